This design comes from an exercise in tuning for small area on the open sky130 flow, not from production work.
Only simulation tests tie the RTL to the original design; equivalence was not proved.
The runs stand in the order in which they began. Some may have run side by side, so a run need not build on the results above it, and the first need not be the original design.
Some runs may be left out. An edit can pass the tests and still lose a function that they never use.
Power is estimated from default activity; no workload was simulated.

--- config.mk ---
export PLATFORM = sky130hd
export DESIGN_NAME = rv3n_core_top
export DESIGN_NICKNAME = rv3n_core_top
export VERILOG_FILES = /design/flow/design.v
export SDC_FILE = /design/flow/constraint.sdc
export NUM_CORES = 4
export LEC_CHECK = 0
export CAP_MARGIN = 20
export CORE_MARGIN = 2
export CORE_UTILIZATION = 45
export CTS_CLUSTER_DIAMETER = 100
export CTS_CLUSTER_SIZE = 25
export PLACE_DENSITY = 0.6
export SLEW_MARGIN = 20
export SYNTH_HIERARCHICAL = 1
--- run.sh ---
#!/bin/bash
# synth_recipe.tcl (not shown) runs the flow's synth.tcl, then flattens the netlist and writes it again
# the make line also repeats each setting of config.mk as NAME=value (left out here)
make -C /OpenROAD-flow-scripts/flow DESIGN_CONFIG=/design/flow/config.mk WORK_HOME=/design/flow/orfs CLKGATE_MAP_FILE= SYNTH_SCRIPT=/design/flow/synth_recipe.tcl finish
--- design.v ---
package rv3n_pkg;
	typedef enum logic [2:0] {
		ALU_ADD = 3'd0,
		ALU_SUB = 3'd1,
		ALU_AND = 3'd2,
		ALU_OR  = 3'd3,
		ALU_XOR = 3'd4,
		ALU_SLL = 3'd5,
		ALU_SRL = 3'd6,
		ALU_SLT = 3'd7
	} alu_op_t;
	function automatic logic [32-1:0] alu_eval(
		input logic [2:0]            op,
		input logic [32-1:0] a,
		input logic [32-1:0] b
	);
		logic [32-1:0] res;
		case (op)
			3'd0: res = a + b;
			3'd1: res = a - b;
			3'd2: res = a & b;
			3'd3: res = a | b;
			3'd4: res = a ^ b;
			3'd5: res = a << b[4:0];
			3'd6: res = a >> b[4:0];
			3'd7: res = {{(32-1){1'b0}}, ($signed(a) < $signed(b))};
			default: res = '0;
		endcase
		alu_eval = res;
	endfunction
endpackage
module rv3n_issue (
	input  logic                   i_clk,
	input  logic                   i_rst,
	input  logic                   i_req,
	input  logic [2:0]             i_op,
	input  logic [5-1:0] i_rd,
	input  logic [5-1:0] i_rs0,
	input  logic [5-1:0] i_rs1,
	input  logic                   i_use_imm,
	input  logic                   i_hold,
	output logic                   o_ready,
	input  logic [32-1:0]  i_result,
	output logic                   o_valid,
	output logic [5-1:0] o_rd,
	output logic [32-1:0]  o_result,
	output logic                   o_step,
	output logic                   o_run
);
	logic                   run_q;
	logic                   step;
	logic                   accept;
	logic                   rd_pend;
	logic                   rs0_pend;
	logic                   rs1_pend;
	logic                   valid_q;
	logic [5-1:0] rd_q;
	logic [32-1:0]  result_q;
	assign rd_pend  = valid_q && (rd_q != '0);
	assign rs0_pend = rd_pend && (i_rs0 == rd_q);
	assign rs1_pend = rd_pend && (i_rs1 == rd_q) && !i_use_imm;
	assign step    = !i_hold;
	assign o_ready = run_q && step && !rs0_pend && !rs1_pend;
	assign accept  = i_req && o_ready;
	always_ff @(posedge i_clk) begin
		if (i_rst) begin
			run_q   <= 1'b0;
			valid_q <= 1'b0;
		end else begin
			run_q <= 1'b1;
			if (step) begin
				valid_q <= accept;
			end
		end
	end
	always_ff @(posedge i_clk) begin
		if (step) begin
			rd_q <= i_rd;
		end
		if (step || i_rst) begin
			result_q <= i_result;
		end
	end
	assign o_valid  = valid_q;
	assign o_rd     = rd_q;
	assign o_result = result_q;
	assign o_step   = step;
	assign o_run    = run_q;
endmodule
module rv3n_stage_ch (
	input  logic                   i_clk,
	input  logic                   i_rst,
	input  logic                   in_step,
	input  logic                   in_valid,
	input  logic [5-1:0] in_rd,
	input  logic [32-1:0]  in_result,
	output logic                   out_valid,
	output logic [5-1:0] out_rd,
	output logic [32-1:0]  out_result
);
	always_ff @(posedge i_clk) begin
		if (i_rst) begin
			out_valid <= 1'b0;
		end else if (in_step) begin
			out_valid <= in_valid;
		end
	end
	always_ff @(posedge i_clk) begin
		if (in_step) begin
			out_rd     <= in_rd;
			out_result <= in_result;
		end
	end
endmodule
module rv3n_alu_pg (
	input  logic i_a,
	input  logic i_b,
	input  logic i_sub,
	output logic o_p,
	output logic o_g
);
	logic bx;
	assign bx  = i_b ^ i_sub;
	assign o_p = i_a ^ bx;
	assign o_g = i_a & bx;
endmodule
module rv3n_alu_carry #(
	parameter int W = 32,
	parameter int LW = 5
) (
	input  logic [W-1:0] i_p,
	input  logic [W-1:0] i_g,
	input  logic         i_cin,
	output logic [W-1:0] o_c
);
	logic [W-1:0] gp;
	logic [W-1:0] pp;
	always_comb begin
		gp    = i_g;
		pp    = i_p;
		gp[0] = i_g[0] | (i_p[0] & i_cin);
		for (int l = 1; (1 << l) <= W; l++) begin
			for (int i = (1 << l) - 1; i < W; i += (1 << l)) begin
				gp[i] = gp[i] | (pp[i] & gp[i - (1 << (l - 1))]);
				pp[i] = pp[i] & pp[i - (1 << (l - 1))];
			end
		end
		for (int l = LW - 1; l >= 1; l--) begin
			for (int i = 3 * (1 << (l - 1)) - 1; i < W; i += (1 << l)) begin
				gp[i] = gp[i] | (pp[i] & gp[i - (1 << (l - 1))]);
				pp[i] = pp[i] & pp[i - (1 << (l - 1))];
			end
		end
	end
	assign o_c = {gp[W-2:0], i_cin};
endmodule
module rv3n_alu_aoi22 (
	input  logic [1:0] i_s,
	input  logic [1:0] i_d,
	output logic       o_yn
);
	assign o_yn = !(|(i_s & i_d));
endmodule
module rv3n_alu_ao4n (
	input  logic [3:0] i_sn,
	input  logic [3:0] i_dn,
	output logic       o_yn
);
	assign o_yn = !(|(~i_sn & ~i_dn));
endmodule
module rv3n_alu_ao3n (
	input  logic [2:0] i_sn,
	input  logic [2:0] i_dn,
	output logic       o_yn
);
	assign o_yn = !(|(~i_sn & ~i_dn));
endmodule
module rv3n_alu_ao2n (
	input  logic [1:0] i_sn,
	input  logic [1:0] i_dn,
	output logic       o_yn
);
	assign o_yn = !(|(~i_sn & ~i_dn));
endmodule
module rv3n_alu_ao2 (
	input  logic [1:0] i_sn,
	input  logic [1:0] i_dn,
	output logic       o_y
);
	assign o_y = |(~i_sn & ~i_dn);
endmodule
module rv3n_alu_shstage #(
	parameter int K = 1
) (
	input  logic [3:0]  i_sn,
	input  logic [31:0] i_xn,
	output logic [31:0] o_yn
);
	for (genvar i = 0; i < 32; i++) begin : g_bit
		if (i + 3 * K < 32) begin : g_4
			rv3n_alu_ao4n u_ao (
				.i_sn (i_sn),
				.i_dn ({i_xn[i+3*K], i_xn[i+2*K], i_xn[i+K], i_xn[i]}),
				.o_yn (o_yn[i])
			);
		end else if (i + 2 * K < 32) begin : g_3
			rv3n_alu_ao3n u_ao (
				.i_sn (i_sn[2:0]),
				.i_dn ({i_xn[i+2*K], i_xn[i+K], i_xn[i]}),
				.o_yn (o_yn[i])
			);
		end else if (i + K < 32) begin : g_2
			rv3n_alu_ao2n u_ao (
				.i_sn (i_sn[1:0]),
				.i_dn ({i_xn[i+K], i_xn[i]}),
				.o_yn (o_yn[i])
			);
		end else begin : g_1
			assign o_yn[i] = i_sn[0] | i_xn[i];
		end
	end
endmodule
module rv3n_alu_shr (
	input  logic [31:0] i_an,
	input  logic [4:0]  i_s,
	output logic [31:0] o_y
);
	logic [3:0]  s0n;
	logic [3:0]  s1n;
	logic [31:0] x1n;
	logic [31:0] x2n;
	always_comb begin
		for (int k = 0; k < 4; k++) begin
			s0n[k] = (i_s[1:0] != k);
			s1n[k] = (i_s[3:2] != k);
		end
	end
	rv3n_alu_shstage #(.K(1)) u_st0 (.i_sn(s0n), .i_xn(i_an), .o_yn(x1n));
	rv3n_alu_shstage #(.K(4)) u_st1 (.i_sn(s1n), .i_xn(x1n), .o_yn(x2n));
	for (genvar i = 0; i < 32; i++) begin : g_st2
		if (i < 16) begin : g_2
			rv3n_alu_ao2 u_ao (
				.i_sn ({!i_s[4], i_s[4]}),
				.i_dn ({x2n[i+16], x2n[i]}),
				.o_y  (o_y[i])
			);
		end else begin : g_1
			assign o_y[i] = !(i_s[4] | x2n[i]);
		end
	end
endmodule
module rv3n_alu_out (
	input  logic i_s_sum,
	input  logic i_sum,
	input  logic i_s_g,
	input  logic i_g,
	input  logic i_s_p,
	input  logic i_p,
	input  logic i_s_srl,
	input  logic i_srl,
	input  logic i_s_sll,
	input  logic i_sll,
	output logic o_y
);
	assign o_y = (i_s_sum & i_sum) | (i_s_g & i_g) | (i_s_p & i_p) |
	             (i_s_srl & i_srl) | (i_s_sll & i_sll);
endmodule
module rv3n_alu (
	input  logic [2:0]            i_op,
	input  logic                  i_zero,
	input  logic [32-1:0] i_a,
	input  logic [32-1:0] i_b,
	output logic [32-1:0] o_res
);
	localparam int W = 32;
	logic         sub;
	logic [W-1:0] p;
	logic [W-1:0] g;
	logic [W-1:0] c;
	logic [W-1:0] sum;
	logic         lt;
	logic         is_sll;
	logic [W-1:0] sh_inn;
	logic [W-1:0] sh;
	logic [W-1:0] sh_rev;
	logic         s_sum;
	logic         s_g;
	logic         s_p;
	logic         s_srl;
	logic         s_sll;
	logic         s_slt;
	logic [W-1:0] res;
	assign sub = (i_op == 3'd1) || (i_op == 3'd7);
	for (genvar i = 0; i < W; i++) begin : g_pg
		rv3n_alu_pg u_pg (.i_a(i_a[i]), .i_b(i_b[i]), .i_sub(sub), .o_p(p[i]), .o_g(g[i]));
	end
	rv3n_alu_carry #(.W(W)) u_carry (.i_p(p), .i_g(g), .i_cin(sub), .o_c(c));
	assign sum = p ^ c;
	assign lt  = p[W-1] ? sum[W-1] : i_a[W-1];
	assign is_sll = (i_op == 3'd5);
	always_comb begin
		for (int i = 0; i < W; i++) begin
			sh_rev[i] = sh[W-1-i];
		end
	end
	for (genvar i = 0; i < W; i++) begin : g_rev
		rv3n_alu_aoi22 u_rev (
			.i_s  ({is_sll, !is_sll}),
			.i_d  ({i_a[W-1-i], i_a[i]}),
			.o_yn (sh_inn[i])
		);
	end
	rv3n_alu_shr u_shr (.i_an(sh_inn), .i_s(i_b[4:0]), .o_y(sh));
	assign s_sum = !i_zero && ((i_op == 3'd0) || (i_op == 3'd1));
	assign s_g   = !i_zero && ((i_op == 3'd2) || (i_op == 3'd3));
	assign s_p   = !i_zero && ((i_op == 3'd3) || (i_op == 3'd4));
	assign s_sll = !i_zero && is_sll;
	assign s_srl = !i_zero && (i_op == 3'd6);
	assign s_slt = !i_zero && (i_op == 3'd7);
	for (genvar i = 0; i < W; i++) begin : g_out
		rv3n_alu_out u_out (
			.i_s_sum (s_sum), .i_sum (sum[i]),
			.i_s_g   (s_g),   .i_g   (g[i]),
			.i_s_p   (s_p),   .i_p   (p[i]),
			.i_s_srl (s_srl), .i_srl (sh[i]),
			.i_s_sll (s_sll), .i_sll (sh_rev[i]),
			.o_y     (res[i])
		);
	end
	assign o_res = {res[W-1:1], res[0] | (s_slt & lt)};
endmodule
module rv3n_aoi222 (
	input  logic a0,
	input  logic a1,
	input  logic b0,
	input  logic b1,
	input  logic c0,
	input  logic c1,
	output logic y
);
	assign y = !((a0 && a1) || (b0 && b1) || (c0 && c1));
endmodule
module rv3n_rdbit #(
	parameter int N = 32
) (
	input  logic [N-1:0] i_sel,
	input  logic [N-1:0] i_d,
	output logic         o_q
);
	logic [10:0] y;
	for (genvar g = 0; g < 10; g++) begin : g_aoi
		rv3n_aoi222 u_aoi (
			.a0 (i_sel[3*g]),   .a1 (i_d[3*g]),
			.b0 (i_sel[3*g+1]), .b1 (i_d[3*g+1]),
			.c0 (i_sel[3*g+2]), .c1 (i_d[3*g+2]),
			.y  (y[g])
		);
	end
	if (N == 32) begin : g_two
		assign y[10] = !((i_sel[30] && i_d[30]) || (i_sel[31] && i_d[31]));
	end else begin : g_one
		assign y[10] = !(i_sel[30] && i_d[30]);
	end
	assign o_q = !(&y);
endmodule
module rv3n_gsr (
	input  logic                   i_clk,
	input  logic                   i_clr,
	input  logic [5-1:0] i_rs0,
	output logic [32-1:0]  o_rs0_data,
	input  logic [5-1:0] i_rs1,
	input  logic                   i_use_imm,
	input  logic [32-1:0]  i_imm,
	output logic [32-1:0]  o_opb_data,
	input  logic                   i_we,
	input  logic [5-1:0] i_wr_rd,
	input  logic [32-1:0]  i_wr_data
);
	localparam int N = 32;
	logic [N-1:1][32-1:0] regs;
	logic [N-1:1]                 wr;
	logic [N-1:1]                 sel0;
	logic [N-1:0]                 sel1;
	always_comb begin
		sel1[0] = i_use_imm;
		for (int r = 1; r < N; r++) begin
			wr[r]   = i_clr || (i_we && (i_wr_rd == r));
			sel0[r] = (i_rs0 == r);
			sel1[r] = !i_use_imm && (i_rs1 == r);
		end
	end
	always_ff @(posedge i_clk) begin
		for (int r = 1; r < N; r++) begin
			if (wr[r]) begin
				regs[r] <= i_wr_data;
			end
		end
	end
	for (genvar b = 0; b < 32; b++) begin : g_bit
		logic [N-1:1] d0;
		logic [N-1:0] d1;
		always_comb begin
			d1[0] = i_imm[b];
			for (int r = 1; r < N; r++) begin
				d0[r] = regs[r][b];
				d1[r] = regs[r][b];
			end
		end
		rv3n_rdbit #(.N(N-1)) u_rd0 (.i_sel(sel0), .i_d(d0), .o_q(o_rs0_data[b]));
		rv3n_rdbit #(.N(N)) u_rd1 (.i_sel(sel1), .i_d(d1), .o_q(o_opb_data[b]));
	end
endmodule
module rv3n_core_top (
	input  logic                   i_clk,
	input  logic                   i_rst,
	input  logic                   i_req,
	input  logic [2:0]             i_op,
	input  logic [5-1:0] i_rd,
	input  logic [5-1:0] i_rs0,
	input  logic [5-1:0] i_rs1,
	input  logic                   i_use_imm,
	input  logic [32-1:0]  i_imm,
	input  logic                   i_hold,
	output logic                   o_ready,
	output logic                   o_wb_valid,
	output logic [5-1:0] o_wb_rd,
	output logic [32-1:0]  o_wb_data
);
	localparam int NL = 4 + 1;
	logic [NL-1:0]                  l_valid;
	logic [NL-1:0][5-1:0] l_rd;
	logic [NL-1:0][32-1:0]  l_result;
	logic                  step;
	logic                  run;
	logic [32-1:0] opa;
	logic [32-1:0] opb;
	logic [32-1:0] alu_res;
	genvar k;
	rv3n_gsr u_gsr (
		.i_clk      (i_clk),
		.i_clr      (!run),
		.i_rs0      (i_rs0),
		.o_rs0_data (opa),
		.i_rs1      (i_rs1),
		.i_use_imm  (i_use_imm),
		.i_imm      (i_imm),
		.o_opb_data (opb),
		.i_we       (step && l_valid[0]),
		.i_wr_rd    (l_rd[0]),
		.i_wr_data  (l_result[0])
	);
	rv3n_alu u_alu (
		.i_op  (i_op),
		.i_zero(i_rst),
		.i_a   (opa),
		.i_b   (opb),
		.o_res (alu_res)
	);
	rv3n_issue u_issue (
		.i_clk     (i_clk),
		.i_rst     (i_rst),
		.i_req     (i_req),
		.i_op      (i_op),
		.i_rd      (i_rd),
		.i_rs0     (i_rs0),
		.i_rs1     (i_rs1),
		.i_use_imm (i_use_imm),
		.i_hold    (i_hold),
		.o_ready   (o_ready),
		.i_result  (alu_res),
		.o_valid   (l_valid[0]),
		.o_rd      (l_rd[0]),
		.o_result  (l_result[0]),
		.o_step    (step),
		.o_run     (run)
	);
	generate
	for (k = 0; k < 4; k++) begin : gen_stage_ch
		rv3n_stage_ch u_stage_ch (
			.i_clk      (i_clk),
			.i_rst      (i_rst),
			.in_step    (step),
			.in_valid   (l_valid[k]),
			.in_rd      (l_rd[k]),
			.in_result  (l_result[k]),
			.out_valid  (l_valid[k+1]),
			.out_rd     (l_rd[k+1]),
			.out_result (l_result[k+1])
		);
	end
	endgenerate
	assign o_wb_valid = l_valid[NL-1];
	assign o_wb_rd    = l_rd[NL-1];
	assign o_wb_data  = l_result[NL-1];
endmodule
--- constraint.sdc ---
create_clock -name core_clock -period 8.0 [get_ports {i_clk}]
set_input_delay 1.6000 -clock core_clock [delete_from_list [all_inputs] [get_ports {i_clk}]]
set_output_delay 1.6000 -clock core_clock [all_outputs]
set_load 0.01 [all_outputs]
==> run summary, run 1 <==
PLACEMENT
------------------------------------------------------------------------------------------
Global placement routability congestion .....................................        1.050
Placed Cells incl. Taps .....................................................         4523
Total placed instance area ..................................................    54280 µm²
Quantity of I/O buffers inserted on ports ...................................           93
Worst setup slack after placement ...........................................    0.2674 ns
HPWL reported at the end of detailed placement ..............................     134.8 mm

CELLS AND AREA
------------------------------------------------------------------------------------------
Final non-filler cell area ..................................................    56150 µm²
Synthesis-to-layout area growth .............................................       14.21%
Final Non-Filler Cells ......................................................         4614
Final nets ..................................................................         3271
Share of layout cells above drive strength 1 ................................       14.41%
Post-layout util ............................................................       51.73%

GLOBAL ROUTING
------------------------------------------------------------------------------------------
Largest net degree at the start of global routing ...........................           67
Number of antenna violations at the first check in global routing ...........            7
All-Layer GR Usage ..........................................................       38.14%
Global-route wire length before repair ......................................     292.1 mm
Total overflow reported by the global router ................................            0
Via count of the first global-routing pass ..................................       35.98k

FLOORPLAN
------------------------------------------------------------------------------------------
Core Footprint ..............................................................   108600 µm²
Rows ........................................................................          121
Number of I/O pins ..........................................................           94
Die area ....................................................................   111900 µm²
Height of the die ...........................................................     334.5 µm
Horizontal die dimension ....................................................     334.5 µm
Initial Util ................................................................       45.29%

LOGIC SYNTHESIS
------------------------------------------------------------------------------------------
Dominant cell type by area after synthesis .................................. sky130_fd_sc_hd__edfxtp_1
Share of the synthesized area in the top cell type ..........................       71.89%
Proportion of synthesized chip area in sequential cells .....................       72.13%
Warnings, synthesis .........................................................           12
Most frequently used flop master after synthesis ............................ sky130_fd_sc_hd__edfxtp_1
Distinct cell type count of the synthesized netlist .........................           66
Instance count of the mapped netlist ........................................         2872
Number of synthesized flops with an enable pin ..............................         1177
Area of the mapped netlist ..................................................    49160 µm²
Avg Synthesized Cell Area ...................................................    17.12 µm²
Most area-consuming cells after synthesis ................................... sky130_fd_sc_hd__edfxtp_1 (72%), sky130_fd_sc_hd__a222oi_1 (14%), sky130_fd_sc_hd__nand4_1 (1.7%)
Flip-flop and latch count after synthesis ...................................         1183
Share of async-settable or async-resettable flops after synthesis ...........           0%
Net count after synthesis ...................................................         2959

DETAILED ROUTING
------------------------------------------------------------------------------------------
Vias post-DR ................................................................       38.60k
Initial drt markers .........................................................       12.41k
Avg Vias per Cell ...........................................................        8.366
Residual antenna-violating net count after detailed routing .................            0
WL final ....................................................................     219.6 mm
Total DRC errors in the routed layout .......................................            0
Routed len/inst .............................................................     47.59 µm
Router iterations before antenna repair .....................................           15

SETUP PATH
------------------------------------------------------------------------------------------
Slack of the worst reg-to-reg path ..........................................      2.93 ns
Ordered cell list for the critical path ..................................... clkdlybuf4s50_1, nand4bb_1, nor2_4, buf_4, a222oi_1, nand4_1, or4_4, xor2_1, ha_1, a21oi_1, o21ai_0, a221oi_2, o41ai_4, a31oi_1, inv_1, a21o_1, xor2_1, a222oi_1, nand2_1
Cell count of the worst reg-to-reg path .....................................           15
Type of origin of the critical path ......................................... primary input
Max FO, Critical Path .......................................................           18
CP max stage cell ........................................................... sky130_fd_sc_hd__clkdlybuf4s50_1
Critical path class ......................................................... primary input to flip-flop
Combined buffer and inverter count along the critical path ..................            3
RR Endpoint ................................................................. u_issue.result_q[25]
Arrival time at the worst endpoint ..........................................      7.68 ns
Critical path's top delay family ............................................ compound AO/OA/AOI/OAI gates
Worst R2R Start ............................................................. u_gsr.regs[743]
Data required time of the worst path ........................................      8.46 ns
Worst setup path startpoint .................................................     i_rs1[2]
Max stage delay on crit path ................................................      0.75 ns
Nature of the critical path endpoint ........................................    flip-flop

CLOCK TREE
------------------------------------------------------------------------------------------
Clock tree from TritonCTS ...................................................         done
CTS hold repair buffers .....................................................            0
Worst-skew pair later-pin latency ...........................................      0.72 ns
Clock edge transition at the registers on the reported setup and hold paths .      0.10 ns
Setup fix buffers added after clock tree synthesis ..........................            0
Clock tree buffer depth .....................................................            3
CTS Buf Count ...............................................................           56
CTS H-tree lvls .............................................................            2
Clock sinks .................................................................         1183
Buffer type at the clock tree root .......................................... sky130_fd_sc_hd__clkbuf_16
CTS resizes .................................................................            0

MIN PATH
------------------------------------------------------------------------------------------
Hold EP ..................................................................... gen_stage_ch[2].u_stage_ch.out_result[30]
Worst hold path depth .......................................................            0
Worst min-delay path category ............................................... flip-flop to flip-flop
Min-delay src ............................................................... gen_stage_ch[1].u_stage_ch.out_result[30]

STA
------------------------------------------------------------------------------------------
Total of endpoints with negative setup slack in the final report ............            0
Maximum achievable frequency ................................................   0.1385 GHz
Final hold vios .............................................................            0
Clock Skew ..................................................................   0.02658 ns
Final setup margin ..........................................................    0.7820 ns
Unrepaired setup endpoints after global routing .............................        false
Worst rel slew slack ........................................................       9.722%
Setup TNS after final layout ................................................         0 ns
Hold Worst Slack ............................................................    0.4215 ns
Actual slew at the worst max-slew pin .......................................     1.351 ns
Tmin final ..................................................................     7.218 ns
Number of pins exceeding their max-slew limit in the final report ...........            0
Final Cycle Share ...........................................................       90.22%

PWR
------------------------------------------------------------------------------------------
Total power of the final layout .............................................     14.52 mW
IR drop worst, VDD ..........................................................    0.1758 mV
Power density cells ......................................................... 258.6 nW/µm²
Leak Pwr ....................................................................     18.83 nW

JOB
------------------------------------------------------------------------------------------
Max Cap Viol ................................................................            0

OUTCOME
------------------------------------------------------------------------------------------
Outcome ..................................................................... finished clean

==> modules after synthesis (local to each module, per instance), excerpt <==
module,flops+latches,cells,area [µm²],times used
rv3n_stage_ch,38,40,1145,4
rv3n_alu_out,0,3,21.27,32
rv3n_alu,0,79,621.8,1
rv3n_issue,39,63,1323,1
rv3n_alu_ao2,0,1,6.256,16
rv3n_alu_ao4n,0,3,16.27,49
rv3n_alu_ao3n,0,3,13.76,5
rv3n_alu_ao2n,0,1,8.758,5
==> per-layer routing <==
metal	GRT usage, %	vias up	share of wire [%]
met4	22.60	12	7.1
met3	15.49	887	18
met2	52.49	4463	40
met5	0	-	0.096
met1	50.56	19010	35
li1	-	14230	-
==> report_power, final <==
group / internal [mW] / switching [mW]
sequential: 8.11 / 0.740
clock: 1.33 / 1.96
combinational: 0.758 / 1.62
==> state kept, by name (all words and copies together) (netlist names) <==
signal and cells:
u_gsr.regs 992, gen_stage_ch.u_stage_ch.out_result 128, u_issue.result_q 32, gen_stage_ch.u_stage_ch.out_rd 20, u_issue.rd_q 5, gen_stage_ch.u_stage_ch.out_valid 4, u_issue.run_q 1, u_issue.valid_q 1
==> layout by cell type, fill, tap and decap left out, drive strengths merged, types with 27 or more instances in the layout <==
| cell | n |
|---|---|
| a2111o | 32 |
| a21o | 27 |
| a222oi | 672 |
| a22o | 32 |
| a22oi | 64 |
| buf | 207 |
| clkbuf | 58 |
| clkdlybuf4s50 | 92 |
| edfxtp | 1177 |
| ha | 32 |
| nand2 | 114 |
| nand4 | 134 |
| nor2 | 147 |
| o22ai | 120 |
| or4 | 34 |
| xor2 | 68 |
==> area by class of cell <==
class	count	area, µm²
Antenna cell	8	20.02
Clock buffer	58	1430
Clock inverter	8	135.1
Fill cell	8625	52400
Inverter	15	63.81
Multi-Input combinational cell	1629	14030
Sequential cell	1183	35460
Tap cell	1414	1769
Timing Repair Buffer	299	3242
==> cell usage after synthesis, types with 6 or more instances <==
master                     count
sky130_fd_sc_hd__a2111o_1     32
sky130_fd_sc_hd__a21o_1       25
sky130_fd_sc_hd__a21oi_1      15
sky130_fd_sc_hd__a222oi_1    672
sky130_fd_sc_hd__a22o_1       32
sky130_fd_sc_hd__a22oi_1      32
sky130_fd_sc_hd__a22oi_2      32
sky130_fd_sc_hd__buf_4        32
sky130_fd_sc_hd__clkbuf_1      9
sky130_fd_sc_hd__dfxtp_1       6
sky130_fd_sc_hd__edfxtp_1   1177
sky130_fd_sc_hd__ha_1         32
sky130_fd_sc_hd__inv_1        14
sky130_fd_sc_hd__nand2_1     114
sky130_fd_sc_hd__nand2b_1     10
sky130_fd_sc_hd__nand4_1     134
sky130_fd_sc_hd__nor2_1      143
sky130_fd_sc_hd__o21ai_0      14
sky130_fd_sc_hd__o21bai_1     18
sky130_fd_sc_hd__o22ai_1     120
sky130_fd_sc_hd__or2_1         7
sky130_fd_sc_hd__or4_4        33
sky130_fd_sc_hd__xnor2_1       7
sky130_fd_sc_hd__xor2_1       68
==> worst reg2reg max path, cell delays in order (launching register included) <==
cell and delay (ns):
sky130_fd_sc_hd__edfxtp_1 0.49, sky130_fd_sc_hd__a222oi_1 0.63, sky130_fd_sc_hd__nand4_1 0.16, sky130_fd_sc_hd__or4_4 0.57
sky130_fd_sc_hd__xor2_1 0.18, sky130_fd_sc_hd__ha_1 0.44, sky130_fd_sc_hd__a21oi_1 0.23, sky130_fd_sc_hd__o21ai_0 0.25
sky130_fd_sc_hd__a221oi_2 0.39, sky130_fd_sc_hd__o41ai_4 0.22, sky130_fd_sc_hd__a31oi_1 0.33, sky130_fd_sc_hd__inv_1 0.14
sky130_fd_sc_hd__a21o_1 0.21, sky130_fd_sc_hd__xor2_1 0.16, sky130_fd_sc_hd__a222oi_1 0.33, sky130_fd_sc_hd__nand2_1 0.11
==> cells by family after synthesis <==
logic type	share of synthesized area [%]
flops	72.13
fa+ha+maj	0.8144
buf+inv	0.7456
xor+xnor	1.336
mux	0.1018
compound gates	19.34
simple gates	5.525
==> how the worst max path moves through the flow <==
stage	end	depth (start not counted)	slack, ns
6_report	u_issue.result_q[25]	19	0.78
5_1_grt	u_issue.result_q[30]	18	0.64
4_1_cts	u_issue.result_q[25]	19	1.00
3_5_place_dp	u_issue.result_q[25]	19	0.27
3_3_place_gp	u_issue.result_q[31]	18	0.33
2_1_floorplan	u_gsr.regs[608]	4	0.64
==> inputs of run 2 (changes only) <==
==> flow/run.sh (new file) <==
#!/bin/bash
# Layout flow: the standard flow (standard.sh: standard synthesis,
# floorplan, power grid, placement, CTS, routing), with one change: the
# buffers that placement puts on every input and output port are
# sky130_fd_sc_hd__buf_1 instead of the flow's default choice.
# make's full output goes to standard.log; each ORFS step keeps its own
# log under orfs/logs/.
set -euo pipefail
bash standard.sh \
	"BUFFER_PORTS_ARGS=-buffer_cell sky130_fd_sc_hd__buf_1" \
	finish > standard.log 2>&1
==> standard.sh (new file) <==
#!/bin/bash
# synth_recipe.tcl (not shown) runs the flow's synth.tcl, then flattens the netlist and writes it again
# the make line also repeats each setting of config.mk as NAME=value (left out here)
make -C /OpenROAD-flow-scripts/flow DESIGN_CONFIG=/design/flow/config.mk WORK_HOME=/design/flow/orfs CLKGATE_MAP_FILE= SYNTH_SCRIPT=/design/flow/synth_recipe.tcl "${@:-finish}"
removed: run.sh
==> run summary, run 2 <==
LOGIC SYNTHESIS
------------------------------------------------------------------------------------------
Share of synthesized cell area in and, or, nand and nor gates ...............       5.525%
Avg Synthesized Cell Area ...................................................    17.12 µm²
Flip-flop and latch count after synthesis ...................................         1183
Multiplexer area fraction after synthesis ...................................      0.1018%
Proportion of synthesized chip area in sequential cells .....................       72.13%
Distinct cell type count of the synthesized netlist .........................           66
Area of the mapped netlist ..................................................    49160 µm²
Instance count of the mapped netlist ........................................         2872
Most frequently used flop master after synthesis ............................ sky130_fd_sc_hd__edfxtp_1
Dominant cell type by area after synthesis .................................. sky130_fd_sc_hd__edfxtp_1
Most area-consuming cells after synthesis ................................... sky130_fd_sc_hd__edfxtp_1 (72%), sky130_fd_sc_hd__a222oi_1 (14%), sky130_fd_sc_hd__nand4_1 (1.7%)
Xor/xnor share of the synthesized area ......................................       1.336%
Warnings, synthesis .........................................................           12
Combinational family with the most area after synthesis ..................... compound AO/OA/AOI/OAI gates
Net count after synthesis ...................................................         2959
Share of async-settable or async-resettable flops after synthesis ...........           0%
Number of synthesized flops with an enable pin ..............................         1177
Most used standard cells in the synthesized netlist ......................... sky130_fd_sc_hd__edfxtp_1 (1177), sky130_fd_sc_hd__a222oi_1 (672), sky130_fd_sc_hd__nor2_1 (143), sky130_fd_sc_hd__nand4_1 (134), sky130_fd_sc_hd__o22ai_1 (120)
Fraction of the mapped netlist area in adder cells ..........................      0.8144%
Share of the synthesized area in the top cell type ..........................       71.89%
Post-synthesis compound-gate area fraction ..................................       19.34%
Most used standard cell by instance count after synthesis ................... sky130_fd_sc_hd__edfxtp_1

PLACEMENT
------------------------------------------------------------------------------------------
Quantity of I/O buffers inserted on ports ...................................           93
Global placement routability congestion .....................................        1.039
Worst setup slack after placement ...........................................    0.7083 ns
HPWL reported at the end of detailed placement ..............................     129.7 mm
Total placed instance area ..................................................    53010 µm²

GLOBAL ROUTING
------------------------------------------------------------------------------------------
Number of antenna violations at the first check in global routing ...........            9
Global-route wire length before repair ......................................     286.7 mm
All-Layer GR Usage ..........................................................       37.25%
Via count of the first global-routing pass ..................................       35.53k
Largest net degree at the start of global routing ...........................          108
Total overflow reported by the global router ................................            0

CELLS AND AREA
------------------------------------------------------------------------------------------
Filler cell count ...........................................................         8788
Final nets ..................................................................         3226
Footprint of the flip-flops and latches .....................................    35460 µm²
Register ranked first by flip-flop count ....................................   u_gsr.regs
Footprint of the multi-input gates ..........................................    14020 µm²
Share of layout cells above drive strength 1 ................................       13.16%
Most common cell after layout, fill and taps aside .......................... sky130_fd_sc_hd__edfxtp_1
Synthesis-to-layout area growth .............................................       11.49%
Most used cells in the layout excluding fill and tap cells .................. sky130_fd_sc_hd__edfxtp_1 (1177), sky130_fd_sc_hd__a222oi_1 (672), sky130_fd_sc_hd__nand4_1 (134), sky130_fd_sc_hd__buf_4 (129), sky130_fd_sc_hd__o22ai_1 (120)
Largest registers in the final layout ....................................... u_gsr.regs x992, gen_stage_ch.u_stage_ch.out_result x128, u_issue.result_q x32
Largest register FFs ........................................................          992
Final non-filler cell area ..................................................    54820 µm²

JOB
------------------------------------------------------------------------------------------
Max Cap Viol ................................................................            0

STA
------------------------------------------------------------------------------------------
Actual slew at the worst max-slew pin .......................................     1.332 ns
Number of pins exceeding their max-slew limit in the final report ...........            0
Final Cycle Share ...........................................................       86.05%
Tmin final ..................................................................     6.884 ns
Clock Skew ..................................................................   0.05971 ns
Worst rel slew slack ........................................................       11.02%
Final hold vios .............................................................            0
Unrepaired setup endpoints after global routing .............................        false
Maximum achievable frequency ................................................   0.1453 GHz
Total of endpoints with negative setup slack in the final report ............            0
Setup TNS after final layout ................................................         0 ns
Hold Worst Slack ............................................................    0.4176 ns
Final setup margin ..........................................................     1.116 ns

SETUP PATH
------------------------------------------------------------------------------------------
Type of origin of the critical path ......................................... primary input
Slack of the worst reg-to-reg path ..........................................      3.28 ns
Nature of the critical path endpoint ........................................    flip-flop
Cell count of the worst reg-to-reg path .....................................           14
Data required time of the worst path ........................................      8.45 ns
Max FO, Critical Path .......................................................           15
Critical path class ......................................................... primary input to flip-flop
Arrival time at the worst endpoint ..........................................      7.33 ns

CLOCK TREE
------------------------------------------------------------------------------------------
Clock tree buffer depth .....................................................            3
Clock tree from TritonCTS ...................................................         done
Buffer type at the clock tree root .......................................... sky130_fd_sc_hd__clkbuf_16
Setup fix buffers added after clock tree synthesis ..........................            0
CTS hold repair buffers .....................................................            0
Worst-skew pair later-pin latency ...........................................      0.72 ns
CTS resizes .................................................................            0
Clock edge transition at the registers on the reported setup and hold paths .      0.10 ns
CTS Buf Count ...............................................................           55
CTS H-tree lvls .............................................................            2
Clock sinks .................................................................         1183

DETAILED ROUTING
------------------------------------------------------------------------------------------
Initial drt markers .........................................................       12.81k
Residual antenna-violating net count after detailed routing .................            0
WL final ....................................................................     215.1 mm
Total DRC errors in the routed layout .......................................            0
Routed len/inst .............................................................     47.06 µm
Router iterations before antenna repair .....................................           19
Avg Vias per Cell ...........................................................        8.401
Vias post-DR ................................................................       38.40k

MIN PATH
------------------------------------------------------------------------------------------
Worst hold path depth .......................................................            0
Worst min-delay path category ............................................... flip-flop to flip-flop

FLOORPLAN
------------------------------------------------------------------------------------------
Height of the die ...........................................................     334.5 µm
Die area ....................................................................   111900 µm²
Rows ........................................................................          121
Initial Util ................................................................       45.29%
Core Footprint ..............................................................   108600 µm²
Number of I/O pins ..........................................................           94
Horizontal die dimension ....................................................     334.5 µm

PWR
------------------------------------------------------------------------------------------
Total power of the final layout .............................................     14.26 mW
Power density cells ......................................................... 260.1 nW/µm²
IR drop worst, VDD ..........................................................    0.1756 mV
Leak Pwr ....................................................................     18.24 nW

OUTCOME
------------------------------------------------------------------------------------------
Outcome ..................................................................... finished clean

-- run 2: worst max-delay path, cell delays in order --
cell and delay [ns]:
sky130_fd_sc_hd__buf_1 0.23, sky130_fd_sc_hd__nand2b_1 0.50, sky130_fd_sc_hd__nor2_4 1.10, sky130_fd_sc_hd__buf_4 0.50, sky130_fd_sc_hd__a222oi_1 0.13, sky130_fd_sc_hd__nand4_1 0.15, sky130_fd_sc_hd__a2111o_1 0.55, sky130_fd_sc_hd__ha_1 0.45
sky130_fd_sc_hd__and4_2 0.30, sky130_fd_sc_hd__a221oi_2 0.32, sky130_fd_sc_hd__o41ai_4 0.21, sky130_fd_sc_hd__a21oi_1 0.36, sky130_fd_sc_hd__inv_2 0.08, sky130_fd_sc_hd__a21o_1 0.20, sky130_fd_sc_hd__xor2_1 0.16, sky130_fd_sc_hd__a222oi_1 0.35
sky130_fd_sc_hd__nand2_1 0.12
-- run 2: final timing paths --
check	start	end
worst max-delay path	i_rs0[3]	u_issue.result_q[21]
worst min register to register	gen_stage_ch[1].u_stage_ch.out_result[31]	gen_stage_ch[2].u_stage_ch.out_result[31]
worst max register to register	u_gsr.regs[833]	u_issue.result_q[26]
worst min-delay path	gen_stage_ch[1].u_stage_ch.out_result[31]	gen_stage_ch[2].u_stage_ch.out_result[31]
-- run 2: per-layer routing --
layer  up-vias  GRT usage (%)  wire length [µm]  part of all wire, %
met5         -         0.5211               299                 0.14
met4        10          20.93             14790                  6.9
met3       853          16.45             39760                   18
met2      4532          50.62             86000                   40
met1     18850          49.47             74280                   35
li1      14150              -                 -                    -
-- run 2: cells by family (layout without fill, tap and decap cells) --
| logic type | after synthesis | after routing |
|---|---|---|
| AOI/OAI and AO/OA | 1023 | 1023 |
| xor gates and xnor gates | 75 | 75 |
| adders and majority gates | 32 | 32 |
| buffers and inverters | 60 | 334 |
| DFF | 1183 | 1183 |
| muxes | 5 | 5 |
| other | 0 | 11 |
| and+or+nand+nor | 494 | 494 |
-- run 2: area by class of cell --
class / count / share of cell area (%)
multi-input cells: 1629 / 25.58
inverters: 15 / 0.1164
clock inverters: 8 / 0.2077
flip-flops and latches: 1183 / 64.70
repair buffers: 255 / 3.600
clock buffers: 56 / 2.518
well taps: 1414 / 3.228
diodes: 11 / 0.05022
-- run 2: report_power, final --
group,switching (mW),internal (mW)
clock network,1.92,1.29
registers,0.763,8.11
logic,1.51,0.665
-- run 2: Yosys stat by module, one instance, submodules excluded, excerpt --
module	flops+latches	times used
rv3n_stage_ch	38	4
rv3n_alu_ao4n	0	49
rv3n_alu_out	0	32
rv3n_core_top	0	1
rv3n_alu_shr	0	1
rv3n_alu_ao3n	0	5
rv3n_gsr	992	1
-- run 2: through the flow --
step           std cells  util (%)
6_report            4571     50.50
4_1_cts             4545     50.21
3_5_place_dp        4481     48.83
2_1_floorplan       2872         -
3_3_place_gp        4479     48.79
5_1_grt             4560     50.47
==> inputs of run 3 (changes only) <==
--- a/design.v
+++ b/design.v
@@ -155,10 +155,10 @@
 	assign o_c = {gp[W-2:0], i_cin};
 endmodule
-module rv3n_alu_aoi22 (
-	input  logic [1:0] i_s,
+module rv3n_mux2i (
+	input  logic       i_s,
 	input  logic [1:0] i_d,
 	output logic       o_yn
 );
-	assign o_yn = !(|(i_s & i_d));
+	assign o_yn = !(i_s ? i_d[1] : i_d[0]);
 endmodule
 module rv3n_alu_ao4n (
@@ -305,6 +305,6 @@
 	end
 	for (genvar i = 0; i < W; i++) begin : g_rev
-		rv3n_alu_aoi22 u_rev (
-			.i_s  ({is_sll, !is_sll}),
+		rv3n_mux2i u_rev (
+			.i_s  (is_sll),
 			.i_d  ({i_a[W-1-i], i_a[i]}),
 			.o_yn (sh_inn[i])
@@ -341,4 +341,29 @@
 	assign y = !((a0 && a1) || (b0 && b1) || (c0 && c1));
 endmodule
+module rv3n_aoi22 (
+	input  logic [1:0] i_s,
+	input  logic [1:0] i_d,
+	output logic       o_yn
+);
+	assign o_yn = !(|(i_s & i_d));
+endmodule
+module rv3n_nand4 (
+	input  logic [3:0] i_a,
+	output logic       o_y
+);
+	assign o_y = !(&i_a);
+endmodule
+module rv3n_nand3 (
+	input  logic [2:0] i_a,
+	output logic       o_y
+);
+	assign o_y = !(&i_a);
+endmodule
+module rv3n_or3 (
+	input  logic [2:0] i_a,
+	output logic       o_y
+);
+	assign o_y = |i_a;
+endmodule
 module rv3n_rdbit #(
 	parameter int N = 32
@@ -349,4 +374,5 @@
 );
 	logic [10:0] y;
+	logic [3:0]  z;
 	for (genvar g = 0; g < 10; g++) begin : g_aoi
 		rv3n_aoi222 u_aoi (
@@ -358,9 +384,18 @@
 	end
 	if (N == 32) begin : g_two
-		assign y[10] = !((i_sel[30] && i_d[30]) || (i_sel[31] && i_d[31]));
+		assign y[10] = 1'b1;
+		assign z[3]  = (i_sel[30] && i_d[30]) || (i_sel[31] && i_d[31]);
+		rv3n_nand4 u_z0 (.i_a(y[3:0]), .o_y(z[0]));
+		rv3n_nand4 u_z1 (.i_a(y[7:4]), .o_y(z[1]));
+		assign z[2] = !(y[8] && y[9]);
+		assign o_q  = |z;
 	end else begin : g_one
 		assign y[10] = !(i_sel[30] && i_d[30]);
+		assign z[3]  = 1'b0;
+		rv3n_nand4 u_z0 (.i_a(y[3:0]),  .o_y(z[0]));
+		rv3n_nand4 u_z1 (.i_a(y[7:4]),  .o_y(z[1]));
+		rv3n_nand3 u_z2 (.i_a(y[10:8]), .o_y(z[2]));
+		rv3n_or3   u_q  (.i_a(z[2:0]),  .o_y(o_q));
 	end
-	assign o_q = !(&y);
 endmodule
 module rv3n_gsr (
==> run summary, run 3 <==
SETUP PATH
------------------------------------------------------------------------------------------
Critical path class ......................................................... primary input to flip-flop
Worst R2R Start ............................................................. u_gsr.regs[258]
Data required time of the worst path ........................................      8.44 ns
Slack of the worst reg-to-reg path ..........................................      3.05 ns
Ordered cell list for the critical path ..................................... buf_1, or4_4, nor2_2, buf_4, a222oi_1, nand4_1, nor2_1, nand4_1, xor2_1, ha_1, a21oi_1, o21ai_2, a21oi_2, o21ai_0, a21o_1, a21o_2, xor2_1, a222oi_1, nand2_1
Arrival time at the worst endpoint ..........................................      7.36 ns
Nature of the critical path endpoint ........................................    flip-flop
Type of origin of the critical path ......................................... primary input
Max stage delay on crit path ................................................      0.94 ns
Max FO, Critical Path .......................................................           17
CP max stage cell ........................................................... sky130_fd_sc_hd__nor2_2
Cell count of the worst reg-to-reg path .....................................           15
RR Endpoint ................................................................. u_issue.result_q[10]

STA
------------------------------------------------------------------------------------------
Final hold vios .............................................................            0
Number of pins exceeding their max-slew limit in the final report ...........            0
Tmin final ..................................................................     6.913 ns
Clock Skew ..................................................................   0.04216 ns
Worst rel slew slack ........................................................       17.42%
Final setup margin ..........................................................     1.087 ns
Final Cycle Share ...........................................................       86.42%
Hold Worst Slack ............................................................    0.4205 ns
Unrepaired setup endpoints after global routing .............................        false
Actual slew at the worst max-slew pin .......................................     1.237 ns
Setup TNS after final layout ................................................         0 ns
Total of endpoints with negative setup slack in the final report ............            0
Maximum achievable frequency ................................................   0.1446 GHz

DETAILED ROUTING
------------------------------------------------------------------------------------------
WL final ....................................................................     182.2 mm
Residual antenna-violating net count after detailed routing .................            0
Routed len/inst .............................................................     39.76 µm
Avg Vias per Cell ...........................................................        7.885
Initial drt markers .........................................................       10.72k
Vias post-DR ................................................................       36.13k
Router iterations before antenna repair .....................................           17
Total DRC errors in the routed layout .......................................            0

LOGIC SYNTHESIS
------------------------------------------------------------------------------------------
Warnings, synthesis .........................................................           12
Most area-consuming cells after synthesis ................................... sky130_fd_sc_hd__edfxtp_1 (72%), sky130_fd_sc_hd__a222oi_1 (14%), sky130_fd_sc_hd__nand4_1 (2.1%)
Distinct cell type count of the synthesized netlist .........................           64
Share of async-settable or async-resettable flops after synthesis ...........           0%
Most frequently used flop master after synthesis ............................ sky130_fd_sc_hd__edfxtp_1
Most used standard cell by instance count after synthesis ................... sky130_fd_sc_hd__edfxtp_1
Flip-flop and latch count after synthesis ...................................         1183
Most used standard cells in the synthesized netlist ......................... sky130_fd_sc_hd__edfxtp_1 (1177), sky130_fd_sc_hd__a222oi_1 (672), sky130_fd_sc_hd__nor2_1 (177), sky130_fd_sc_hd__nand4_1 (166), sky130_fd_sc_hd__o22ai_1 (120)
Dominant cell type by area after synthesis .................................. sky130_fd_sc_hd__edfxtp_1
Net count after synthesis ...................................................         2992
Share of the synthesized area in the top cell type ..........................       72.29%
Area of the mapped netlist ..................................................    48890 µm²
Number of synthesized flops with an enable pin ..............................         1177
Instance count of the mapped netlist ........................................         2905
Avg Synthesized Cell Area ...................................................    16.83 µm²
Proportion of synthesized chip area in sequential cells .....................       72.53%

CLOCK TREE
------------------------------------------------------------------------------------------
CTS resizes .................................................................            0
Clock tree buffer depth .....................................................            3
Buffer type at the clock tree root .......................................... sky130_fd_sc_hd__clkbuf_16
Worst-skew pair later-pin latency ...........................................      0.74 ns
CTS Buf Count ...............................................................           56
Clock edge transition at the registers on the reported setup and hold paths .      0.09 ns
Clock tree from TritonCTS ...................................................         done
CTS hold repair buffers .....................................................            0
CTS H-tree lvls .............................................................            2
Setup fix buffers added after clock tree synthesis ..........................            0
Clock sinks .................................................................         1183

GLOBAL ROUTING
------------------------------------------------------------------------------------------
Number of antenna violations at the first check in global routing ...........           15
Largest net degree at the start of global routing ...........................           68
Global-route wire length before repair ......................................     253.7 mm
All-Layer GR Usage ..........................................................       31.61%
Total overflow reported by the global router ................................            0
Via count of the first global-routing pass ..................................       33.91k

CELLS AND AREA
------------------------------------------------------------------------------------------
Filler cell count ...........................................................         8810
Largest registers in the final layout ....................................... u_gsr.regs x992, gen_stage_ch.u_stage_ch.out_result x128, u_issue.result_q x32
Most used cells in the layout excluding fill and tap cells .................. sky130_fd_sc_hd__edfxtp_1 (1177), sky130_fd_sc_hd__a222oi_1 (672), sky130_fd_sc_hd__nand4_1 (166), sky130_fd_sc_hd__o22ai_1 (120)
Final nets ..................................................................         3249
Most common cell after layout, fill and taps aside .......................... sky130_fd_sc_hd__edfxtp_1
Largest register FFs ........................................................          992
Register ranked first by flip-flop count ....................................   u_gsr.regs
Synthesis-to-layout area growth .............................................       10.65%
Share of layout cells above drive strength 1 ................................       10.35%

MIN PATH
------------------------------------------------------------------------------------------
Worst hold path depth .......................................................            0
Min-delay src ............................................................... gen_stage_ch[0].u_stage_ch.out_result[5]
Hold EP ..................................................................... gen_stage_ch[1].u_stage_ch.out_result[5]
Worst min-delay path category ............................................... flip-flop to flip-flop

FLOORPLAN
------------------------------------------------------------------------------------------
Core Footprint ..............................................................   107400 µm²
Rows ........................................................................          120
Horizontal die dimension ....................................................     333.6 µm
Die area ....................................................................   111300 µm²
Number of I/O pins ..........................................................           94
Initial Util ................................................................       45.54%
Height of the die ...........................................................     333.6 µm

PLACEMENT
------------------------------------------------------------------------------------------
Quantity of I/O buffers inserted on ports ...................................           93
Global placement routability congestion .....................................       0.9718
HPWL reported at the end of detailed placement ..............................     113.7 mm
Worst setup slack after placement ...........................................    0.5887 ns

PWR
------------------------------------------------------------------------------------------
Leak Pwr ....................................................................     17.81 nW
IR drop worst, VDD ..........................................................    0.1854 mV
Power density cells ......................................................... 265.6 nW/µm²

JOB
------------------------------------------------------------------------------------------
Max Cap Viol ................................................................            0

OUTCOME
------------------------------------------------------------------------------------------
Outcome ..................................................................... finished clean

## run 3: power breakdown
group / leakage [nW] / internal, mW / switching, mW
registers: 12.0 / 8.10 / 0.655
logic: 5.04 / 0.679 / 1.64
clock network: 0.777 / 1.33 / 1.97
total: 17.8 / 10.1 / 4.26
## run 3: metrics by stage
step	utilization (%)	power, mW	instances	area (µm²)
after floorplan	-	9.876	2905	48890
after global placement	48.44	10.92	4476	52000
after detailed placement	48.51	11.00	4481	52080
after CTS	50.01	14.21	4555	53690
after global routing	50.39	14.80	4581	54100
final	50.40	14.37	4582	54100
## run 3: area by class of cell
class                   instances  area [µm²]  area share (%)
flip-flops and latches       1183       35460           65.55
multi-input cells            1662       13430           24.83
repair buffers                245        1783           3.296
well taps                    1403        1755           3.245
clock buffers                  64        1453           2.685
clock inverters                10       155.1          0.2868
inverters                      14       57.56          0.1064
diodes                          1       2.502        0.004625
## run 3: layer usage
| layer | vias to the layer above | wire length [µm] | GRT usage (%) |
|---|---|---|---|
| li1 | 14150 | - | - |
| met1 | 17950 | 65810 | 43.36 |
| met2 | 3509 | 79920 | 47.72 |
| met3 | 513 | 29680 | 10.15 |
| met4 | 10 | 6615 | 10.25 |
| met5 | - | 161 | 0.7382 |
## run 3: cells by family after synthesis
group / Yosys count / share of synthesized area [%]
simple gates: 559 / 5.983
buf+inv: 60 / 0.7523
mux: 37 / 0.7575
fa+ha+maj: 32 / 0.8189
flops: 1183 / 72.53
compound gates: 959 / 17.81
xor+xnor: 75 / 1.344
## run 3: modules after synthesis (local to each module, per instance), a selection
module | copies in the design | flip-flops and latches | cells inside | area (µm²)
rv3n_issue | 1 | 39 | 63 | 1323
rv3n_alu | 1 | 0 | 80 | 630.6
rv3n_alu_shr | 1 | 0 | 27 | 135.1
rv3n_alu_pg | 32 | 0 | 2 | 21.27
rv3n_alu_out | 32 | 0 | 3 | 21.27
rv3n_mux2i | 32 | 0 | 1 | 10.01
rv3n_core_top | 1 | 0 | 2 | 10.01
rv3n_nand4 | 128 | 0 | 1 | 6.256
rv3n_or3 | 32 | 0 | 1 | 6.256
rv3n_nand3 | 32 | 0 | 1 | 5.005
## run 3: critical path: cells and delay by family
family / cells / cell delay, ns
xor gates and xnor gates: 2 / 0.38
buffers and inverters: 2 / 0.68
AOI/OAI and AO/OA: 8 / 2.12
adders and majority gates: 1 / 0.31
and+or+nand+nor: 6 / 2.22
## run 3: how the worst max path moves through the flow
stage / from / endpoint / slack (ns) / cells after the start
after floorplan: i_hold / u_gsr.regs[608] / 0.64 / 4
after global placement: i_rs1[1] / u_issue.result_q[10] / 0.66 / 19
after detailed placement: i_rs1[2] / u_issue.result_q[10] / 0.59 / 19
after CTS: i_rs1[1] / u_issue.result_q[10] / 1.37 / 19
after global routing: i_rs1[1] / u_issue.result_q[10] / 0.90 / 19
final: i_rs1[2] / u_issue.result_q[10] / 1.09 / 19
==> inputs of run 4 (changes only) <==
--- a/config.mk
+++ b/config.mk
@@ -6,5 +6,5 @@
 export NUM_CORES = 4
 export LEC_CHECK = 0
-export CAP_MARGIN = 20
+export CAP_MARGIN = 10
 export CORE_MARGIN = 2
 export CORE_UTILIZATION = 45
@@ -12,4 +12,4 @@
 export CTS_CLUSTER_SIZE = 25
 export PLACE_DENSITY = 0.6
-export SLEW_MARGIN = 20
+export SLEW_MARGIN = 10
 export SYNTH_HIERARCHICAL = 1
==> run summary, run 4 <==
OUTCOME
------------------------------------------------------------------------------------------
Outcome ..................................................................... finished clean

DETAILED ROUTING
------------------------------------------------------------------------------------------
Avg Vias per Cell ...........................................................        7.947
Routed len/inst .............................................................     40.10 µm
Router iterations before antenna repair .....................................           14
Residual antenna-violating net count after detailed routing .................            0
Vias post-DR ................................................................       36.26k
Total DRC errors in the routed layout .......................................            0
WL final ....................................................................     183.0 mm
Initial drt markers .........................................................       10.54k

GLOBAL ROUTING
------------------------------------------------------------------------------------------
Number of antenna violations at the first check in global routing ...........            9
Via count of the first global-routing pass ..................................       33.85k
Global-route wire length before repair ......................................     254.2 mm
Largest net degree at the start of global routing ...........................           68
All-Layer GR Usage ..........................................................       31.60%
Total overflow reported by the global router ................................            0

STA
------------------------------------------------------------------------------------------
Unrepaired setup endpoints after global routing .............................        false
Setup TNS after final layout ................................................         0 ns
Final Cycle Share ...........................................................       87.52%
Clock Skew ..................................................................   0.04646 ns
Maximum achievable frequency ................................................   0.1428 GHz
Number of pins exceeding their max-slew limit in the final report ...........            0
Final setup margin ..........................................................    0.9984 ns
Final hold vios .............................................................            0
Total of endpoints with negative setup slack in the final report ............            0
Tmin final ..................................................................     7.002 ns
Actual slew at the worst max-slew pin .......................................     1.387 ns
Worst rel slew slack ........................................................       7.458%

CLOCK TREE
------------------------------------------------------------------------------------------
Clock sinks .................................................................         1183
CTS Buf Count ...............................................................           56
CTS H-tree lvls .............................................................            2
Setup fix buffers added after clock tree synthesis ..........................            0
CTS resizes .................................................................            0
Worst-skew pair later-pin latency ...........................................      0.72 ns
CTS hold repair buffers .....................................................            0
Clock tree buffer depth .....................................................            3
Clock edge transition at the registers on the reported setup and hold paths .      0.09 ns
Clock tree from TritonCTS ...................................................         done
Buffer type at the clock tree root .......................................... sky130_fd_sc_hd__clkbuf_16

MIN PATH
------------------------------------------------------------------------------------------
Worst min-delay path category ............................................... flip-flop to flip-flop
Hold EP ..................................................................... gen_stage_ch[1].u_stage_ch.out_result[22]
Min-delay src ............................................................... gen_stage_ch[0].u_stage_ch.out_result[22]
Worst hold path depth .......................................................            0

LOGIC SYNTHESIS
------------------------------------------------------------------------------------------
Most area-consuming cells after synthesis ................................... sky130_fd_sc_hd__edfxtp_1 (72%), sky130_fd_sc_hd__a222oi_1 (14%), sky130_fd_sc_hd__nand4_1 (2.1%)
Most frequently used flop master after synthesis ............................ sky130_fd_sc_hd__edfxtp_1
Most used standard cell by instance count after synthesis ................... sky130_fd_sc_hd__edfxtp_1
Dominant cell type by area after synthesis .................................. sky130_fd_sc_hd__edfxtp_1
Warnings, synthesis .........................................................           12
Distinct cell type count of the synthesized netlist .........................           64
Share of the synthesized area in the top cell type ..........................       72.29%
Avg Synthesized Cell Area ...................................................    16.83 µm²
Net count after synthesis ...................................................         2992
Area of the mapped netlist ..................................................    48890 µm²
Share of async-settable or async-resettable flops after synthesis ...........           0%
Most used standard cells in the synthesized netlist ......................... sky130_fd_sc_hd__edfxtp_1 (1177), sky130_fd_sc_hd__a222oi_1 (672), sky130_fd_sc_hd__nor2_1 (177), sky130_fd_sc_hd__nand4_1 (166), sky130_fd_sc_hd__o22ai_1 (120)
Proportion of synthesized chip area in sequential cells .....................       72.53%
Number of synthesized flops with an enable pin ..............................         1177
Flip-flop and latch count after synthesis ...................................         1183
Instance count of the mapped netlist ........................................         2905

JOB
------------------------------------------------------------------------------------------
Max Cap Viol ................................................................            0

FLOORPLAN
------------------------------------------------------------------------------------------
Initial Util ................................................................       45.54%
Height of the die ...........................................................     333.6 µm
Rows ........................................................................          120
Core Footprint ..............................................................   107400 µm²
Die area ....................................................................   111300 µm²
Horizontal die dimension ....................................................     333.6 µm
Number of I/O pins ..........................................................           94

SETUP PATH
------------------------------------------------------------------------------------------
Max stage delay on crit path ................................................      1.02 ns
Slack of the worst reg-to-reg path ..........................................      3.06 ns
Max FO, Critical Path .......................................................           17
Critical path class ......................................................... primary input to flip-flop
Data required time of the worst path ........................................      8.42 ns
Ordered cell list for the critical path ..................................... buf_1, or4_4, nor2_2, buf_4, a222oi_1, nand4_1, nor2_1, nand4_1, xor2_1, ha_1, a21oi_1, o21ai_2, a21oi_2, o21ai_0, a21o_1, a21o_2, xor2_1, a222oi_1, nand2_1
Arrival time at the worst endpoint ..........................................      7.42 ns
Cell count of the worst reg-to-reg path .....................................           12
Worst R2R Start ............................................................. u_gsr.regs[641]
RR Endpoint ................................................................. u_issue.result_q[9]
CP max stage cell ........................................................... sky130_fd_sc_hd__nor2_2
Type of origin of the critical path ......................................... primary input
Nature of the critical path endpoint ........................................    flip-flop

CELLS AND AREA
------------------------------------------------------------------------------------------
Filler cell count ...........................................................         8772
Share of layout cells above drive strength 1 ................................       9.721%
Most used cells in the layout excluding fill and tap cells .................. sky130_fd_sc_hd__edfxtp_1 (1177), sky130_fd_sc_hd__a222oi_1 (672), sky130_fd_sc_hd__nand4_1 (166), sky130_fd_sc_hd__o22ai_1 (120)
Synthesis-to-layout area growth .............................................       10.09%
Largest registers in the final layout ....................................... u_gsr.regs x992, gen_stage_ch.u_stage_ch.out_result x128, u_issue.result_q x32
Most common cell after layout, fill and taps aside .......................... sky130_fd_sc_hd__edfxtp_1
Register ranked first by flip-flop count ....................................   u_gsr.regs
Final nets ..................................................................         3229
Largest register FFs ........................................................          992

PWR
------------------------------------------------------------------------------------------
Power density cells ......................................................... 265.7 nW/µm²
IR drop worst, VDD ..........................................................    0.1822 mV
Leak Pwr ....................................................................     17.69 nW

PLACEMENT
------------------------------------------------------------------------------------------
Worst setup slack after placement ...........................................    0.5570 ns
HPWL reported at the end of detailed placement ..............................     113.5 mm
Quantity of I/O buffers inserted on ports ...................................           93
Global placement routability congestion .....................................       0.9718

-- run 4: final cells by class --
class	instances	area, µm²	area share (%)
sequential	1183	35460	65.89
multi-input combinational	1662	13410	24.92
tap	1403	1755	3.261
timing repair buffer	225	1567	2.910
clock buffer	63	1428	2.652
clock inverter	11	136.4	0.2534
inverter	14	57.56	0.1069
antenna	2	5.005	0.009298
-- run 4: metal layers --
metal  track usage (%)  vias up  share of wire, %
met2             47.66     3645                44
met5                 0        -             0.010
met1             43.32    18010                36
li1                  -    14110                 -
met3             10.42      494                16
met4             10.11        4               3.5
-- run 4: cell families after synthesis --
family,Yosys count,share of synthesized area (%)
simple gates,559,5.983
xor+xnor,75,1.344
buf+inv,60,0.7523
flops,1183,72.53
mux,37,0.7575
compound gates,959,17.81
fa+ha+maj,32,0.8189
-- run 4: worst max-delay path, delay by kind of cell --
family | cells | cell delay (ns)
AND/OR/NAND/NOR | 6 | 2.26
AO/OA/AOI/OAI | 8 | 2.16
adder cells (fa/ha/maj) | 1 | 0.39
XOR/XNOR | 2 | 0.32
buffers and inverters | 2 | 0.67
-- run 4: worst max-delay path by stage --
stage | startpoint | cells after the start | slack [ns] | end
final | i_rs1[2] | 19 | 1.0 | u_issue.result_q[10]
after global routing | i_rs1[1] | 19 | 0.86 | u_issue.result_q[10]
after CTS | i_rs1[2] | 19 | 1.29 | u_issue.result_q[10]
after detailed placement | i_rs1[2] | 19 | 0.56 | u_issue.result_q[10]
after global placement | i_rs1[1] | 19 | 0.66 | u_issue.result_q[10]
after floorplan | i_hold | 4 | 0.64 | u_gsr.regs[608]
-- run 4: per-stage QoR --
step / util, % / power (mW) / hold WS (ns) / instances / cell area, µm²
6_report: 50.14 / 14.30 / 0.4166 / 4563 / 53830
5_1_grt: 50.14 / 14.73 / 0.4186 / 4561 / 53820
2_1_floorplan: - / 9.876 / 0.4003 / 2905 / 48890
3_5_place_dp: 48.44 / 10.99 / 0.4045 / 4476 / 52000
3_3_place_gp: 48.44 / 10.92 / 0.4001 / 4476 / 52000
4_1_cts: 49.90 / 14.16 / 0.4182 / 4550 / 53560
-- run 4: report_power, final --
group | internal, mW | switching [mW] | total, mW
combinational | 0.643 | 1.50 | 2.14
clock | 1.30 | 1.95 | 3.25
sequential | 8.11 | 0.797 | 8.91
total | 10.1 | 4.24 | 14.3
-- run 4: modules after synthesis (local to each module, per instance), a selection --
module         cells  area (µm²)
rv3n_alu_ao2n      1       8.758
rv3n_stage_ch     40        1145
rv3n_mux2i         1       10.01
rv3n_alu_pg        2       21.27
rv3n_alu_shr      27       135.1
rv3n_or3           1       6.256
rv3n_issue        63        1323
rv3n_alu_out       3       21.27
==> inputs of run 5 (changes only) <==
--- a/config.mk
+++ b/config.mk
@@ -6,5 +6,5 @@
 export NUM_CORES = 4
 export LEC_CHECK = 0
-export CAP_MARGIN = 10
+export CAP_MARGIN = 0
 export CORE_MARGIN = 2
 export CORE_UTILIZATION = 45
@@ -12,4 +12,4 @@
 export CTS_CLUSTER_SIZE = 25
 export PLACE_DENSITY = 0.6
-export SLEW_MARGIN = 10
+export SLEW_MARGIN = 0
 export SYNTH_HIERARCHICAL = 1
==> run summary, run 5 <==
LOGIC SYNTHESIS
------------------------------------------------------------------------------------------
Most area-consuming cells after synthesis ................................... sky130_fd_sc_hd__edfxtp_1 (72%), sky130_fd_sc_hd__a222oi_1 (14%), sky130_fd_sc_hd__nand4_1 (2.1%)
Area of the mapped netlist ..................................................    48890 µm²
Most frequently used flop master after synthesis ............................ sky130_fd_sc_hd__edfxtp_1
Proportion of synthesized chip area in sequential cells .....................       72.53%
Most used standard cells in the synthesized netlist ......................... sky130_fd_sc_hd__edfxtp_1 (1177), sky130_fd_sc_hd__a222oi_1 (672), sky130_fd_sc_hd__nor2_1 (177), sky130_fd_sc_hd__nand4_1 (166), sky130_fd_sc_hd__o22ai_1 (120)
Most used standard cell by instance count after synthesis ................... sky130_fd_sc_hd__edfxtp_1
Warnings, synthesis .........................................................           12
Distinct cell type count of the synthesized netlist .........................           64
Share of the synthesized area in the top cell type ..........................       72.29%
Avg Synthesized Cell Area ...................................................    16.83 µm²
Instance count of the mapped netlist ........................................         2905
Dominant cell type by area after synthesis .................................. sky130_fd_sc_hd__edfxtp_1
Net count after synthesis ...................................................         2992
Share of async-settable or async-resettable flops after synthesis ...........           0%
Flip-flop and latch count after synthesis ...................................         1183
Number of synthesized flops with an enable pin ..............................         1177

SETUP PATH
------------------------------------------------------------------------------------------
Cell count of the worst reg-to-reg path .....................................           15
Slack of the worst reg-to-reg path ..........................................      3.03 ns
Ordered cell list for the critical path ..................................... buf_1, or4_4, nor2_2, buf_4, a222oi_1, nand4_1, nor2_1, nand4_1, xor2_1, ha_1, a21oi_1, o21ai_2, a21oi_2, o21ai_0, a21o_1, a21o_2, xor2_1, a222oi_1, nand2_1
Critical path class ......................................................... primary input to flip-flop
Max FO, Critical Path .......................................................           17
Data required time of the worst path ........................................      8.42 ns
Max stage delay on crit path ................................................      1.04 ns
Type of origin of the critical path ......................................... primary input
CP max stage cell ........................................................... sky130_fd_sc_hd__nor2_2
Nature of the critical path endpoint ........................................    flip-flop
Arrival time at the worst endpoint ..........................................      7.50 ns

DETAILED ROUTING
------------------------------------------------------------------------------------------
WL final ....................................................................     182.1 mm
Initial drt markers .........................................................       10.42k
Vias post-DR ................................................................       36.11k
Residual antenna-violating net count after detailed routing .................            0
Met2 routed WL ..............................................................     79.99 mm
Wire length on met3 .........................................................     29.89 mm
Avg Vias per Cell ...........................................................        7.932
Routed len/inst .............................................................     40.00 µm
Met1 Wirelength .............................................................     65.68 mm
Router iterations before antenna repair .....................................           15
Top layer reached by signal wires ...........................................         met5
Total DRC errors in the routed layout .......................................            0

OUTCOME
------------------------------------------------------------------------------------------
Outcome ..................................................................... finished clean

GLOBAL ROUTING
------------------------------------------------------------------------------------------
Number of antenna violations at the first check in global routing ...........           10
All-Layer GR Usage ..........................................................       31.60%
Global-route wire length before repair ......................................     254.2 mm
Largest net degree at the start of global routing ...........................           68
Total overflow reported by the global router ................................            0
Via count of the first global-routing pass ..................................       33.85k

CELLS AND AREA
------------------------------------------------------------------------------------------
Filler cell count ...........................................................         8794
Most common cell after layout, fill and taps aside .......................... sky130_fd_sc_hd__edfxtp_1
Synthesis-to-layout area growth .............................................       9.563%
Register ranked first by flip-flop count ....................................   u_gsr.regs
Final nets ..................................................................         3218
Most used cells in the layout excluding fill and tap cells .................. sky130_fd_sc_hd__edfxtp_1 (1177), sky130_fd_sc_hd__a222oi_1 (672), sky130_fd_sc_hd__nand4_1 (166), sky130_fd_sc_hd__o22ai_1 (120)
Share of layout cells above drive strength 1 ................................       9.406%
Largest register FFs ........................................................          992
Largest registers in the final layout ....................................... u_gsr.regs x992, gen_stage_ch.u_stage_ch.out_result x128, u_issue.result_q x32

FLOORPLAN
------------------------------------------------------------------------------------------
Core Footprint ..............................................................   107400 µm²
Horizontal die dimension ....................................................     333.6 µm
Initial Util ................................................................       45.54%
Rows ........................................................................          120
Die area ....................................................................   111300 µm²
Height of the die ...........................................................     333.6 µm
Number of I/O pins ..........................................................           94

STA
------------------------------------------------------------------------------------------
Clock Skew ..................................................................   0.03997 ns
Total of endpoints with negative setup slack in the final report ............            0
Unrepaired setup endpoints after global routing .............................        false
Tmin final ..................................................................     7.075 ns
Number of pins exceeding their max-slew limit in the final report ...........            0
Actual slew at the worst max-slew pin .......................................     1.406 ns
Setup TNS after final layout ................................................         0 ns
Maximum achievable frequency ................................................   0.1413 GHz
Final Cycle Share ...........................................................       88.44%
Hold Worst Slack ............................................................    0.4174 ns
Final hold vios .............................................................            0
Worst rel slew slack ........................................................       6.160%

PLACEMENT
------------------------------------------------------------------------------------------
Quantity of I/O buffers inserted on ports ...................................           93
HPWL reported at the end of detailed placement ..............................     113.5 mm
Global placement routability congestion .....................................       0.9718

PWR
------------------------------------------------------------------------------------------
IR drop worst, VDD ..........................................................    0.1840 mV
Leak Pwr ....................................................................     17.57 nW
Power density cells ......................................................... 265.8 nW/µm²

CLOCK TREE
------------------------------------------------------------------------------------------
Setup fix buffers added after clock tree synthesis ..........................            0
CTS Buf Count ...............................................................           56
CTS resizes .................................................................            0
Clock edge transition at the registers on the reported setup and hold paths .      0.09 ns
Clock tree from TritonCTS ...................................................         done
Clock tree buffer depth .....................................................            3
CTS hold repair buffers .....................................................            0
Worst-skew pair later-pin latency ...........................................      0.72 ns
Buffer type at the clock tree root .......................................... sky130_fd_sc_hd__clkbuf_16
CTS H-tree lvls .............................................................            2
Clock sinks .................................................................         1183

MIN PATH
------------------------------------------------------------------------------------------
Worst min-delay path category ............................................... flip-flop to flip-flop
Worst hold path depth .......................................................            0

JOB
------------------------------------------------------------------------------------------
Max Cap Viol ................................................................            0

run 5: cell counts after synthesis:
Identical to the previous run, type by type.
run 5: cell type report:
type / count / area (µm²) / area share, %
flip-flops and latches: 1183 / 35460 / 66.20
multi-input cells: 1662 / 13410 / 25.04
well taps: 1403 / 1755 / 3.277
clock buffers: 63 / 1428 / 2.665
repair buffers: 214 / 1309 / 2.443
clock inverters: 11 / 136.4 / 0.2546
inverters: 14 / 57.56 / 0.1074
diodes: 2 / 5.005 / 0.009343
run 5: through the flow:
step / area (µm²) / utilization (%) / worst slack [ns] / std cells / total power [mW]
2_1_floorplan: 48890 / - / 0.6355 / 2905 / 9.876
3_3_place_gp: 52000 / 48.44 / 0.6610 / 4476 / 10.92
3_5_place_dp: 52000 / 48.44 / 0.5570 / 4476 / 10.99
4_1_cts: 53560 / 49.90 / 1.286 / 4550 / 14.16
5_1_grt: 53560 / 49.90 / 0.8582 / 4550 / 14.67
6_report: 53570 / 49.90 / 0.9248 / 4552 / 14.24
run 5: path summary, 6_finish.rpt:
kind	from	to
max	i_rs1[2]	u_issue.result_q[10]
min	gen_stage_ch[0].u_stage_ch.out_result[22]	gen_stage_ch[1].u_stage_ch.out_result[22]
max reg2reg	u_gsr.regs[258]	u_issue.result_q[10]
min reg2reg	gen_stage_ch[0].u_stage_ch.out_result[22]	gen_stage_ch[1].u_stage_ch.out_result[22]
run 5: per-module statistics from Yosys (local to each module, per instance), a selection:
module	area, µm²	times used
rv3n_alu_shr	135.1	1
rv3n_gsr	30640	1
rv3n_alu	630.6	1
rv3n_alu_ao3n	13.76	5
rv3n_alu_out	21.27	32
rv3n_alu_ao2	6.256	16
run 5: per-layer routing:
metal / GRT usage [%] / up-vias
met3: 10.42 / 510
met5: 0 / -
met4: 10.11 / 4
met2: 47.66 / 3582
li1: - / 14090
met1: 43.32 / 17930
run 5: logic make-up after synthesis:
logic type / count (synthesis) / synth area share (%)
AO/OA/AOI/OAI: 959 / 17.81
XOR/XNOR: 75 / 1.344
adder cells (fa/ha/maj): 32 / 0.8189
buffers and inverters: 60 / 0.7523
flip-flops: 1183 / 72.53
multiplexers: 37 / 0.7575
AND/OR/NAND/NOR: 559 / 5.983
run 5: worst max-delay path, delay by kind of cell:
kind | cells | cell delay, ns
adders and majority gates | 1 | 0.39
AOI/OAI and AO/OA | 8 | 2.17
and+or+nand+nor | 6 | 2.31
buffers and inverters | 2 | 0.68
xor gates and xnor gates | 2 | 0.32
run 5: where the power goes:
group | total (mW) | leakage (nW) | switching (mW) | internal [mW]
Sequential | 9.01 | 12.0 | 0.887 | 8.12
Combinational | 1.97 | 4.81 | 1.39 | 0.589
Clock | 3.25 | 0.765 | 1.95 | 1.30
==> inputs of run 6 (changes only) <==
--- a/config.mk
+++ b/config.mk
@@ -6,10 +6,11 @@
 export NUM_CORES = 4
 export LEC_CHECK = 0
-export CAP_MARGIN = 0
+export CAP_MARGIN = 10
 export CORE_MARGIN = 2
 export CORE_UTILIZATION = 45
 export CTS_CLUSTER_DIAMETER = 100
 export CTS_CLUSTER_SIZE = 25
+export GPL_ROUTABILITY_DRIVEN = 0
 export PLACE_DENSITY = 0.6
-export SLEW_MARGIN = 0
+export SLEW_MARGIN = 10
 export SYNTH_HIERARCHICAL = 1
==> run summary, run 6 <==
PWR
------------------------------------------------------------------------------------------
IR drop worst, VDD ..........................................................    0.1923 mV
Power density cells ......................................................... 264.7 nW/µm²
Total power of the final layout .............................................     14.23 mW
Leak Pwr ....................................................................     17.64 nW

SETUP PATH
------------------------------------------------------------------------------------------
Slack of the worst reg-to-reg path ..........................................      3.11 ns
Nature of the critical path endpoint ........................................    flip-flop
Worst R2R Start ............................................................. u_gsr.regs[65]
Data required time of the worst path ........................................      8.47 ns
RR Endpoint ................................................................. u_issue.result_q[4]
Critical path class ......................................................... primary input to flip-flop
Cell count of the worst reg-to-reg path .....................................           12
Max FO, Critical Path .......................................................           19
Arrival time at the worst endpoint ..........................................      7.52 ns
Type of origin of the critical path ......................................... primary input

STA
------------------------------------------------------------------------------------------
Final Cycle Share ...........................................................       88.17%
Clock Skew ..................................................................   0.06101 ns
Tmin final ..................................................................     7.053 ns
Total of endpoints with negative setup slack in the final report ............            0
Hold Worst Slack ............................................................    0.4243 ns
Maximum achievable frequency ................................................   0.1418 GHz
Number of pins exceeding their max-slew limit in the final report ...........            0
Unrepaired setup endpoints after global routing .............................        false
Actual slew at the worst max-slew pin .......................................     1.392 ns
Worst rel slew slack ........................................................       7.121%
Setup TNS after final layout ................................................         0 ns
Final hold vios .............................................................            0
Final setup margin ..........................................................    0.9467 ns

GLOBAL ROUTING
------------------------------------------------------------------------------------------
Via count of the first global-routing pass ..................................       34.33k
Global-route wire length before repair ......................................     247.2 mm
Number of antenna violations at the first check in global routing ...........           11
Largest net degree at the start of global routing ...........................           85
Total overflow reported by the global router ................................            0
All-Layer GR Usage ..........................................................       30.60%

CLOCK TREE
------------------------------------------------------------------------------------------
Setup fix buffers added after clock tree synthesis ..........................            0
CTS H-tree lvls .............................................................            2
CTS Buf Count ...............................................................           55
Worst-skew pair later-pin latency ...........................................      0.73 ns
Buffer type at the clock tree root .......................................... sky130_fd_sc_hd__clkbuf_16
Clock tree from TritonCTS ...................................................         done
Clock tree buffer depth .....................................................            3
Clock edge transition at the registers on the reported setup and hold paths .      0.10 ns
Clock sinks .................................................................         1183
CTS resizes .................................................................            0
CTS hold repair buffers .....................................................            0

CELLS AND AREA
------------------------------------------------------------------------------------------
Final Non-Filler Cells ......................................................         4558
Largest registers in the final layout ....................................... u_gsr.regs x992, gen_stage_ch.u_stage_ch.out_result x128, u_issue.result_q x32
Filler cell count ...........................................................         8764
Footprint of the flip-flops and latches .....................................    35460 µm²
Footprint of the multi-input gates ..........................................    13400 µm²
Most common cell after layout, fill and taps aside .......................... sky130_fd_sc_hd__edfxtp_1
Share of layout cells above drive strength 1 ................................       9.454%
Largest register FFs ........................................................          992
Most used cells in the layout excluding fill and tap cells .................. sky130_fd_sc_hd__edfxtp_1 (1177), sky130_fd_sc_hd__a222oi_1 (672), sky130_fd_sc_hd__nand4_1 (166), sky130_fd_sc_hd__o22ai_1 (120), sky130_fd_sc_hd__nor2_1 (117)
Final nets ..................................................................         3222
Synthesis-to-layout area growth .............................................       9.924%
Register ranked first by flip-flop count ....................................   u_gsr.regs

OUTCOME
------------------------------------------------------------------------------------------
Outcome ..................................................................... finished clean

DETAILED ROUTING
------------------------------------------------------------------------------------------
Routed len/inst .............................................................     38.78 µm
Residual antenna-violating net count after detailed routing .................            0
Initial drt markers .........................................................       11.04k
Total DRC errors in the routed layout .......................................            0
Avg Vias per Cell ...........................................................        7.945
WL final ....................................................................     176.8 mm
Router iterations before antenna repair .....................................           14
Vias post-DR ................................................................       36.22k

FLOORPLAN
------------------------------------------------------------------------------------------
Number of I/O pins ..........................................................           94
Die area ....................................................................   111300 µm²
Core Footprint ..............................................................   107400 µm²
Horizontal die dimension ....................................................     333.6 µm
Rows ........................................................................          120
Height of the die ...........................................................     333.6 µm
Initial Util ................................................................       45.54%

LOGIC SYNTHESIS
------------------------------------------------------------------------------------------
Avg Synthesized Cell Area ...................................................    16.83 µm²
Proportion of synthesized chip area in sequential cells .....................       72.53%
Most frequently used flop master after synthesis ............................ sky130_fd_sc_hd__edfxtp_1
Net count after synthesis ...................................................         2992
Dominant cell type by area after synthesis .................................. sky130_fd_sc_hd__edfxtp_1
Share of async-settable or async-resettable flops after synthesis ...........           0%
Most area-consuming cells after synthesis ................................... sky130_fd_sc_hd__edfxtp_1 (72%), sky130_fd_sc_hd__a222oi_1 (14%), sky130_fd_sc_hd__nand4_1 (2.1%)
Most used standard cell by instance count after synthesis ................... sky130_fd_sc_hd__edfxtp_1
Number of synthesized flops with an enable pin ..............................         1177
Distinct cell type count of the synthesized netlist .........................           64
Most used standard cells in the synthesized netlist ......................... sky130_fd_sc_hd__edfxtp_1 (1177), sky130_fd_sc_hd__a222oi_1 (672), sky130_fd_sc_hd__nor2_1 (177), sky130_fd_sc_hd__nand4_1 (166), sky130_fd_sc_hd__o22ai_1 (120)
Warnings, synthesis .........................................................           12
Flip-flop and latch count after synthesis ...................................         1183
Instance count of the mapped netlist ........................................         2905
Area of the mapped netlist ..................................................    48890 µm²
Share of the synthesized area in the top cell type ..........................       72.29%

PLACEMENT
------------------------------------------------------------------------------------------
Worst setup slack after placement ...........................................    0.5277 ns
Quantity of I/O buffers inserted on ports ...................................           93
HPWL reported at the end of detailed placement ..............................     104.9 mm
Placed Cells incl. Taps .....................................................         4470

MIN PATH
------------------------------------------------------------------------------------------
Hold EP ..................................................................... gen_stage_ch[1].u_stage_ch.out_result[18]
Min-delay src ............................................................... gen_stage_ch[0].u_stage_ch.out_result[18]
Worst min-delay path category ............................................... flip-flop to flip-flop
Worst hold path depth .......................................................            0

JOB
------------------------------------------------------------------------------------------
Max Cap Viol ................................................................            0

[run 6: how the worst max path moves through the flow]
| stage | cells after the start | endpoint | from |
|---|---|---|---|
| 2_1_floorplan | 4 | u_gsr.regs[608] | i_hold |
| 3_3_place_gp | 19 | u_issue.result_q[31] | i_rs1[3] |
| 3_5_place_dp | 19 | u_issue.result_q[31] | i_rs1[3] |
| 4_1_cts | 19 | u_issue.result_q[31] | i_rs1[3] |
| 5_1_grt | 19 | u_issue.result_q[31] | i_rs1[3] |
| 6_report | 19 | u_issue.result_q[31] | i_rs1[3] |
[run 6: layout make-up]
type | count | area share (%)
clock buffers | 64 | 2.624
flip-flops and latches | 1183 | 65.99
multi-input cells | 1662 | 24.94
well taps | 1403 | 3.266
clock inverters | 10 | 0.3143
repair buffers | 219 | 2.752
inverters | 14 | 0.1071
diodes | 3 | 0.01397
[run 6: cell families after synthesis]
logic type                 Yosys count  share of synthesized area (%)
adders and majority gates           32                         0.8189
xor gates and xnor gates            75                          1.344
and+or+nand+nor                    559                          5.983
muxes                               37                         0.7575
buffers and inverters               60                         0.7523
AOI/OAI and AO/OA                  959                          17.81
DFF                               1183                          72.53
[run 6: report_power, final]
group          switching [mW]  internal [mW]
combinational            1.47          0.631
sequential              0.764           8.11
clock                    1.94           1.31
total                    4.17           10.1
[run 6: stage by stage]
step | area, µm² | util [%]
2_1_floorplan | 48890 | -
3_3_place_gp | 51930 | 48.37
3_5_place_dp | 51930 | 48.37
4_1_cts | 53510 | 49.85
5_1_grt | 53740 | 50.06
6_report | 53750 | 50.06
[run 6: per-layer routing]
layer | up-vias | track usage, % | share of wire, %
met4 | 6 | 12.18 | 4.5
met2 | 3791 | 45.90 | 43
met1 | 17730 | 41.01 | 35
met5 | - | 0 | 0.025
met3 | 587 | 10.36 | 17
li1 | 14100 | - | -
[run 6: Yosys stat by module, one instance, submodules excluded, a selection]
module / cell area (µm²) / cells / copies in the design / flip-flops and latches
rv3n_alu_shr: 135.1 / 27 / 1 / 0
rv3n_issue: 1323 / 63 / 1 / 39
rv3n_alu_ao2n: 8.758 / 1 / 5 / 0
rv3n_alu_pg: 21.27 / 2 / 32 / 0
rv3n_mux2i: 10.01 / 1 / 32 / 0
rv3n_alu: 630.6 / 80 / 1 / 0
rv3n_nand3: 5.005 / 1 / 32 / 0
rv3n_or3: 6.256 / 1 / 32 / 0
rv3n_alu_ao2: 6.256 / 1 / 16 / 0
rv3n_alu_ao4n: 16.27 / 3 / 49 / 0
[run 6: worst max-delay path: stages]
cell	delay (ns)
sky130_fd_sc_hd__buf_1	0.30
sky130_fd_sc_hd__or4b_4	0.57
sky130_fd_sc_hd__nor2_2	1.05
sky130_fd_sc_hd__buf_4	0.45
sky130_fd_sc_hd__a222oi_1	0.14
sky130_fd_sc_hd__nand4_1	0.23
sky130_fd_sc_hd__nor2_1	0.14
sky130_fd_sc_hd__nand4_1	0.13
sky130_fd_sc_hd__xor2_1	0.38
sky130_fd_sc_hd__ha_1	0.39
sky130_fd_sc_hd__a21oi_1	0.28
sky130_fd_sc_hd__o21ai_0	0.18
sky130_fd_sc_hd__a221oi_1	0.33
sky130_fd_sc_hd__o21ai_0	0.16
sky130_fd_sc_hd__a41o_1	0.31
sky130_fd_sc_hd__a31o_1	0.27
sky130_fd_sc_hd__xor2_1	0.16
sky130_fd_sc_hd__a222oi_1	0.31
sky130_fd_sc_hd__nand2_1	0.09
==> inputs of run 7 (changes only) <==
--- a/config.mk
+++ b/config.mk
@@ -6,5 +6,5 @@
 export NUM_CORES = 4
 export LEC_CHECK = 0
-export CAP_MARGIN = 10
+export CAP_MARGIN = 0
 export CORE_MARGIN = 2
 export CORE_UTILIZATION = 45
@@ -13,4 +13,4 @@
 export GPL_ROUTABILITY_DRIVEN = 0
 export PLACE_DENSITY = 0.6
-export SLEW_MARGIN = 10
+export SLEW_MARGIN = 0
 export SYNTH_HIERARCHICAL = 1
==> run summary, run 7 <==
DETAILED ROUTING
------------------------------------------------------------------------------------------
Initial drt markers .........................................................       10.94k
Routed len/inst .............................................................     38.76 µm
Residual antenna-violating net count after detailed routing .................            0
Avg Vias per Cell ...........................................................        7.969
WL final ....................................................................     176.3 mm
Router iterations before antenna repair .....................................           15
Total DRC errors in the routed layout .......................................            0
Vias post-DR ................................................................       36.25k

LOGIC SYNTHESIS
------------------------------------------------------------------------------------------
Share of async-settable or async-resettable flops after synthesis ...........           0%
Most used standard cells in the synthesized netlist ......................... sky130_fd_sc_hd__edfxtp_1 (1177), sky130_fd_sc_hd__a222oi_1 (672), sky130_fd_sc_hd__nor2_1 (177), sky130_fd_sc_hd__nand4_1 (166), sky130_fd_sc_hd__o22ai_1 (120)
Net count after synthesis ...................................................         2992
Xor/xnor share of the synthesized area ......................................       1.344%
Warnings, synthesis .........................................................           12
Fraction of the mapped netlist area in adder cells ..........................      0.8189%
Area of the mapped netlist ..................................................    48890 µm²
Most frequently used flop master after synthesis ............................ sky130_fd_sc_hd__edfxtp_1
Most used standard cell by instance count after synthesis ................... sky130_fd_sc_hd__edfxtp_1
Share of synthesized cell area in and, or, nand and nor gates ...............       5.983%
Flip-flop and latch count after synthesis ...................................         1183
Post-synthesis compound-gate area fraction ..................................       17.81%
Dominant cell type by area after synthesis .................................. sky130_fd_sc_hd__edfxtp_1
Avg Synthesized Cell Area ...................................................    16.83 µm²
Proportion of synthesized chip area in sequential cells .....................       72.53%
Combinational family with the most area after synthesis ..................... compound AO/OA/AOI/OAI gates
Distinct cell type count of the synthesized netlist .........................           64
Most area-consuming cells after synthesis ................................... sky130_fd_sc_hd__edfxtp_1 (72%), sky130_fd_sc_hd__a222oi_1 (14%), sky130_fd_sc_hd__nand4_1 (2.1%)
Number of synthesized flops with an enable pin ..............................         1177
Instance count of the mapped netlist ........................................         2905
Multiplexer area fraction after synthesis ...................................      0.7575%
Share of the synthesized area in the top cell type ..........................       72.29%

GLOBAL ROUTING
------------------------------------------------------------------------------------------
Global-route wire length before repair ......................................     247.2 mm
All-Layer GR Usage ..........................................................       30.60%
Via count of the first global-routing pass ..................................       34.33k
Total overflow reported by the global router ................................            0
Number of antenna violations at the first check in global routing ...........           11
Largest net degree at the start of global routing ...........................           85

PLACEMENT
------------------------------------------------------------------------------------------
Worst setup slack after placement ...........................................    0.5277 ns
HPWL reported at the end of detailed placement ..............................     104.9 mm
Quantity of I/O buffers inserted on ports ...................................           93

PWR
------------------------------------------------------------------------------------------
Cell Int Power ..............................................................     10.02 mW
Power density cells ......................................................... 264.7 nW/µm²
Leak Pwr ....................................................................     17.53 nW
P_sw ........................................................................     4.148 mW
IR drop worst, VDD ..........................................................    0.1917 mV
Clock share of power ........................................................        22.9%
Switching share of power ....................................................       29.28%
Sequential share of power ...................................................        63.4%
Comb power frac .............................................................        13.7%

OUTCOME
------------------------------------------------------------------------------------------
Outcome ..................................................................... finished clean

CLOCK TREE
------------------------------------------------------------------------------------------
Clock tree buffer depth .....................................................            3
Setup fix buffers added after clock tree synthesis ..........................            0
Worst-skew pair later-pin latency ...........................................      0.73 ns
CTS resizes .................................................................            0
Buffer type at the clock tree root .......................................... sky130_fd_sc_hd__clkbuf_16
Clock sinks .................................................................         1183
Clock tree from TritonCTS ...................................................         done
CTS H-tree lvls .............................................................            2
CTS Buf Count ...............................................................           55
Clock edge transition at the registers on the reported setup and hold paths .      0.10 ns
CTS hold repair buffers .....................................................            0

CELLS AND AREA
------------------------------------------------------------------------------------------
Footprint of the multi-input gates ..........................................    13400 µm²
Register ranked first by flip-flop count ....................................   u_gsr.regs
Share of layout cells above drive strength 1 ................................       9.137%
Final nets ..................................................................         3211
Footprint of the flip-flops and latches .....................................    35460 µm²
Largest registers in the final layout ....................................... u_gsr.regs x992, gen_stage_ch.u_stage_ch.out_result x128, u_issue.result_q x32
Synthesis-to-layout area growth .............................................       9.469%
Most used cells in the layout excluding fill and tap cells .................. sky130_fd_sc_hd__edfxtp_1 (1177), sky130_fd_sc_hd__a222oi_1 (672), sky130_fd_sc_hd__nand4_1 (166), sky130_fd_sc_hd__o22ai_1 (120), sky130_fd_sc_hd__nor2_1 (117)
Most common cell after layout, fill and taps aside .......................... sky130_fd_sc_hd__edfxtp_1
Filler cell count ...........................................................         8795
Largest register FFs ........................................................          992

SETUP PATH
------------------------------------------------------------------------------------------
Critical path class ......................................................... primary input to flip-flop
Ordered cell list for the critical path ..................................... buf_1, or4b_4, nor2_2, buf_4, a222oi_1, nand4_1, nor2_1, nand4_1, xor2_1, ha_1, a21oi_1, o21ai_0, a221oi_1, o21ai_0, a41o_1, a31o_1, xor2_1, a222oi_1, nand2_1
Max FO, Critical Path .......................................................           19
CP max stage cell ........................................................... sky130_fd_sc_hd__nor2_2
Max stage delay on crit path ................................................      1.04 ns
Data required time of the worst path ........................................      8.47 ns
Type of origin of the critical path ......................................... primary input
Nature of the critical path endpoint ........................................    flip-flop
Arrival time at the worst endpoint ..........................................      7.50 ns

STA
------------------------------------------------------------------------------------------
Maximum achievable frequency ................................................   0.1422 GHz
Setup TNS after final layout ................................................         0 ns
Worst rel slew slack ........................................................       8.426%
Actual slew at the worst max-slew pin .......................................     1.372 ns
Final Cycle Share ...........................................................       87.93%
Final setup margin ..........................................................    0.9659 ns
Number of pins exceeding their max-slew limit in the final report ...........            0
Clock Skew ..................................................................   0.06426 ns
Final hold vios .............................................................            0
Unrepaired setup endpoints after global routing .............................        false
Total of endpoints with negative setup slack in the final report ............            0
Tmin final ..................................................................     7.034 ns

FLOORPLAN
------------------------------------------------------------------------------------------
Initial Util ................................................................       45.54%
Core Footprint ..............................................................   107400 µm²
Height of the die ...........................................................     333.6 µm
Die area ....................................................................   111300 µm²
Rows ........................................................................          120
Number of I/O pins ..........................................................           94
Horizontal die dimension ....................................................     333.6 µm

MIN PATH
------------------------------------------------------------------------------------------
Worst min-delay path category ............................................... flip-flop to flip-flop

JOB
------------------------------------------------------------------------------------------
Max Cap Viol ................................................................            0

## run 7: changes by cell type in the layout (fill, tap and decap cells not counted), sizes merged
cell    previous run  this run
clkbuf            70        65
buf              213       207
diode              3         5
## run 7: worst max-delay path: cells and delay by family
kind / cells / cell delay (ns)
buffers and inverters: 2 / 0.75
XOR/XNOR: 2 / 0.53
AND/OR/NAND/NOR: 6 / 2.20
adder cells (fa/ha/maj): 1 / 0.39
AO/OA/AOI/OAI: 8 / 1.96
## run 7: logic make-up (layout without fill, tap and decap cells)
logic type	count (synthesis)	count (layout)
flops	1183	1183
compound gates	959	959
simple gates	559	559
xor+xnor	75	75
buf+inv	60	296
mux	37	37
fa+ha+maj	32	32
other cells	0	5
## run 7: modules after synthesis, one instance, submodules excluded, a selection
module	cells	copies in the design
rv3n_nand3	1	32
rv3n_alu_ao2	1	16
rv3n_issue	63	1
rv3n_aoi222	1	640
rv3n_alu_shr	27	1
rv3n_nand4	1	128
rv3n_alu_ao2n	1	5
rv3n_gsr	1135	1
rv3n_alu	80	1
rv3n_stage_ch	40	4
rv3n_alu_ao3n	3	5
rv3n_alu_ao4n	3	49
## run 7: layer usage
metal | global-route usage (%) | share of wire, %
met5 | 0 | 0.018
met1 | 41.01 | 35
met4 | 12.18 | 4.5
met3 | 10.36 | 17
met2 | 45.90 | 44
## run 7: power groups by stage
stage	combinational (mW)	sequential, mW	clock [mW]
after CTS	1.84	8.92	3.29
after global placement	1.81	8.98	0
after global routing	2.02	9.07	3.49
after detailed placement	1.84	9.06	0
final	1.93	8.98	3.25
after floorplan	1.18	8.70	0
## run 7: cell type report
cell class	instances	area share [%]
flip-flops and latches	1183	66.26
inverters	14	0.1075
clock buffers	64	2.635
diodes	5	0.02338
multi-input cells	1662	25.04
repair buffers	208	2.338
clock inverters	10	0.3156
well taps	1403	3.280
## run 7: final timing paths
check / from / end / slack (ns) / depth (start not counted)
max: i_rs1[3] / u_issue.result_q[31] / 0.97 / 19
min: gen_stage_ch[0].u_stage_ch.out_result[18] / gen_stage_ch[1].u_stage_ch.out_result[18] / 0.43 / 0
max reg2reg: u_gsr.regs[65] / u_issue.result_q[27] / 3.15 / 15
min reg2reg: gen_stage_ch[0].u_stage_ch.out_result[18] / gen_stage_ch[1].u_stage_ch.out_result[18] / 0.43 / 0
## run 7: through the flow
stage | instances | instance area, µm² | hold WS [ns] | utilization, % | power (mW)
2_1_floorplan | 2905 | 48890 | 0.4003 | - | 9.876
6_report | 4549 | 53520 | 0.4251 | 49.86 | 14.17
3_3_place_gp | 4470 | 51930 | 0.4002 | 48.37 | 10.79
5_1_grt | 4544 | 53510 | 0.4300 | 49.85 | 14.59
3_5_place_dp | 4470 | 51930 | 0.4045 | 48.37 | 10.90
4_1_cts | 4544 | 53510 | 0.4275 | 49.85 | 14.06
==> inputs of run 8 (changes only) <==
==> flow/run.sh (replaced) <==
#!/bin/bash
# Layout flow: the standard flow (standard.sh: standard synthesis,
# floorplan, power grid, placement, CTS, routing), with two changes: the
# buffers that placement puts on every input and output port are
# sky130_fd_sc_hd__buf_1 instead of the flow's default choice, and clock
# tree synthesis adds no dummy loads (it otherwise runs with the flow's
# arguments and the cluster settings of config.mk).
# make's full output goes to standard.log; each ORFS step keeps its own
# log under orfs/logs/.
set -euo pipefail
bash standard.sh \
	"BUFFER_PORTS_ARGS=-buffer_cell sky130_fd_sc_hd__buf_1" \
	"CTS_ARGS=-sink_clustering_enable -repair_clock_nets -sink_clustering_size 25 -sink_clustering_max_diameter 100 -dont_use_dummy_load" \
	finish > standard.log 2>&1
==> run summary, run 8 <==
PLACEMENT
------------------------------------------------------------------------------------------
HPWL reported at the end of detailed placement ..............................     104.9 mm
Total placed instance area ..................................................    51930 µm²
Placed Cells incl. Taps .....................................................         4470
Quantity of I/O buffers inserted on ports ...................................           93

DETAILED ROUTING
------------------------------------------------------------------------------------------
WL final ....................................................................     176.6 mm
Residual antenna-violating net count after detailed routing .................            0
Vias post-DR ................................................................       36.35k
Avg Vias per Cell ...........................................................        8.023
Initial drt markers .........................................................       10.61k
Router iterations before antenna repair .....................................           15
Total DRC errors in the routed layout .......................................            0
Routed len/inst .............................................................     38.98 µm

PWR
------------------------------------------------------------------------------------------
Clock share of power ........................................................        22.0%
Power density cells ......................................................... 262.7 nW/µm²
Sequential share of power ...................................................        64.2%
Comb power frac .............................................................        13.8%
P_sw ........................................................................     4.077 mW
IR drop worst, VDD ..........................................................    0.1858 mV
Switching share of power ....................................................       29.10%
Leak Pwr ....................................................................     17.45 nW
Cell Int Power ..............................................................     9.933 mW

FLOORPLAN
------------------------------------------------------------------------------------------
Number of I/O pins ..........................................................           94
Height of the die ...........................................................     333.6 µm
Horizontal die dimension ....................................................     333.6 µm
Core Footprint ..............................................................   107400 µm²
Rows ........................................................................          120
Die area ....................................................................   111300 µm²
Initial Util ................................................................       45.54%

CELLS AND AREA
------------------------------------------------------------------------------------------
Most common cell after layout, fill and taps aside .......................... sky130_fd_sc_hd__edfxtp_1
Largest registers in the final layout ....................................... u_gsr.regs x992, gen_stage_ch.u_stage_ch.out_result x128, u_issue.result_q x32
Post-layout util ............................................................       49.67%
Synthesis-to-layout area growth .............................................       9.059%
Final non-filler cell area ..................................................    53320 µm²
Share of layout cells above drive strength 1 ................................       8.905%
Filler cell count ...........................................................         8810
Register ranked first by flip-flop count ....................................   u_gsr.regs
Most used cells in the layout excluding fill and tap cells .................. sky130_fd_sc_hd__edfxtp_1 (1177), sky130_fd_sc_hd__a222oi_1 (672), sky130_fd_sc_hd__nand4_1 (166), sky130_fd_sc_hd__o22ai_1 (120), sky130_fd_sc_hd__nor2_1 (117)
Largest register FFs ........................................................          992
Final nets ..................................................................         3211
Final Non-Filler Cells ......................................................         4531

LOGIC SYNTHESIS
------------------------------------------------------------------------------------------
Most used standard cells in the synthesized netlist ......................... sky130_fd_sc_hd__edfxtp_1 (1177), sky130_fd_sc_hd__a222oi_1 (672), sky130_fd_sc_hd__nor2_1 (177), sky130_fd_sc_hd__nand4_1 (166), sky130_fd_sc_hd__o22ai_1 (120)
Post-synthesis compound-gate area fraction ..................................       17.81%
Dominant cell type by area after synthesis .................................. sky130_fd_sc_hd__edfxtp_1
Instance count of the mapped netlist ........................................         2905
Net count after synthesis ...................................................         2992
Proportion of synthesized chip area in sequential cells .....................       72.53%
Distinct cell type count of the synthesized netlist .........................           64
Fraction of the mapped netlist area in adder cells ..........................      0.8189%
Combinational family with the most area after synthesis ..................... compound AO/OA/AOI/OAI gates
Most frequently used flop master after synthesis ............................ sky130_fd_sc_hd__edfxtp_1
Warnings, synthesis .........................................................           12
Share of async-settable or async-resettable flops after synthesis ...........           0%
Share of synthesized cell area in and, or, nand and nor gates ...............       5.983%
Flip-flop and latch count after synthesis ...................................         1183
Xor/xnor share of the synthesized area ......................................       1.344%
Area of the mapped netlist ..................................................    48890 µm²
Most area-consuming cells after synthesis ................................... sky130_fd_sc_hd__edfxtp_1 (72%), sky130_fd_sc_hd__a222oi_1 (14%), sky130_fd_sc_hd__nand4_1 (2.1%)
Avg Synthesized Cell Area ...................................................    16.83 µm²
Share of the synthesized area in the top cell type ..........................       72.29%
Most used standard cell by instance count after synthesis ................... sky130_fd_sc_hd__edfxtp_1
Number of synthesized flops with an enable pin ..............................         1177
Multiplexer area fraction after synthesis ...................................      0.7575%

GLOBAL ROUTING
------------------------------------------------------------------------------------------
Global-route wire length before repair ......................................     246.9 mm
Number of antenna violations at the first check in global routing ...........            9
Via count of the first global-routing pass ..................................       34.31k
All-Layer GR Usage ..........................................................       30.55%
Largest net degree at the start of global routing ...........................           85
Total overflow reported by the global router ................................            0

CLOCK TREE
------------------------------------------------------------------------------------------
Worst-skew pair later-pin latency ...........................................      0.73 ns
Setup fix buffers added after clock tree synthesis ..........................            0
Buffer type at the clock tree root .......................................... sky130_fd_sc_hd__clkbuf_16
Clock edge transition at the registers on the reported setup and hold paths .      0.10 ns
Clock sinks .................................................................         1183
Clock tree buffer depth .....................................................            3
CTS H-tree lvls .............................................................            2
Clock tree from TritonCTS ...................................................         done
CTS Buf Count ...............................................................           55
CTS resizes .................................................................            0
CTS hold repair buffers .....................................................            0

OUTCOME
------------------------------------------------------------------------------------------
Outcome ..................................................................... finished clean

SETUP PATH
------------------------------------------------------------------------------------------
Worst setup path startpoint .................................................     i_rs1[3]
Critical path class ......................................................... primary input to flip-flop
Arrival time at the worst endpoint ..........................................      7.49 ns
Type of origin of the critical path ......................................... primary input
Worst R2R Start ............................................................. u_gsr.regs[65]
Nature of the critical path endpoint ........................................    flip-flop
Data required time of the worst path ........................................      8.44 ns
Max FO, Critical Path .......................................................           19

STA
------------------------------------------------------------------------------------------
Worst rel slew slack ........................................................       6.360%
Final Cycle Share ...........................................................       88.12%
Unrepaired setup endpoints after global routing .............................        false
Maximum achievable frequency ................................................   0.1419 GHz
Final hold vios .............................................................            0
Tmin final ..................................................................     7.050 ns
Clock Skew ..................................................................    0.1114 ns
Total of endpoints with negative setup slack in the final report ............            0
Number of pins exceeding their max-slew limit in the final report ...........            0
Setup TNS after final layout ................................................         0 ns
Actual slew at the worst max-slew pin .......................................     1.403 ns

MIN PATH
------------------------------------------------------------------------------------------
Min-delay src ............................................................... gen_stage_ch[1].u_stage_ch.out_result[8]
Worst min-delay path category ............................................... flip-flop to flip-flop

JOB
------------------------------------------------------------------------------------------
Max Cap Viol ................................................................            0

==> run 8: through the flow <==
stage          power [mW]  hold slack (ns)  setup slack [ns]
2_1_floorplan       9.876           0.4003            0.6355
3_3_place_gp        10.79           0.4002            0.5290
3_5_place_dp        10.90           0.4045            0.5277
4_1_cts             13.88           0.4223             1.240
5_1_grt             14.40           0.4289            0.9618
6_report            14.01           0.4183            0.9504
==> run 8: routing by layer <==
metal	wire (µm)	vias to the layer above	part of all wire [%]	GRT usage, %
li1	-	14050	-	-
met1	61510	17940	35	40.78
met2	76880	3750	44	45.79
met3	30270	610	17	10.65
met4	7901	6	4.5	12.05
met5	45	-	0.025	0.2171
==> run 8: power groups by stage <==
stage          Clock, mW  Combinational, mW  Sequential [mW]
6_report            3.08               1.94             8.99
3_3_place_gp           0               1.81             8.98
4_1_cts             3.11               1.84             8.92
5_1_grt             3.31               2.02             9.07
2_1_floorplan          0               1.18             8.70
3_5_place_dp           0               1.84             9.06
==> run 8: critical path, cell delays in order <==
cell and delay (ns):
sky130_fd_sc_hd__buf_1 0.30, sky130_fd_sc_hd__or4b_4 0.57, sky130_fd_sc_hd__nor2_2 1.06, sky130_fd_sc_hd__buf_4 0.45, sky130_fd_sc_hd__a222oi_1 0.13, sky130_fd_sc_hd__nand4_1 0.22
sky130_fd_sc_hd__nor2_1 0.14, sky130_fd_sc_hd__nand4_1 0.13, sky130_fd_sc_hd__xor2_1 0.37, sky130_fd_sc_hd__ha_1 0.39, sky130_fd_sc_hd__a21oi_1 0.27, sky130_fd_sc_hd__o21ai_0 0.17
sky130_fd_sc_hd__a221oi_1 0.34, sky130_fd_sc_hd__o21ai_0 0.16, sky130_fd_sc_hd__a41o_1 0.31, sky130_fd_sc_hd__a31o_1 0.27, sky130_fd_sc_hd__xor2_1 0.16, sky130_fd_sc_hd__a222oi_1 0.31
sky130_fd_sc_hd__nand2_1 0.09
==> run 8: cell type report <==
cell class	instances	area [µm²]	share of cell area, %
clock buffers	55	1376	2.581
well taps	1403	1755	3.292
inverters	14	57.56	0.1079
multi-input cells	1662	13400	25.14
diodes	6	15.01	0.02816
repair buffers	208	1251	2.346
flip-flops and latches	1183	35460	66.51
==> run 8: kinds of logic after synthesis <==
| logic type | count (synthesis) |
|---|---|
| compound gates | 959 |
| xor+xnor | 75 |
| fa+ha+maj | 32 |
| buf+inv | 60 |
| flops | 1183 |
| mux | 37 |
| simple gates | 559 |
==> run 8: per-module statistics from Yosys (local to each module, per instance), excerpt <==
module         cell area [µm²]  copies in the design  cells inside  flip-flops and latches
rv3n_gsr                 30640                     1          1135                     992
rv3n_alu_ao2n            8.758                     5             1                       0
rv3n_nand4               6.256                   128             1                       0
rv3n_alu_ao3n            13.76                     5             3                       0
rv3n_aoi222              10.01                   640             1                       0
rv3n_or3                 6.256                    32             1                       0
rv3n_nand3               5.005                    32             1                       0
rv3n_alu                 630.6                     1            80                       0
rv3n_core_top            10.01                     1             2                       0
rv3n_alu_out             21.27                    32             3                       0
rv3n_issue                1323                     1            63                      39
rv3n_stage_ch             1145                     4            40                      38
rv3n_alu_ao4n            16.27                    49             3                       0
rv3n_alu_pg              21.27                    32             2                       0
rv3n_mux2i               10.01                    32             1                       0
==> run 8: worst paths after layout <==
kind	cells after the start	slack (ns)	endpoint
worst max-delay path	19	0.95	u_issue.result_q[31]
worst min-delay path	0	0.42	gen_stage_ch[2].u_stage_ch.out_result[8]
worst max register to register	13	3.00	u_issue.result_q[0]
worst min register to register	0	0.42	gen_stage_ch[2].u_stage_ch.out_result[8]

-- static timing again, ports no longer ideal --
In the flow no input, the clock included, has a driving cell. The finished layouts below were timed again as built, in two steps. Step 1, drivers: a clkbuf_16 drives i_clk and a buf_2 each remaining input, both assumed. Step 2, shift: input delay + t, output delay - t, t = (earliest + latest rising clock arrival at the registers) / 2. This alone moves slack from input paths to output paths. Three values: ideal, step 1, step 2; two values: the first two.
| run | shift t [ns] | setup slack, ns | clock arrival spread, ns | worst slew at a driven data input, ns |
|---|---|---|---|---|
| run 1 | 0.790 | 0.782 / 0.837 / 0.047 | 0.027 / 0.026 | 0.09 |
| run 2 | 0.771 | 1.116 / 1.168 / 0.397 | 0.062 / 0.062 | 0.11 |
| run 3 | 0.791 | 1.087 / 1.129 / 0.338 | 0.042 / 0.042 | 0.08 |
| run 4 | 0.774 | 0.998 / 1.045 / 0.271 | 0.046 / 0.047 | 0.08 |
| run 5 | 0.773 | 0.925 / 0.973 / 0.200 | 0.040 / 0.040 | 0.08 |
| run 6 | 0.771 | 0.947 / 0.983 / 0.212 | 0.062 / 0.062 | 0.07 |
| run 7 | 0.766 | 0.966 / 1.003 / 0.237 | 0.064 / 0.064 | 0.07 |
| run 8 | 0.742 | 0.950 / 0.986 / 0.244 | 0.112 / 0.112 | 0.07 |
After both steps setup and hold are still met in every run listed. The setup slack of run 3, which loses most, moves by +0.042 ns with the drivers and by -0.749 ns with both steps.
